This design comes from an exercise in tuning for small area, a short achievable clock period and few clock cycles per item on the open sky130 flow, not from production work.
In this exercise RTL edits were held to simulation tests only and were not proved equivalent to the original.
Runs are listed by start time; runs that overlapped did not see each other's results, and the first one shown may already differ from the original design.
The series may have gaps, and a smaller design here may also do less where the tests do not look.
Power is estimated from default activity; no workload was simulated.

### design/flow/design.v
`timescale 1ns / 1ps
package lrf_pkg;
  localparam int unsigned MAX_LEN_DEF = 64;
  localparam int unsigned DATA_W = 32;
  typedef struct packed {
    logic signed [DATA_W-1:0] element;
    logic                     final_element;
  } in_item_t;
  typedef struct packed {
    logic signed [DATA_W-1:0] rotated_element;
    logic                     final_result;
    logic                     overflowed;
  } out_item_t;
  typedef enum logic [2:0] {
    ST_IDLE,
    ST_SETUP,
    ST_CMP_RD,
    ST_CMP_EV,
    ST_OUT_INIT,
    ST_OUT_RD,
    ST_OUT_EMIT
  } state_e;
  typedef struct packed {
    logic load;        
    logic setup;       
    logic take_best;   
    logic next_off;    
    logic next_k;      
    logic out_init;    
    logic rd;          
    logic emit;        
    logic clear;       
  } cmd_t;
  typedef struct packed {
    logic n_one;      
    logic lt;         
    logic gt;         
    logic k_last;     
    logic off_last;   
  } sts_t;
endpackage
`timescale 1ns / 1ps
module lrf_ctrl (
  input  logic            clk_i,
  input  logic            rst_ni,
  input  logic            start,
  input  logic            final_i,
  input  lrf_pkg::sts_t   sts_i,
  output lrf_pkg::cmd_t   cmd_o,
  output logic            busy
);
  lrf_pkg::state_e state_q, state_d;
  always_ff @(posedge clk_i or negedge rst_ni) begin
    if (!rst_ni) begin
      state_q <= lrf_pkg::ST_IDLE;
    end else begin
      state_q <= state_d;
    end
  end
  always_comb begin
    state_d = state_q;
    case (state_q)
      lrf_pkg::ST_IDLE: begin
        if (start && final_i) state_d = lrf_pkg::ST_SETUP;
      end
      lrf_pkg::ST_SETUP: begin
        state_d = sts_i.n_one ? lrf_pkg::ST_OUT_INIT : lrf_pkg::ST_CMP_RD;
      end
      lrf_pkg::ST_CMP_RD: begin
        state_d = lrf_pkg::ST_CMP_EV;
      end
      lrf_pkg::ST_CMP_EV: begin
        if (sts_i.lt || sts_i.gt || sts_i.k_last) begin
          state_d = sts_i.off_last ? lrf_pkg::ST_OUT_INIT : lrf_pkg::ST_CMP_RD;
        end else begin
          state_d = lrf_pkg::ST_CMP_RD;
        end
      end
      lrf_pkg::ST_OUT_INIT: begin
        state_d = lrf_pkg::ST_OUT_RD;
      end
      lrf_pkg::ST_OUT_RD: begin
        state_d = lrf_pkg::ST_OUT_EMIT;
      end
      lrf_pkg::ST_OUT_EMIT: begin
        state_d = sts_i.k_last ? lrf_pkg::ST_IDLE : lrf_pkg::ST_OUT_RD;
      end
      default: begin
        state_d = lrf_pkg::ST_IDLE;
      end
    endcase
  end
  always_comb begin
    cmd_o = '0;
    busy  = 1'b1;
    case (state_q)
      lrf_pkg::ST_IDLE: begin
        busy       = 1'b0;
        cmd_o.load = start;
      end
      lrf_pkg::ST_SETUP: begin
        cmd_o.setup = 1'b1;
      end
      lrf_pkg::ST_CMP_RD: begin
        cmd_o.rd = 1'b1;
      end
      lrf_pkg::ST_CMP_EV: begin
        cmd_o.take_best = sts_i.lt;
        cmd_o.next_off  = sts_i.lt || sts_i.gt || sts_i.k_last;
        cmd_o.next_k    = !(sts_i.lt || sts_i.gt || sts_i.k_last);
      end
      lrf_pkg::ST_OUT_INIT: begin
        cmd_o.out_init = 1'b1;
      end
      lrf_pkg::ST_OUT_RD: begin
        cmd_o.rd = 1'b1;
      end
      lrf_pkg::ST_OUT_EMIT: begin
        cmd_o.emit   = 1'b1;
        cmd_o.next_k = 1'b1;
        cmd_o.clear  = sts_i.k_last;
      end
      default: begin
        cmd_o = '0;
      end
    endcase
  end
endmodule
`timescale 1ns / 1ps
module lrf_datapath #(
  parameter int unsigned MaxLen = lrf_pkg::MAX_LEN_DEF
) (
  input  logic               clk_i,
  input  logic               rst_ni,
  input  lrf_pkg::in_item_t  in_item_i,
  input  lrf_pkg::cmd_t      cmd_i,
  output lrf_pkg::sts_t      sts_o,
  output lrf_pkg::out_item_t out_item_o,
  output logic               out_strobe_o
);
  localparam int unsigned AW = (MaxLen > 1) ? $clog2(MaxLen) : 1;
  localparam int unsigned CW = $clog2(MaxLen + 1);
  logic [lrf_pkg::DATA_W-1:0] mem_q [MaxLen];
  logic [lrf_pkg::DATA_W-1:0] rd_a_q, rd_b_q;
  logic [CW-1:0] count_q, count_d;
  logic          drop_q, drop_d;
  logic [CW-1:0] k_q, k_d;
  logic [AW-1:0] off_q, off_d;
  logic [AW-1:0] best_q, best_d;
  logic [AW-1:0] pa_q, pa_d;
  logic [AW-1:0] pb_q, pb_d;
  logic          full;
  logic [CW-1:0] pa_inc, pb_inc, off_inc;
  logic [AW-1:0] pa_wrap, pb_wrap;
  assign full = (count_q == CW'(MaxLen));
  assign pa_inc  = CW'(pa_q) + CW'(1);
  assign pb_inc  = CW'(pb_q) + CW'(1);
  assign off_inc = CW'(off_q) + CW'(1);
  assign pa_wrap = (pa_inc == count_q) ? '0 : pa_inc[AW-1:0];
  assign pb_wrap = (pb_inc == count_q) ? '0 : pb_inc[AW-1:0];
  assign sts_o.n_one    = (count_q == CW'(1));
  assign sts_o.lt       = $signed(rd_a_q) < $signed(rd_b_q);
  assign sts_o.gt       = $signed(rd_a_q) > $signed(rd_b_q);
  assign sts_o.k_last   = ((k_q + CW'(1)) == count_q);
  assign sts_o.off_last = (off_inc == count_q);
  always_ff @(posedge clk_i) begin
    if (cmd_i.load && !full) begin
      mem_q[count_q[AW-1:0]] <= in_item_i.element;
    end
    if (cmd_i.rd) begin
      rd_a_q <= mem_q[pa_q];
      rd_b_q <= mem_q[pb_q];
    end
  end
  always_comb begin
    count_d = count_q;
    drop_d  = drop_q;
    k_d     = k_q;
    off_d   = off_q;
    best_d  = best_q;
    pa_d    = pa_q;
    pb_d    = pb_q;
    if (cmd_i.load) begin
      if (full) begin
        drop_d = 1'b1;
      end else begin
        count_d = count_q + CW'(1);
      end
    end
    if (cmd_i.setup) begin
      best_d = '0;
      off_d  = AW'(1);
      pa_d   = AW'(1);
      pb_d   = '0;
      k_d    = '0;
    end
    if (cmd_i.next_k) begin
      k_d  = k_q + CW'(1);
      pa_d = pa_wrap;
      pb_d = pb_wrap;
    end
    if (cmd_i.take_best) begin
      best_d = off_q;
    end
    if (cmd_i.next_off) begin
      off_d = off_inc[AW-1:0];
      pa_d  = off_inc[AW-1:0];
      pb_d  = cmd_i.take_best ? off_q : best_q;
      k_d   = '0;
    end
    if (cmd_i.out_init) begin
      pa_d = best_q;
      pb_d = best_q;
      k_d  = '0;
    end
    if (cmd_i.clear) begin
      count_d = '0;
      drop_d  = 1'b0;
    end
  end
  always_ff @(posedge clk_i or negedge rst_ni) begin
    if (!rst_ni) begin
      count_q <= '0;
      drop_q  <= 1'b0;
    end else begin
      count_q <= count_d;
      drop_q  <= drop_d;
    end
  end
  always_ff @(posedge clk_i) begin
    k_q    <= k_d;
    off_q  <= off_d;
    best_q <= best_d;
    pa_q   <= pa_d;
    pb_q   <= pb_d;
  end
  assign out_strobe_o               = cmd_i.emit;
  assign out_item_o.rotated_element = rd_a_q;
  assign out_item_o.final_result    = sts_o.k_last;
  assign out_item_o.overflowed      = drop_q;
endmodule
`timescale 1ns / 1ps
module least_rotation_finder #(
  parameter int unsigned MaxLen = lrf_pkg::MAX_LEN_DEF
) (
  input  logic               clk_i,
  input  logic               rst_ni,
  input  logic               start,
  output logic               busy,
  input  lrf_pkg::in_item_t  in_item_i,
  output lrf_pkg::out_item_t out_item_o,
  output logic               out_strobe_o
);
  lrf_pkg::cmd_t cmd;
  lrf_pkg::sts_t sts;
  lrf_ctrl u_ctrl (
    .clk_i   (clk_i),
    .rst_ni  (rst_ni),
    .start   (start),
    .final_i (in_item_i.final_element),
    .sts_i   (sts),
    .cmd_o   (cmd),
    .busy    (busy)
  );
  lrf_datapath #(
    .MaxLen (MaxLen)
  ) u_datapath (
    .clk_i        (clk_i),
    .rst_ni       (rst_ni),
    .in_item_i    (in_item_i),
    .cmd_i        (cmd),
    .sts_o        (sts),
    .out_item_o   (out_item_o),
    .out_strobe_o (out_strobe_o)
  );
endmodule
### design/flow/run.sh
#!/bin/bash
# synth_recipe.tcl (not shown) runs the flow's synth.tcl, then flattens the netlist and writes it again
# the make line also repeats each setting of config.mk as NAME=value (left out here)
make -C /OpenROAD-flow-scripts/flow DESIGN_CONFIG=/design/flow/config.mk WORK_HOME=/design/flow/orfs CLKGATE_MAP_FILE= SYNTH_SCRIPT=/design/flow/synth_recipe.tcl finish
### design/flow/config.mk
export PLATFORM = sky130hd
export DESIGN_NAME = least_rotation_finder
export DESIGN_NICKNAME = least_rotation_finder
export VERILOG_FILES = /design/flow/design.v
export SDC_FILE = /design/flow/constraint.sdc
export NUM_CORES = 4
export LEC_CHECK = 0
export CAP_MARGIN = 20
export CORE_MARGIN = 2
export CORE_UTILIZATION = 40
export SLEW_MARGIN = 20
### design/flow/constraint.sdc
create_clock -name core_clock -period 8.0 [get_ports {clk_i}]
set_input_delay 1.6000 -clock core_clock [delete_from_list [all_inputs] [get_ports {clk_i}]]
set_output_delay 1.6000 -clock core_clock [all_outputs]
set_load 0.01 [all_outputs]
==> summary.txt, run 1 <==
Start point of the worst hold path = u_datapath.k_q[6]
Worst skew pair latency = 880 ps
Post-CTS Setup Inserts = 0
Power per cell area = 367 mW/mm^2
Vias per cell = 6.55
Number of clock buffers inserted by TritonCTS = 222
Outcome = complete, no violations
Finish-stage setup viols = 0
Number of antenna violations at the first check in global routing = 35
Overall via count from detail_route = 51200
Die footprint = 0.251 mm^2
Leakage = 34.0 nW
Max Cap Violations = 0
RSZ-0062 raised after global routing = false
Root buffer cell = sky130_fd_sc_hd__clkbuf_16
Slowest stage cell, crit path = sky130_fd_sc_hd__dfrtp_1
Core Rows = 182
Overall overflow remaining after global route = 0
Number of warnings issued by yosys = 2
Maximum number of pins on one net before global-route repair = 98
Fmax = 197 MHz
Worst max-slew margin expressed relative to the limit = 25.0%
Gate count of the mapped netlist = 4262
CTS Hold Bufs = 0
Antenna violation net count after detailed routing = 0
Share of post-route cells with drive strength above 1 = 42.8%
Max-slew violation total from the final report = 0
First-pass GRT wire length = 413000 um
Vertical die dimension = 501 um
Final hold slack = 517 ps
Launch point of the worst reg-to-reg path = u_datapath.count_q[5]
Final Hold Viols = 0
Class of the most critical hold timing path = reg -> reg
Levels on crit path = 6
Top-area cell type share of the netlist area = 64.8%
Clock Sink Count = 2154
Crit path arrival time = 3470 ps
Slew at the pin closest to its max-slew limit = 1120 ps
End point of the most critical hold path = u_datapath.k_q[6]
VDD IR-drop max = 339 uV
Hold Path Depth = 1
Top layer used by detailed routing = met5
Biggest cell delay along the critical path = 750 ps
Total global-route track usage = 23.6%
Flop and latch count out of synthesis = 2154
Critical R2R Capture = u_datapath.mem_q[7][0]
Final wirelength = 296000 um
Area growth from synthesis to final layout = 13.0%
Setup Crit Path Kind = reg -> out
Router iterations before antenna repair = 7
Register-to-register setup slack = 2960 ps
# nets final = 4462
CTS tree = built
Mean post-synth cell area = 23.2 um^2
Core Area = 0.246 mm^2
Worst reg-to-reg path cell count = 7
WP data required = 6400 ps
DR DRC count = 0
Distinct cells, synth = 60
Starting Density = 40.2%
Depth of the CTS H-tree = 4
Via count of the first global-routing pass = 51700
Ordered list of cells on the worst path = clkinv_1 > o21ai_0 > o221a_2 > o211ai_2 > inv_1 > clkdlybuf4s50_1
Post-CTS Resized = 0
Die width = 501 um
Share of the yosys chip area belonging to registers = 65.3%
Total negative slack = 0 ps
Number of input and output port buffers inserted = 71
Crit start category = register
Tcrit/Tclk final = 63.4%
Top cell type by total area after synthesis = sky130_fd_sc_hd__edfxtp_1
I/O pin count = 72
Post-layout min period = 5070 ps
Async set or reset register ratio after synthesis = 0.511%
Clock transition at the registers of the reported paths = 60 ps
Combined area of all synthesized cells = 0.0989 mm^2
Length of routed met3 wiring = 30600 um
Met2 routed wirelength = 139000 um
Post-synth EDFFs = 2136
Last weighted congestion value of the routability-driven placer = 0.836
Buffering stage count on the worst path with inverters included = 3
Most used DFF post-synth = sky130_fd_sc_hd__edfxtp_1
Main area contributors after synthesis = sky130_fd_sc_hd__edfxtp_1, sky130_fd_sc_hd__mux4_2, sky130_fd_sc_hd__clkbuf_1
Peak fanout along the critical path = 15
Maximum clock skew at final layout = 45.5 ps
Worst path top cell family by delay = buffers and inverters
Synth Net Count = 4338
Endpoint type of the worst setup path = output port
Overall Power = 41.0 mW
Met1 Wirelength = 120000 um
Count of routing violations after the opening detailed-route iteration = 6971
Detailed-placement wirelength estimate = 178000 um
WL/cell = 37.8 um
Max clock buf depth = 3
-- cell usage after synthesis, drive strengths merged, types with 4 or more instances --
library cell	instances
dfrtp	11
o221ai	6
nor3	11
a221o	8
a31oi	4
nand2	33
dfxtp	7
xor2	21
and2	8
and3	7
buf	141
mux4	1344
mux2i	4
clkbuf	192
nand3	29
ha	40
nor4	6
edfxtp	2136
nor2	95
a21oi	15
inv	46
nor2b	4
or3	7
o21ai	16
nand4	8
xnor2	22
-- stage by stage --
step                      worst slack [ps]  area [um^2]  instances  util (%)
after global routing                  2740       112000       7805      45.4
after detailed placement              2510       104000       7382      42.4
after floorplan                       2100        98900       4262         -
after CTS                             2940       112000       7801      45.4
final                                 2930       112000       7812      45.5
after global placement                2420       104000       7377      42.3
-- layout by cell type (no fill, tap or decap), types with 28 or more instances in the layout --
| cell | n |
|---|---|
| sky130_fd_sc_hd__buf_4 | 137 |
| sky130_fd_sc_hd__clkdlybuf4s50_1 | 39 |
| sky130_fd_sc_hd__bufinv_16 | 33 |
| sky130_fd_sc_hd__nand2_1 | 33 |
| sky130_fd_sc_hd__mux4_2 | 1344 |
| sky130_fd_sc_hd__clkbuf_16 | 224 |
| sky130_fd_sc_hd__nor2_4 | 60 |
| sky130_fd_sc_hd__nand3_1 | 28 |
| sky130_fd_sc_hd__clkinv_1 | 54 |
| sky130_fd_sc_hd__buf_2 | 30 |
| sky130_fd_sc_hd__nor2_1 | 34 |
| sky130_fd_sc_hd__clkinv_2 | 55 |
| sky130_fd_sc_hd__ha_1 | 40 |
| sky130_fd_sc_hd__edfxtp_1 | 2136 |
| sky130_fd_sc_hd__inv_1 | 46 |
-- registers in the layout (all words and copies together) (netlist names) --
| name | flops |
|---|---|
| u_datapath.mem_q | 2048 |
| u_datapath.rd_a_q | 32 |
| u_datapath.rd_b_q | 32 |
| u_datapath.count_q | 7 |
| u_datapath.k_q | 7 |
| u_datapath.best_q | 6 |
| u_datapath.off_q | 6 |
| u_datapath.pa_q | 6 |
| u_datapath.pb_q | 6 |
| u_ctrl.state_q | 3 |
| u_datapath.drop_q | 1 |
-- worst max path at each step --
stage,start,to,slack [ps]
after global placement,start,u_datapath.mem_q[34][12],2420
final,u_datapath.count_q[2],out_item_o[1],2930
after global routing,u_datapath.count_q[2],out_item_o[1],2740
after CTS,u_datapath.count_q[2],out_item_o[1],2940
after floorplan,u_ctrl.state_q[0],u_datapath.rd_a_q[0],2100
after detailed placement,start,u_datapath.mem_q[10][7],2510
-- layer usage --
layer / track usage [%] / vias up
li1: - / 19500
met1: 34.3 / 28600
met2: 36.3 / 2750
met3: 5.74 / 391
met4: 4.97 / 8
met5: 0 / -
-- power breakdown --
part           switching [mW]  leakage (nW)  internal, mW
registers               0.392          19.4          13.0
clock network            4.60          3.69          6.21
logic                    9.24          10.9          7.58
-- cell type report --
cell class                      instances  area [um^2]
Clock inverter                        172         1870
Antenna cell                           11         27.5
Clock buffer                          247         5690
Inverter                               47          176
Multi-Input combinational cell       1728        33300
Sequential cell                      2154        64600
Timing Repair Buffer                  233         2130
Fill cell                           20300       134000
Tap cell                             3220         4030
-- kinds of logic after synthesis --
logic type / after synthesis / share of synthesized area (%)
xor+xnor: 43 / 0.381
mux: 1349 / 30.6
fa+ha+maj: 40 / 0.506
buf+inv: 380 / 1.60
flops: 2154 / 65.3
simple gates: 220 / 1.05
compound gates: 76 / 0.555
Testbench counts, summed over its fixed seeds: cycles 74,393, elements 6,599.
==> run 2, diff against run 1 <==
==> design/flow/design.v (replaced) <==
`timescale 1ns / 1ps
package lrf_pkg;
  localparam int unsigned MAX_LEN_DEF = 64;
  localparam int unsigned DATA_W = 32;
  localparam int unsigned SW = 6;
  localparam int unsigned CW = 7;
  typedef struct packed {
    logic signed [DATA_W-1:0] element;
    logic                     final_element;
  } in_item_t;
  typedef struct packed {
    logic signed [DATA_W-1:0] rotated_element;
    logic                     final_result;
    logic                     overflowed;
  } out_item_t;
endpackage
`timescale 1ns / 1ps
module lrf_ctrl (
  input  logic                        clk_i,
  input  logic                        rst_ni,
  input  logic                        closed_i,   
  input  logic                        vis_i,      
  input  logic [lrf_pkg::CW-1:0]      n_i,        
  input  logic [lrf_pkg::CW-1:0]      nl_i,       
  output logic [lrf_pkg::SW-1:0]      ra_o,
  output logic [lrf_pkg::SW-1:0]      rb_o,
  input  logic [lrf_pkg::DATA_W-1:0]  da_i,
  input  logic [lrf_pkg::DATA_W-1:0]  db_i,
  output logic                        done_o,
  output logic [lrf_pkg::SW-1:0]      best_o
);
  localparam int unsigned SW = lrf_pkg::SW;
  localparam int unsigned CW = lrf_pkg::CW;
  logic [CW-1:0] i_q, j_q, k_q, ia_q, jb_q;
  logic [SW-1:0] pa_q, pb_q, pi_q, pj_q, base_q;
  logic [CW-1:0] i_d, j_d, k_d, ia_d, jb_d;
  logic [SW-1:0] pa_d, pb_d, pi_d, pj_d, base_d;
  logic          done, avail, step, gt, lt;
  logic [SW-1:0] inc_a, inc_b, base_nx;
  logic [CW-1:0] ia_w, jb_w;
  assign ra_o = pa_q;
  assign rb_o = pb_q;
  assign done   = vis_i && ((i_q >= n_i) || (j_q >= n_i) || (k_q >= n_i));
  assign avail  = vis_i || ((ia_q < nl_i) && (jb_q < nl_i));
  assign step   = !done && avail;
  assign done_o = done;
  assign best_o = (i_q < j_q) ? i_q[SW-1:0] : j_q[SW-1:0];
  assign gt = $signed(da_i) > $signed(db_i);
  assign lt = $signed(da_i) < $signed(db_i);
  assign inc_a = (vis_i && (ia_q + CW'(1) == n_i)) ? base_q : pa_q + SW'(1);
  assign inc_b = (vis_i && (jb_q + CW'(1) == n_i)) ? base_q : pb_q + SW'(1);
  assign ia_w = (closed_i && (ia_q >= n_i)) ? ia_q - n_i : ia_q;
  assign jb_w = (closed_i && (jb_q >= n_i)) ? jb_q - n_i : jb_q;
  assign base_nx = base_q + n_i[SW-1:0];
  always_comb begin
    i_d    = i_q;
    j_d    = j_q;
    k_d    = k_q;
    ia_d   = ia_q;
    jb_d   = jb_q;
    pa_d   = base_q + ia_w[SW-1:0];
    pb_d   = base_q + jb_w[SW-1:0];
    pi_d   = pi_q;
    pj_d   = pj_q;
    base_d = base_q;
    if (done) begin
      base_d = base_nx;
      i_d    = '0;
      j_d    = CW'(1);
      k_d    = '0;
      ia_d   = '0;
      jb_d   = CW'(1);
      pa_d   = base_nx;
      pb_d   = base_nx + SW'(1);
      pi_d   = base_nx;
      pj_d   = base_nx + SW'(1);
    end else if (step) begin
      if (gt) begin
        k_d = '0;
        if (ia_q + CW'(1) == j_q) begin
          i_d  = j_q;
          j_d  = j_q + CW'(1);
          ia_d = j_q;
          jb_d = j_q + CW'(1);
          pa_d = pj_q;
          pb_d = pj_q + SW'(1);
          pi_d = pj_q;
          pj_d = pj_q + SW'(1);
        end else begin
          i_d  = ia_q + CW'(1);
          ia_d = ia_q + CW'(1);
          jb_d = j_q;
          pa_d = inc_a;
          pb_d = pj_q;
          pi_d = inc_a;
        end
      end else if (lt) begin
        k_d  = '0;
        ia_d = i_q;
        pa_d = pi_q;
        if (jb_q + CW'(1) == i_q) begin
          j_d  = i_q + CW'(1);
          jb_d = i_q + CW'(1);
          pb_d = pi_q + SW'(1);
          pj_d = pi_q + SW'(1);
        end else begin
          j_d  = jb_q + CW'(1);
          jb_d = jb_q + CW'(1);
          pb_d = inc_b;
          pj_d = inc_b;
        end
      end else begin
        k_d  = k_q + CW'(1);
        ia_d = ia_q + CW'(1);
        jb_d = jb_q + CW'(1);
        pa_d = inc_a;
        pb_d = inc_b;
      end
    end
  end
  always_ff @(posedge clk_i or negedge rst_ni) begin
    if (!rst_ni) begin
      i_q    <= '0;
      j_q    <= CW'(1);
      k_q    <= '0;
      ia_q   <= '0;
      jb_q   <= CW'(1);
      pa_q   <= '0;
      pb_q   <= SW'(1);
      pi_q   <= '0;
      pj_q   <= SW'(1);
      base_q <= '0;
    end else begin
      i_q    <= i_d;
      j_q    <= j_d;
      k_q    <= k_d;
      ia_q   <= ia_d;
      jb_q   <= jb_d;
      pa_q   <= pa_d;
      pb_q   <= pb_d;
      pi_q   <= pi_d;
      pj_q   <= pj_d;
      base_q <= base_d;
    end
  end
endmodule
`timescale 1ns / 1ps
module lrf_datapath (
  input  logic                        clk_i,
  input  logic                        we_i,
  input  logic [lrf_pkg::SW-1:0]      wa_i,
  input  logic [lrf_pkg::DATA_W-1:0]  wd_i,
  input  logic [lrf_pkg::SW-1:0]      ra_i,
  input  logic [lrf_pkg::SW-1:0]      rb_i,
  input  logic [lrf_pkg::SW-1:0]      ro_i,
  output logic [lrf_pkg::DATA_W-1:0]  da_o,
  output logic [lrf_pkg::DATA_W-1:0]  db_o,
  output logic [lrf_pkg::DATA_W-1:0]  do_o
);
  logic [lrf_pkg::DATA_W-1:0] mem_q [lrf_pkg::MAX_LEN_DEF];
  always_ff @(posedge clk_i) begin
    if (we_i) begin
      mem_q[wa_i] <= wd_i;
    end
  end
  assign da_o = mem_q[ra_i];
  assign db_o = mem_q[rb_i];
  assign do_o = mem_q[ro_i];
endmodule
`timescale 1ns / 1ps
module least_rotation_finder (
  input  logic               clk_i,
  input  logic               rst_ni,
  input  logic               start,
  output logic               busy,
  input  lrf_pkg::in_item_t  in_item_i,
  output lrf_pkg::out_item_t out_item_o,
  output logic               out_strobe_o
);
  localparam int unsigned SW = lrf_pkg::SW;
  localparam int unsigned CW = lrf_pkg::CW;
  localparam int unsigned DW = lrf_pkg::DATA_W;
  logic          busy_q;
  logic [CW-1:0] lcnt_q;     
  logic [CW-1:0] lvis_q;     
  logic          ldrop_q;    
  logic [SW-1:0] wp_q;       
  logic [CW-1:0] used_q;     
  logic          wr_en_q;
  logic [SW-1:0] wr_slot_q;
  logic [DW-1:0] wr_data_q;
  logic          push_q;     
  logic [CW-1:0] qn_q [4];
  logic          qd_q [4];
  logic [SW-1:0] qb_q [4];
  logic [1:0]    hd_q;       
  logic [2:0]    cnt_q;      
  logic [2:0]    srch_q;     
  logic [SW-1:0] ob_q;       
  logic          oact_q;
  logic [SW-1:0] po_q;       
  logic [CW-1:0] olx_q;      
  logic [CW-1:0] ocnt_q;     
  logic          ostb_q;
  logic [DW-1:0] odat_q;
  logic          ofin_q;
  logic          odrop_q;
  logic [SW-1:0] ra, rb;
  logic [DW-1:0] da, db, dout;
  lrf_datapath u_datapath (
    .clk_i (clk_i),
    .we_i  (wr_en_q),
    .wa_i  (wr_slot_q),
    .wd_i  (wr_data_q),
    .ra_i  (ra),
    .rb_i  (rb),
    .ro_i  (po_q),
    .da_o  (da),
    .db_o  (db),
    .do_o  (dout)
  );
  logic [1:0]    se;
  logic          s_closed, s_vis, s_done;
  logic [CW-1:0] s_n;
  logic [SW-1:0] s_best;
  assign se       = hd_q + srch_q[1:0];
  assign s_closed = (srch_q != cnt_q);
  assign s_vis    = s_closed && !(push_q && (srch_q + 3'd1 == cnt_q));
  assign s_n      = qn_q[se];
  lrf_ctrl u_ctrl (
    .clk_i    (clk_i),
    .rst_ni   (rst_ni),
    .closed_i (s_closed),
    .vis_i    (s_vis),
    .n_i      (s_n),
    .nl_i     (lvis_q),
    .ra_o     (ra),
    .rb_o     (rb),
    .da_i     (da),
    .db_i     (db),
    .done_o   (s_done),
    .best_o   (s_best)
  );
  logic          acc, stored, push;
  logic [1:0]    tl;
  assign acc    = start && !busy_q;
  assign stored = acc && !lcnt_q[CW-1];
  assign push   = acc && in_item_i.final_element;
  assign tl     = hd_q + cnt_q[1:0];
  logic [CW-1:0] h_n;
  logic [SW-1:0] h_b;
  logic          h_d;
  logic [1:0]    hd1;
  logic          last, wrap;
  assign h_n  = qn_q[hd_q];
  assign h_b  = qb_q[hd_q];
  assign h_d  = qd_q[hd_q];
  assign hd1  = hd_q + 2'd1;
  assign last = oact_q && (ocnt_q + CW'(1) == h_n);
  assign wrap = (olx_q + CW'(1) == h_n);
  logic [CW-1:0] u1, x0, x1, st0, st1;
  logic          fr0, fr1;
  assign u1  = used_q + 7'd1;
  assign x0  = used_q - 7'd64;
  assign x1  = u1 - 7'd64;
  assign st0 = (x0 >= {1'b0, h_b}) ? x0 - {1'b0, h_b} : x0 + h_n - {1'b0, h_b};
  assign st1 = (x1 >= {1'b0, h_b}) ? x1 - {1'b0, h_b} : x1 + h_n - {1'b0, h_b};
  assign fr0 = !used_q[CW-1] ||
               ((cnt_q != 3'd0) && oact_q && (x0 < h_n) && (st0 < ocnt_q));
  assign fr1 = !u1[CW-1] ||
               ((cnt_q != 3'd0) && oact_q && (x1 < h_n) && (st1 < ocnt_q));
  logic b_noacc, b_acc_nf, b_acc_f, busy_d;
  assign b_noacc  = (!lcnt_q[CW-1] && !fr0) || (cnt_q == 3'd4);
  assign b_acc_nf = ((lcnt_q < CW'(63)) && !fr1) || (cnt_q == 3'd4);
  assign b_acc_f  = (lcnt_q[CW-1] ? !fr0 : !fr1) || (cnt_q >= 3'd3);
  assign busy_d   = !acc ? b_noacc : (in_item_i.final_element ? b_acc_f : b_acc_nf);
  logic pop;
  assign pop = last;
  always_ff @(posedge clk_i) begin
    wr_slot_q <= wp_q;
    wr_data_q <= in_item_i.element;
    if (oact_q) begin
      odat_q  <= dout;
      ofin_q  <= last;
      odrop_q <= h_d;
    end
    if (push) begin
      qn_q[tl] <= stored ? lcnt_q + CW'(1) : lcnt_q;
      qd_q[tl] <= ldrop_q || !stored;
    end
    if (s_done) begin
      qb_q[se] <= s_best;
    end
  end
  always_ff @(posedge clk_i or negedge rst_ni) begin
    if (!rst_ni) begin
      busy_q  <= 1'b0;
      lcnt_q  <= '0;
      lvis_q  <= '0;
      ldrop_q <= 1'b0;
      wp_q    <= '0;
      used_q  <= '0;
      wr_en_q <= 1'b0;
      push_q  <= 1'b0;
      hd_q    <= '0;
      cnt_q   <= '0;
      srch_q  <= '0;
      ob_q    <= '0;
      oact_q  <= 1'b0;
      po_q    <= '0;
      olx_q   <= '0;
      ocnt_q  <= '0;
      ostb_q  <= 1'b0;
    end else begin
      busy_q  <= busy_d;
      wr_en_q <= stored;
      push_q  <= push;
      lvis_q  <= lcnt_q;
      if (acc) begin
        if (in_item_i.final_element) begin
          lcnt_q  <= '0;
          ldrop_q <= 1'b0;
        end else begin
          if (stored) lcnt_q <= lcnt_q + CW'(1);
          else        ldrop_q <= 1'b1;
        end
      end
      if (stored) wp_q <= wp_q + SW'(1);
      used_q <= used_q + CW'(stored) - (pop ? h_n : CW'(0));
      cnt_q  <= cnt_q + 3'(push) - 3'(pop);
      srch_q <= srch_q + 3'(s_done) - 3'(pop);
      if (pop) begin
        hd_q <= hd1;
        ob_q <= ob_q + h_n[SW-1:0];
      end
      ostb_q <= oact_q;
      if (oact_q) begin
        ocnt_q <= ocnt_q + CW'(1);
        if (wrap) begin
          olx_q <= '0;
          po_q  <= ob_q;
        end else begin
          olx_q <= olx_q + CW'(1);
          po_q  <= po_q + SW'(1);
        end
      end
      if (!oact_q && (srch_q != 3'd0)) begin
        oact_q <= 1'b1;
        ocnt_q <= '0;
        olx_q  <= CW'(h_b);
        po_q   <= ob_q + h_b;
      end else if (last) begin
        if (srch_q >= 3'd2) begin
          ocnt_q <= '0;
          olx_q  <= CW'(qb_q[hd1]);
          po_q   <= ob_q + h_n[SW-1:0] + qb_q[hd1];
        end else begin
          oact_q <= 1'b0;
        end
      end
    end
  end
  assign busy                       = busy_q;
  assign out_strobe_o               = ostb_q;
  assign out_item_o.rotated_element = odat_q;
  assign out_item_o.final_result    = ofin_q;
  assign out_item_o.overflowed      = odrop_q;
endmodule
==> summary.txt, run 2 <==
Core Area = 0.317 mm^2 (+29%)
Crit start category = register
Setup Crit Path Kind = reg -> reg
Net Sw Frac = 40.4% (+5.7 points)
CTS tree = built
Start point of the worst hold path = wp_q[5]
Post-CTS Resized = 0 (unchanged)
Die width = 568 um (+13%)
Top-area cell type share of the netlist area = 50.5% (-14 points)
Max FFs per register = 2048 (unchanged)
Number of input and output port buffers inserted = 71 (unchanged)
Async set or reset register ratio after synthesis = 5.72% (+5.2 points)
Placed cell count = 10500 (+42%)
Synth Net Count = 6732 (+55%)
Vertical die dimension = 568 um (+13%)
Combined area of all synthesized cells = 0.127 mm^2 (+29%)
Post-layout min period = 7290 ps (+2210 ps)
Register-to-register setup slack = 710 ps (-2250 ps)
Clock group share of total power = 19.7% (-6.6 points)
Footprint of the flip-flops and latches = 0.0684 mm^2 (+6.0%)
Mean post-synth cell area = 19.7 um^2 (-15%)
Maximum clock skew at final layout = 99.9 ps (+54.5 ps)
Post-synth EDFFs = 2138 (+0.094%)
Worst max-slew margin expressed relative to the limit = 18.3% (-6.8 points)
Worst skew pair latency = 960 ps (+80 ps)
Root buffer cell = sky130_fd_sc_hd__clkbuf_16
Fmax = 137 MHz (-30%)
Crit path arrival time = 8050 ps (+4580 ps)
VDD IR-drop max = 900 uV (+170%)
First-pass GRT wire length = 615000 um (+49%)
Outcome = complete, no violations
DR DRC count = 0 (unchanged)
Leakage = 45.8 nW (+35%)
Comb power frac = 55.5% (+15 points)
RSZ-0062 raised after global routing = false
Fillers = 26400 (+30%)
Area growth from synthesis to final layout = 12.8%
Post-CTS Setup Inserts = 0 (unchanged)
WP data required = 8760 ps (+2360 ps)
Number of warnings issued by yosys = 3 (+1)
Xor/xnor cell area share of the yosys netlist = 1.31% (+0.93 points)
Final Hold Viols = 0 (unchanged)
Arithmetic-cell share of the synthesized area counting full adders, half adders and majority gates = 2.39% (+1.9 points)
Slew at the pin closest to its max-slew limit = 1230 ps (+101 ps)
Number of antenna violations at the first check in global routing = 21 (-40%)
Cell types with the highest counts after synthesis = sky130_fd_sc_hd__edfxtp_1, sky130_fd_sc_hd__mux4_2, sky130_fd_sc_hd__clkbuf_1, sky130_fd_sc_hd__ha_1, sky130_fd_sc_hd__inv_1
Detailed-placement wirelength estimate = 256000 um (+43%)
Most common cell in the synthesized netlist = sky130_fd_sc_hd__edfxtp_1
End point of the most critical hold path = wr_slot_q[5]
Launch point of the worst reg-to-reg path = u_ctrl.pb_q[0]
Reported net switching power = 25.8 mW (+82%)
Share of post-route cells with drive strength above 1 = 42.4% (-0.43 points)
Met3 capacity usage during global routing = 6.97% (+1.2 points)
Dominant combinational cell family by area after synthesis = multiplexers
Most used DFF post-synth = sky130_fd_sc_hd__edfxtp_1
Highest-utilization routing layer at the global route stage = met2
Clock transition at the registers of the reported paths = 70 ps (about the same)
CTS Hold Bufs = 0 (unchanged)
Commonest non-fill, non-tap cell in the layout = sky130_fd_sc_hd__edfxtp_1
Max clock buf depth = 4 (+1)
Total negative slack = 0 ps (unchanged)
Antenna violation net count after detailed routing = 0 (unchanged)
Hold Path Depth = 0 (-1)
Endpoint type of the worst setup path = register
Count of routing violations after the opening detailed-route iteration = 12000 (+72%)
Clock Sink Count = 2308 (+7.1%)
Commonest non-fill, non-tap cells in the layout = sky130_fd_sc_hd__edfxtp_1, sky130_fd_sc_hd__mux4_2, sky130_fd_sc_hd__clkbuf_16
Sequential power share = 24.8% (-7.8 points)
Router iterations before antenna repair = 6 (-1)
Complex-gate fraction of the synthesized area = 2.09% (+1.5 points)
Class of the most critical hold timing path = reg -> reg
Distinct cells, synth = 74 (+23%)
Overall overflow remaining after global route = 0 (unchanged)
Maximum number of pins on one net before global-route repair = 130 (+33%)
Share of cell area taken by muxes after synthesis = 36.5% (+5.9 points)
Critical R2R Capture = u_ctrl.i_q[2]
Vias per cell = 6.96 (+6.3%)
WL/cell = 40.4 um (+6.8%)
Via count of the first global-routing pass = 76000 (+47%)
Worst reg-to-reg path cell count = 16 (+9)
Total global-route track usage = 27.3% (+3.7 points)
Max Cap Violations = 0 (unchanged)
Die footprint = 0.323 mm^2 (+28%)
Final wirelength = 443000 um (+50%)
Internal power = 38.1 mW (+42%)
Final core utilization = 45.2% (-0.22 points)
Final non-filler cell total = 11000 (+40%)
Depth of the CTS H-tree = 5 (+1)
Top cell type by total area after synthesis = sky130_fd_sc_hd__edfxtp_1
Simple-gate share of the synthesized area = 1.96% (+0.90 points)
Share of the yosys chip area belonging to registers = 53.6% (-12 points)
Flop and latch count out of synthesis = 2308 (+7.1%)
Finish-stage setup viols = 0 (unchanged)
Core Rows = 207 (+14%)
Max-slew violation total from the final report = 0 (unchanged)
Last weighted congestion value of the routability-driven placer = 0.877 (+4.9%)
Gate count of the mapped netlist = 6468 (+52%)
Tcrit/Tclk final = 91.1% (+28 points)
I/O pin count = 72 (unchanged)
Overall via count from detail_route = 76300 (+49%)
# nets final = 6814 (+53%)
Power per cell area = 445 mW/mm^2 (+21%)
GRT met1 Usage = 37.9% (+3.6 points)
Starting Density = 40.1% (-0.12 points)
Peak fanout along the critical path = 25 (+10)
Area of combinational cells with multiple inputs = 0.0568 mm^2 (+71%)
Main area contributors after synthesis = sky130_fd_sc_hd__edfxtp_1, sky130_fd_sc_hd__mux4_2, sky130_fd_sc_hd__dfrtp_1
Fraction of met2 tracks used by global routing = 41.1% (+4.8 points)
Number of clock buffers inserted by TritonCTS = 269 (+21%)
-- run 2: cell count changes after synthesis, sizes merged, moves of 32 or more --
| cell | delta |
|---|---|
| dfrtp | +117 |
| mux2i | +32 |
| clkbuf | +181 |
| xor2 | +34 |
| nor2 | +70 |
| mux4 | +689 |
| ha | +163 |
| xnor2 | +90 |
| nand3 | +34 |
| o21ai | +81 |
| nand2 | +111 |
| a21o | +52 |
| inv | +127 |
| a21oi | +115 |
-- run 2: power groups by stage --
stage	Sequential (mW)	Combinational [mW]	Clock, mW
finish	15.8	35.5	12.6
global route	15.9	37.5	13.2
CTS	15.8	35.3	12.8
detailed placement	16.0	35.2	0
global placement	16.0	35.1	0
floorplan	14.8	25.0	0
-- run 2: worst max path at each step --
| stage | startpoint | end |
|---|---|---|
| finish | u_ctrl.pb_q[0] | u_ctrl.i_q[2] |
| global route | u_ctrl.pb_q[0] | u_ctrl.i_q[2] |
| CTS | u_ctrl.pb_q[0] | u_ctrl.i_q[2] |
| detailed placement | u_ctrl.pb_q[0] | u_ctrl.i_q[2] |
| global placement | u_ctrl.pb_q[0] | u_ctrl.i_q[1] |
| floorplan | u_ctrl.pb_q[0] | u_ctrl.j_q[4] |
-- run 2: cells by family after synthesis --
logic type,Yosys count
compound gates,419
simple gates,537
buf+inv,703
fa+ha+maj,228
mux,2097
flops,2308
xor+xnor,176
-- run 2: final cells by class --
type,instances,share of cell area [%]
clock buffers,329,4.97
inverters,174,0.455
multi-input cells,3457,39.6
repair buffers,340,2.45
flip-flops and latches,2308,47.7
well taps,4180,3.64
clock inverters,159,1.21
diodes,9,0.0157
-- run 2: metal layers --
layer  wire (um)  share of wire [%]
met1      167000                 38
met2      201000                 45
met3       52900                 12
met4       21000                4.7
met5          69              0.016
-- run 2: metrics by stage --
stage | area (um^2) | hold WS, ps | total power [mW] | setup WS, ps
final | 144000 | 381 | 63.9 | 714
after global routing | 143000 | 387 | 66.7 | 428
after detailed placement | 135000 | 379 | 51.2 | 781
after global placement | 134000 | 377 | 51.1 | 747
after floorplan | 127000 | 365 | 39.7 | 2160
after CTS | 143000 | 377 | 63.9 | 759
-- run 2: worst max-delay path, cell delays in order (launching register included) --
cell and delay, ps:
sky130_fd_sc_hd__dfstp_4 1050, sky130_fd_sc_hd__buf_4 440, sky130_fd_sc_hd__mux4_2 550, sky130_fd_sc_hd__mux4_2 490
sky130_fd_sc_hd__mux4_2 490, sky130_fd_sc_hd__inv_1 70, sky130_fd_sc_hd__ha_1 190, sky130_fd_sc_hd__nand4_1 390
sky130_fd_sc_hd__nor3_1 680, sky130_fd_sc_hd__nand4_1 710, sky130_fd_sc_hd__or3_1 780, sky130_fd_sc_hd__o21ai_1 160
sky130_fd_sc_hd__buf_4 280, sky130_fd_sc_hd__a21o_1 360, sky130_fd_sc_hd__buf_4 280, sky130_fd_sc_hd__nand2_1 80
sky130_fd_sc_hd__o31ai_1 90
Testbench counts for the RTL of run 2, summed over its fixed seeds: cycles 10,902, elements 6,599.
==> run 3, diff against run 2 <==
==> design/flow/design.v (replaced) <==
`timescale 1ns / 1ps
package lrf_pkg;
  localparam int unsigned MAX_LEN_DEF = 64;
  localparam int unsigned DATA_W = 32;
  localparam int unsigned SW = 6;
  localparam int unsigned CW = 7;
  typedef struct packed {
    logic signed [DATA_W-1:0] element;
    logic                     final_element;
  } in_item_t;
  typedef struct packed {
    logic signed [DATA_W-1:0] rotated_element;
    logic                     final_result;
    logic                     overflowed;
  } out_item_t;
endpackage
`timescale 1ns / 1ps
module lrf_ctrl (
  input  logic                        clk_i,
  input  logic                        rst_ni,
  input  logic                        we_i,
  input  logic [lrf_pkg::SW-1:0]      wa_i,
  input  logic [lrf_pkg::SW-1:0]      wpos_i,    
  input  logic [lrf_pkg::DATA_W-1:0]  wd_i,
  input  logic [lrf_pkg::SW-1:0]      base_i,    
  input  logic                        closed_i,  
  input  logic [lrf_pkg::CW-1:0]      n_i,
  input  logic [lrf_pkg::CW-1:0]      nl_i,      
  output logic [lrf_pkg::SW-1:0]      ra_o,
  output logic [lrf_pkg::SW-1:0]      rb_o,
  input  logic [lrf_pkg::DATA_W-1:0]  da_i,
  input  logic [lrf_pkg::DATA_W-1:0]  db_i,
  output logic                        done_o,
  output logic [lrf_pkg::SW-1:0]      best_o
);
  localparam int unsigned SW = lrf_pkg::SW;
  localparam int unsigned CW = lrf_pkg::CW;
  localparam int unsigned DW = lrf_pkg::DATA_W;
  logic [CW-1:0] i_q, j_q, k_q, ia_q, jb_q;
  logic [SW-1:0] pa_q, pb_q, pi_q, pj_q;
  logic [CW-1:0] i_d, j_d, k_d, ia_d, jb_d;
  logic [SW-1:0] pa_d, pb_d, pi_d, pj_d;
  logic [DW-1:0] min_q;
  logic [63:0]   mask_q;
  logic newmin, eqmin;
  assign newmin = we_i && ((wpos_i == '0) || ($signed(wd_i) < $signed(min_q)));
  assign eqmin  = we_i && (wd_i == min_q);
  always_ff @(posedge clk_i) begin
    if (newmin) begin
      min_q  <= wd_i;
      mask_q <= 64'd1 << wpos_i;
    end else if (eqmin) begin
      mask_q[wpos_i] <= 1'b1;
    end
  end
  logic [CW-1:0] lim;
  assign lim = closed_i ? n_i : nl_i;
  logic [CW-1:0] gi, gj, pi1, pj1;
  logic [63:0]   seli, selj;
  assign pi1  = ia_q + CW'(1);
  assign pj1  = jb_q + CW'(1);
  assign seli = pi1[CW-1] ? 64'd0 : (mask_q & ~((64'd1 << pi1[SW-1:0]) - 64'd1));
  assign selj = pj1[CW-1] ? 64'd0 : (mask_q & ~((64'd1 << pj1[SW-1:0]) - 64'd1));
  always_comb begin
    gi = lim;
    gj = lim;
    for (int b = 63; b >= 0; b--) begin
      if (seli[b]) gi = b[CW-1:0];
      if (selj[b]) gj = b[CW-1:0];
    end
  end
  logic          done, avail, step, gt, lt;
  logic [SW-1:0] inc_a, inc_b;
  logic [CW-1:0] ia_w, jb_w;
  assign ra_o = pa_q;
  assign rb_o = pb_q;
  assign done   = closed_i && ((i_q >= n_i) || (j_q >= n_i) || (k_q >= n_i));
  assign avail  = closed_i || ((ia_q < nl_i) && (jb_q < nl_i));
  assign step   = !done && avail;
  assign done_o = done;
  assign best_o = (i_q < j_q) ? i_q[SW-1:0] : j_q[SW-1:0];
  assign gt = $signed(da_i) > $signed(db_i);
  assign lt = $signed(da_i) < $signed(db_i);
  assign inc_a = (closed_i && (ia_q + CW'(1) == n_i)) ? base_i : pa_q + SW'(1);
  assign inc_b = (closed_i && (jb_q + CW'(1) == n_i)) ? base_i : pb_q + SW'(1);
  assign ia_w = (closed_i && (ia_q >= n_i)) ? ia_q - n_i : ia_q;
  assign jb_w = (closed_i && (jb_q >= n_i)) ? jb_q - n_i : jb_q;
  always_comb begin
    i_d  = i_q;
    j_d  = j_q;
    k_d  = k_q;
    ia_d = ia_q;
    jb_d = jb_q;
    pa_d = base_i + ia_w[SW-1:0];
    pb_d = base_i + jb_w[SW-1:0];
    pi_d = pi_q;
    pj_d = pj_q;
    if (newmin) begin
      i_d  = CW'(wpos_i);
      j_d  = CW'(wpos_i) + CW'(1);
      k_d  = '0;
      ia_d = CW'(wpos_i);
      jb_d = CW'(wpos_i) + CW'(1);
      pa_d = wa_i;
      pb_d = wa_i + SW'(1);
      pi_d = wa_i;
      pj_d = wa_i + SW'(1);
    end else if (done) begin
    end else if (step) begin
      if (gt) begin
        k_d = '0;
        if (gi == j_q) begin
          i_d  = j_q;
          j_d  = j_q + CW'(1);
          ia_d = j_q;
          jb_d = j_q + CW'(1);
          pa_d = pj_q;
          pb_d = pj_q + SW'(1);
          pi_d = pj_q;
          pj_d = pj_q + SW'(1);
        end else begin
          i_d  = gi;
          ia_d = gi;
          jb_d = j_q;
          pa_d = base_i + gi[SW-1:0];
          pb_d = pj_q;
          pi_d = base_i + gi[SW-1:0];
        end
      end else if (lt) begin
        k_d  = '0;
        ia_d = i_q;
        pa_d = pi_q;
        if (gj == i_q) begin
          j_d  = i_q + CW'(1);
          jb_d = i_q + CW'(1);
          pb_d = pi_q + SW'(1);
          pj_d = pi_q + SW'(1);
        end else begin
          j_d  = gj;
          jb_d = gj;
          pb_d = base_i + gj[SW-1:0];
          pj_d = base_i + gj[SW-1:0];
        end
      end else begin
        k_d  = k_q + CW'(1);
        ia_d = ia_q + CW'(1);
        jb_d = jb_q + CW'(1);
        pa_d = inc_a;
        pb_d = inc_b;
      end
    end
  end
  always_ff @(posedge clk_i) begin
    i_q  <= i_d;
    j_q  <= j_d;
    k_q  <= k_d;
    ia_q <= ia_d;
    jb_q <= jb_d;
    pa_q <= pa_d;
    pb_q <= pb_d;
    pi_q <= pi_d;
    pj_q <= pj_d;
  end
endmodule
`timescale 1ns / 1ps
module lrf_datapath (
  input  logic                        clk_i,
  input  logic                        we_i,
  input  logic [lrf_pkg::SW-1:0]      wa_i,
  input  logic [lrf_pkg::DATA_W-1:0]  wd_i,
  input  logic [lrf_pkg::SW-1:0]      ra_i,
  input  logic [lrf_pkg::SW-1:0]      rb_i,
  input  logic [lrf_pkg::SW-1:0]      ro_i,
  output logic [lrf_pkg::DATA_W-1:0]  da_o,
  output logic [lrf_pkg::DATA_W-1:0]  db_o,
  output logic [lrf_pkg::DATA_W-1:0]  do_o
);
  logic [lrf_pkg::DATA_W-1:0] mem_q [lrf_pkg::MAX_LEN_DEF];
  always_ff @(posedge clk_i) begin
    if (we_i) begin
      mem_q[wa_i] <= wd_i;
    end
  end
  assign da_o = mem_q[ra_i];
  assign db_o = mem_q[rb_i];
  assign do_o = mem_q[ro_i];
endmodule
`timescale 1ns / 1ps
module least_rotation_finder (
  input  logic               clk_i,
  input  logic               rst_ni,
  input  logic               start,
  output logic               busy,
  input  lrf_pkg::in_item_t  in_item_i,
  output lrf_pkg::out_item_t out_item_o,
  output logic               out_strobe_o
);
  localparam int unsigned SW = lrf_pkg::SW;
  localparam int unsigned CW = lrf_pkg::CW;
  localparam int unsigned DW = lrf_pkg::DATA_W;
  logic          busy_q;
  logic [CW-1:0] lcnt_q;     
  logic          ldrop_q;    
  logic          lwait_q;    
  logic [SW-1:0] lbase_q;    
  logic          wr_en_q;
  logic          wr_fin_q;
  logic [SW-1:0] wr_pos_q;
  logic [DW-1:0] wr_data_q;
  logic [CW-1:0] nl_q;       
  logic          closed_q;   
  logic [CW-1:0] sn_q;       
  logic          sdrop_q;
  logic [SW-1:0] qbase_q [4];
  logic [CW-1:0] qn_q    [4];
  logic          qd_q    [4];
  logic [SW-1:0] qb_q    [4];
  logic [1:0]    hd_q;
  logic [2:0]    cnt_q;
  logic [63:0]   occ_q;
  logic          lfollow_q;  
  logic          oact_q;
  logic [SW-1:0] po_q;       
  logic [CW-1:0] olx_q;      
  logic [CW-1:0] ocnt_q;     
  logic [SW-1:0] obase_q;    
  logic [CW-1:0] on_q;       
  logic          odr_q;      
  logic          ostb_q;
  logic [DW-1:0] odat_q;
  logic          ofin_q;
  logic          odrop_q;
  logic [SW-1:0] ra, rb, wslot;
  logic [DW-1:0] da, db, dout;
  assign wslot = lbase_q + wr_pos_q;
  lrf_datapath u_datapath (
    .clk_i (clk_i),
    .we_i  (wr_en_q),
    .wa_i  (wslot),
    .wd_i  (wr_data_q),
    .ra_i  (ra),
    .rb_i  (rb),
    .ro_i  (po_q),
    .da_o  (da),
    .db_o  (db),
    .do_o  (dout)
  );
  logic          s_done, take;
  logic [SW-1:0] s_best;
  lrf_ctrl u_ctrl (
    .clk_i    (clk_i),
    .rst_ni   (rst_ni),
    .we_i     (wr_en_q),
    .wa_i     (wslot),
    .wpos_i   (wr_pos_q),
    .wd_i     (wr_data_q),
    .base_i   (lbase_q),
    .closed_i (closed_q),
    .n_i      (sn_q),
    .nl_i     (nl_q),
    .ra_o     (ra),
    .rb_o     (rb),
    .da_i     (da),
    .db_i     (db),
    .done_o   (s_done),
    .best_o   (s_best)
  );
  assign take = s_done && (cnt_q != 3'd4);
  logic       last, wrap, pop;
  logic [1:0] tl, hd1, qsel;
  assign last = oact_q && (ocnt_q + CW'(1) == on_q);
  assign wrap = (olx_q + CW'(1) == on_q);
  assign pop  = last;
  assign tl   = hd_q + cnt_q[1:0];
  assign hd1  = hd_q + 2'd1;
  logic          o_start, o_from_q;
  logic [SW-1:0] n_base, n_best;
  logic [CW-1:0] n_len;
  logic          n_drop;
  always_comb begin
    qsel     = oact_q ? hd1 : hd_q;
    o_from_q = oact_q ? (cnt_q >= 3'd2) : (cnt_q != 3'd0);
    o_start  = (!oact_q || last) && (o_from_q || take);
    n_base   = o_from_q ? qbase_q[qsel] : lbase_q;
    n_best   = o_from_q ? qb_q[qsel]    : s_best;
    n_len    = o_from_q ? qn_q[qsel]    : sn_q;
    n_drop   = o_from_q ? qd_q[qsel]    : sdrop_q;
  end
  logic acc, stored, fin;
  assign acc    = start && !busy_q;
  assign fin    = in_item_i.final_element;
  assign stored = acc && !lcnt_q[CW-1];
  logic          mode_b;
  logic [SW-1:0] nbase, s0, s1;
  logic [CW-1:0] k1, olim;
  logic          k0_ok, k1_ok, n0_ok, busy_d;
  assign mode_b = (cnt_q == 3'd0) || ((cnt_q == 3'd1) && last);
  assign nbase  = mode_b ? lbase_q + s_best : lbase_q + sn_q[SW-1:0];
  assign k1     = lcnt_q + CW'(1);
  assign olim   = ocnt_q + CW'(2);
  assign s0     = lbase_q + lcnt_q[SW-1:0];
  assign s1     = lbase_q + k1[SW-1:0];
  assign k0_ok  = lcnt_q[CW-1] || !occ_q[s0] || (lfollow_q && oact_q && (lcnt_q <= olim));
  assign k1_ok  = k1[CW-1] || !occ_q[s1] || (lfollow_q && oact_q && (k1 <= olim));
  assign n0_ok  = mode_b || !occ_q[nbase];
  always_comb begin
    if (lwait_q) begin
      busy_d = !(take && n0_ok);
    end else if (!acc) begin
      busy_d = !k0_ok;
    end else if (fin) begin
      busy_d = 1'b1;
    end else begin
      busy_d = !(lcnt_q[CW-1] || k1_ok);
    end
  end
  always_ff @(posedge clk_i) begin
    wr_pos_q  <= lcnt_q[SW-1:0];
    wr_data_q <= in_item_i.element;
    if (oact_q) begin
      odat_q  <= dout;
      ofin_q  <= last;
      odrop_q <= odr_q;
    end
    if (take) begin
      qbase_q[tl] <= lbase_q;
      qn_q[tl]    <= sn_q;
      qd_q[tl]    <= sdrop_q;
      qb_q[tl]    <= s_best;
    end
    if (wr_fin_q) begin
      sn_q    <= wr_en_q ? CW'(wr_pos_q) + CW'(1) : CW'(64);
      sdrop_q <= ldrop_q;
    end
    if (o_start) begin
      po_q    <= n_base + n_best;
      olx_q   <= CW'(n_best);
      obase_q <= n_base;
      on_q    <= n_len;
      odr_q   <= n_drop;
    end else if (oact_q) begin
      if (wrap) begin
        olx_q <= '0;
        po_q  <= obase_q;
      end else begin
        olx_q <= olx_q + CW'(1);
        po_q  <= po_q + SW'(1);
      end
    end
  end
  always_ff @(posedge clk_i or negedge rst_ni) begin
    if (!rst_ni) begin
      busy_q   <= 1'b0;
      lcnt_q   <= '0;
      ldrop_q  <= 1'b0;
      lwait_q  <= 1'b0;
      lbase_q  <= '0;
      wr_en_q  <= 1'b0;
      wr_fin_q <= 1'b0;
      nl_q     <= '0;
      closed_q <= 1'b0;
      hd_q     <= 1'b0;
      cnt_q    <= '0;
      occ_q    <= '0;
      lfollow_q <= 1'b0;
      oact_q   <= 1'b0;
      ocnt_q   <= '0;
      ostb_q   <= 1'b0;
    end else begin
      busy_q   <= busy_d;
      wr_en_q  <= stored;
      wr_fin_q <= acc && fin;
      if (acc) begin
        if (fin) begin
          lcnt_q  <= '0;
          lwait_q <= 1'b1;
          if (!stored) ldrop_q <= 1'b1;
        end else if (stored) begin
          lcnt_q <= lcnt_q + CW'(1);
        end else begin
          ldrop_q <= 1'b1;
        end
      end
      if (wr_en_q) nl_q <= CW'(wr_pos_q) + CW'(1);
      if (wr_fin_q) closed_q <= 1'b1;
      if (take) begin
        closed_q <= 1'b0;
        lwait_q  <= 1'b0;
        ldrop_q  <= 1'b0;
        nl_q     <= '0;
        lbase_q  <= nbase;
      end
      cnt_q <= cnt_q + 3'(take) - 3'(pop);
      if (pop) hd_q <= hd1;
      if (take)     lfollow_q <= mode_b;
      else if (pop) lfollow_q <= 1'b0;
      for (int s = 0; s < 64; s++) begin
        if (wr_en_q && (wslot == SW'(s)))      occ_q[s] <= 1'b1;
        else if (oact_q && (po_q == SW'(s)))   occ_q[s] <= 1'b0;
      end
      ostb_q <= oact_q;
      if (o_start) begin
        oact_q <= 1'b1;
        ocnt_q <= '0;
      end else if (oact_q) begin
        ocnt_q <= ocnt_q + CW'(1);
        if (last) oact_q <= 1'b0;
      end
    end
  end
  assign busy                       = busy_q;
  assign out_strobe_o               = ostb_q;
  assign out_item_o.rotated_element = odat_q;
  assign out_item_o.final_result    = ofin_q;
  assign out_item_o.overflowed      = odrop_q;
endmodule
==> summary.txt, run 3 <==
Max clock buf depth = 4 (unchanged)
Simple-gate share of the synthesized area = 5.30% (+3.3 points)
Dominant combinational cell family by area after synthesis = multiplexers
Register-to-register setup slack = 420 ps (-290 ps)
Number of clock buffers inserted by TritonCTS = 289 (+7.4%)
Commonest non-fill, non-tap cells in the layout = sky130_fd_sc_hd__edfxtp_1, sky130_fd_sc_hd__mux4_2, sky130_fd_sc_hd__buf_4
Setup Crit Path Kind = reg -> reg
Finish-stage setup viols = 0 (unchanged)
Number of input and output port buffers inserted = 71 (unchanged)
WP data required = 8650 ps (-110 ps)
# nets final = 9075 (+33%)
Final hold slack = 428 ps (+47.0 ps)
Worst reg-to-reg path cell count = 23 (+7)
Worst-case setup margin in the final layout = 422 ps (-292 ps)
Worst max-slew margin expressed relative to the limit = 21.1% (+2.8 points)
Worst setup slack before clock tree synthesis = 586 ps (-195 ps)
Outcome = complete, no violations
Overall via count from detail_route = 97000 (+27%)
Leakage = 53.1 nW (+16%)
Synth Net Count = 8897 (+32%)
Crit path arrival time = 8230 ps (+180 ps)
Core Rows = 221 (+6.8%)
Placed cell count = 13300 (+27%)
Maximum clock skew at final layout = 96.0 ps (-3.91 ps)
Max-slew violation total from the final report = 0 (unchanged)
Final non-filler cell total = 13800 (+26%)
Router iterations before antenna repair = 8 (+2)
Clock transition at the registers of the reported paths = 60 ps (about the same)
Complex-gate fraction of the synthesized area = 5.31% (+3.2 points)
Die footprint = 0.367 mm^2 (+14%)
Vertical die dimension = 606 um (+6.7%)
Die width = 606 um (+6.7%)
Top cell type by total area after synthesis = sky130_fd_sc_hd__edfxtp_1
Slew at the pin closest to its max-slew limit = 1180 ps (-42.5 ps)
Final wirelength = 533000 um (+20%)
Power per cell area = 476 mW/mm^2 (+6.8%)
Max Cap Violations = 0 (unchanged)
Number of warnings issued by yosys = 3 (unchanged)
Endpoint type of the worst setup path = register
Biggest cell delay along the critical path = 690 ps (-360 ps)
Flop and latch count out of synthesis = 2495 (+8.1%)
Root buffer cell = sky130_fd_sc_hd__clkbuf_16
Detailed-placement wirelength estimate = 335000 um (+31%)
Main area contributors after synthesis = sky130_fd_sc_hd__edfxtp_1, sky130_fd_sc_hd__mux4_2, sky130_fd_sc_hd__ha_1
Share of post-route cells with drive strength above 1 = 36.0% (-6.4 points)
Mean post-synth cell area = 16.8 um^2 (-15%)
Post-layout min period = 7580 ps (+292 ps)
CTS tree = built
Class of the most critical hold timing path = reg -> reg
Cell types with the highest counts after synthesis = sky130_fd_sc_hd__edfxtp_1, sky130_fd_sc_hd__mux4_2, sky130_fd_sc_hd__clkbuf_1, sky130_fd_sc_hd__nand2_1, sky130_fd_sc_hd__o21ai_0
Maximum number of pins on one net before global-route repair = 113 (-13%)
Number of antenna violations at the first check in global routing = 15 (-29%)
Hold Path Depth = 0 (unchanged)
Xor/xnor cell area share of the yosys netlist = 1.12% (-0.19 points)
Depth of the CTS H-tree = 5 (unchanged)
Vias per cell = 7.01 (+0.67%)
Commonest non-fill, non-tap cell in the layout = sky130_fd_sc_hd__edfxtp_1
CTS Hold Bufs = 0 (unchanged)
Combined area of all synthesized cells = 0.145 mm^2 (+14%)
Distinct cells, synth = 126 (+70%)
Final Hold Viols = 0 (unchanged)
Last weighted congestion value of the routability-driven placer = 0.928 (+5.8%)
Antenna violation net count after detailed routing = 0 (unchanged)
Post-CTS Setup Inserts = 0 (unchanged)
Total global-route track usage = 28.7% (+1.4 points)
Ordered list of cells on the worst path = buf_4 > mux4_2 > mux4_2 > mux4_2 > inv_1 > ha_1 > o21a_1 > o21a_1 > o21a_1 > o21ai_0 > nand2b_1 > a21oi_1 > nor2b_1 > o21ai_0 > nand2_1 > a2111oi_0 > buf_4 > mux2i_4 > buf_4 > nand2b_1 > nor3_1 > a31oi_1 > o211ai_1
Clock Sink Count = 2495 (+8.1%)
Fmax = 132 MHz (-3.8%)
Share of the yosys chip area belonging to registers = 50.9% (-2.8 points)
Arithmetic-cell share of the synthesized area counting full adders, half adders and majority gates = 2.07% (-0.32 points)
Slowest stage cell, crit path = sky130_fd_sc_hd__dfxtp_4
Share of cell area taken by muxes after synthesis = 33.0% (-3.5 points)
Crit start category = register
Gate count of the mapped netlist = 8628 (+33%)
Top-area cell type share of the netlist area = 48.2% (-2.2 points)
Post-CTS Resized = 0 (unchanged)
Peak fanout along the critical path = 31 (+24%)
Total negative slack = 0 ps (unchanged)
Tcrit/Tclk final = 94.7% (+3.6 points)
Via count of the first global-routing pass = 95500 (+26%)
Area growth from synthesis to final layout = 13.2%
VDD IR-drop max = 644 uV (-28%)
WL/cell = 38.5 um (-4.8%)
RSZ-0062 raised after global routing = false
I/O pin count = 72 (unchanged)
First-pass GRT wire length = 742000 um (+21%)
Async set or reset register ratio after synthesis = 4.21% (-1.5 points)
Worst skew pair latency = 960 ps (about the same)
DR DRC count = 0 (unchanged)
Core Area = 0.362 mm^2 (+14%)
Post-synth EDFFs = 2330 (+9.0%)
Most used DFF post-synth = sky130_fd_sc_hd__edfxtp_1
Count of routing violations after the opening detailed-route iteration = 14700 (+23%)
Most common cell in the synthesized netlist = sky130_fd_sc_hd__edfxtp_1
Starting Density = 40.1% (about the same)
Max FFs per register = 2048 (unchanged)
Overall overflow remaining after global route = 0 (unchanged)
==> run 3: layout make-up <==
class,instances,area (um^2)
flip-flops and latches,2495,73900
diodes,8,20.0
clock buffers,374,7930
inverters,179,677
well taps,4794,6000
fillers,30900,197000
multi-input cells,5269,68500
clock inverters,147,1500
repair buffers,572,5700
==> run 3: cell families (layout without fill, tap and decap cells) <==
| group | count (synthesis) | count (layout) |
|---|---|---|
| AO/OA/AOI/OAI | 1187 | 1187 |
| XOR/XNOR | 183 | 183 |
| adder cells (fa/ha/maj) | 233 | 233 |
| buffers and inverters | 864 | 1272 |
| flip-flops | 2495 | 2495 |
| multiplexers | 2160 | 2160 |
| other | 0 | 8 |
| AND/OR/NAND/NOR | 1506 | 1506 |
==> run 3: layer usage <==
layer  GRT usage (%)  part of all wire (%)
met1            38.4                    37
met2            44.3                    46
met3            6.95                    12
met4            13.3                   5.3
met5               0                 0.014
==> run 3: final timing paths <==
path	start	end
setup / recovery	u_ctrl.pb_q[0]	u_ctrl.jb_q[5]
hold / removal	odr_q	odrop_q
setup reg to reg	u_ctrl.pb_q[0]	u_ctrl.jb_q[5]
hold reg to reg	odr_q	odrop_q
max in group asynchronous	rst_ni	occ_q[33]
min in group asynchronous	rst_ni	ocnt_q[6]
==> run 3: power breakdown <==
part	internal, mW	switching, mW
registers	15.9	1.62
clock network	7.80	5.61
logic	20.8	26.4
total	44.5	33.6
==> run 3: stage by stage <==
stage	power (mW)	utilization, %	instance area (um^2)
after floorplan	47.7	-	145000
after global placement	64.1	42.7	155000
after detailed placement	64.1	42.8	155000
after CTS	77.6	45.4	164000
after global routing	81.1	45.4	164000
final	78.1	45.4	164000
==> run 3: critical path, delay by kind of cell, from the launching register on <==
| kind | cells | cell delay [ps] |
|---|---|---|
| muxes | 4 | 1980 |
| adders and majority gates | 1 | 250 |
| DFF | 1 | 690 |
| AOI/OAI and AO/OA | 9 | 2230 |
| and+or+nand+nor | 5 | 790 |
| buffers and inverters | 4 | 1310 |
Testbench counts for the RTL of run 3, summed over its fixed seeds: cycles 8,465, elements 6,599.
==> run 4, diff against run 3 <==
==> design/flow/design.v (replaced) <==
`timescale 1ns / 1ps
package lrf_pkg;
  localparam int unsigned MAX_LEN_DEF = 64;
  localparam int unsigned DATA_W = 32;
  localparam int unsigned SW = 6;
  localparam int unsigned CW = 7;
  typedef struct packed {
    logic signed [DATA_W-1:0] element;
    logic                     final_element;
  } in_item_t;
  typedef struct packed {
    logic signed [DATA_W-1:0] rotated_element;
    logic                     final_result;
    logic                     overflowed;
  } out_item_t;
endpackage
`timescale 1ns / 1ps
module lrf_ctrl (
  input  logic                        clk_i,
  input  logic                        we_i,
  input  logic [lrf_pkg::SW-1:0]      wa_i,
  input  logic [lrf_pkg::SW-1:0]      wpos_i,    
  input  logic [lrf_pkg::DATA_W-1:0]  wd_i,
  input  logic                        open_i,    
  input  logic [lrf_pkg::SW-1:0]      base_i,    
  input  logic [lrf_pkg::CW-1:0]      n_i,       
  input  logic [lrf_pkg::CW-1:0]      nl_i,      
  input  logic                        next_i,
  input  logic [lrf_pkg::SW-1:0]      nbase_i,
  input  logic                        grab_i,    
  output logic [lrf_pkg::SW-1:0]      ra_o,
  output logic [lrf_pkg::SW-1:0]      rb_o,
  input  logic [lrf_pkg::DATA_W-1:0]  da_i,
  input  logic [lrf_pkg::DATA_W-1:0]  db_i,
  output logic                        done_o,
  output logic [lrf_pkg::SW-1:0]      best_o
);
  localparam int unsigned SW = lrf_pkg::SW;
  localparam int unsigned CW = lrf_pkg::CW;
  localparam int unsigned DW = lrf_pkg::DATA_W;
  logic [CW-1:0] i_q, j_q, k_q, ia_q, jb_q;
  logic [SW-1:0] pa_q, pb_q, pi_q, pj_q;
  logic          ic_q, jc_q;   
  logic          dv_q;         
  logic          mm_q;         
  logic          pw_q;         
  logic [DW-1:0] da_q, db_q;
  logic [CW-1:0] i_d, j_d, k_d, ia_d, jb_d;
  logic [SW-1:0] pa_d, pb_d, pi_d, pj_d;
  logic          ic_d, jc_d, dv_d, mm_d;
  logic [DW-1:0] min_q;
  logic [SW-1:0] fm_q;
  logic [63:0]   tmask_q, tmask_d, emask_q, mask;
  logic          newmin, eqmin;
  assign newmin = we_i && ((wpos_i == '0) || ($signed(wd_i) < $signed(min_q)));
  assign eqmin  = we_i && (wd_i == min_q);
  always_comb begin
    tmask_d = tmask_q;
    if (newmin)     tmask_d = 64'd1 << wpos_i;
    else if (eqmin) tmask_d[wpos_i] = 1'b1;
  end
  always_ff @(posedge clk_i) begin
    tmask_q <= tmask_d;
    if (newmin) begin
      min_q <= wd_i;
      fm_q  <= wpos_i;
    end
    if (grab_i) emask_q <= tmask_d;
  end
  assign mask = open_i ? tmask_q : emask_q;
  logic [CW-1:0] lim;
  assign lim = open_i ? nl_i : n_i;
  logic [CW-1:0] gi_q, gj_q;
  logic          gif_q, gjf_q;
  logic [CW-1:0] gi, gj;
  logic          gif, gjf;
  lrf_next u_next_i (.p_i(ia_q), .mask_i(mask), .lim_i(lim), .pos_o(gi), .found_o(gif));
  lrf_next u_next_j (.p_i(jb_q), .mask_i(mask), .lim_i(lim), .pos_o(gj), .found_o(gjf));
  always_ff @(posedge clk_i) begin
    gi_q  <= gi;
    gj_q  <= gj;
    gif_q <= gif;
    gjf_q <= gjf;
  end
  logic       eq, lt;
  logic [7:0] ceq, clt, clt_q, ceq_q;
  always_comb begin
    for (int c = 0; c < 8; c++) begin
      ceq[c] = (da_q[c*4 +: 4] == db_q[c*4 +: 4]);
      if (c == 7) clt[c] = $signed(da_q[31:28]) < $signed(db_q[31:28]);
      else        clt[c] = da_q[c*4 +: 4] < db_q[c*4 +: 4];
    end
  end
  assign eq = &ceq;
  always_ff @(posedge clk_i) begin
    clt_q <= clt;
    ceq_q <= ceq;
  end
  logic [3:0] l1, e1;
  logic [1:0] l2, e2;
  always_comb begin
    for (int c = 0; c < 4; c++) begin
      l1[c] = clt_q[2*c+1] || (ceq_q[2*c+1] && clt_q[2*c]);
      e1[c] = ceq_q[2*c+1] && ceq_q[2*c];
    end
    for (int c = 0; c < 2; c++) begin
      l2[c] = l1[2*c+1] || (e1[2*c+1] && l1[2*c]);
      e2[c] = e1[2*c+1] && e1[2*c];
    end
    lt = l2[1] || (e2[1] && l2[0]);
  end
  logic          closed, done, rd_ok, sp_ok;
  logic [SW-1:0] inc_a, inc_b;
  logic [CW-1:0] ia1, jb1, ia_w, jb_w;
  assign ra_o = pa_q;
  assign rb_o = pb_q;
  assign closed = !open_i;
  assign done   = closed && ((i_q >= n_i) || (j_q >= n_i) || (k_q >= n_i));
  assign ia1    = ia_q + CW'(1);
  assign jb1    = jb_q + CW'(1);
  assign rd_ok  = (closed && pw_q) || ((ia_q < nl_i) && (jb_q < nl_i));
  assign sp_ok  = (closed && pw_q) || ((ia1 < nl_i) && (jb1 < nl_i));
  logic [CW-1:0] ra_pos, rb_pos;
  assign ra_pos = dv_q ? ia1 : ia_q;
  assign rb_pos = dv_q ? jb1 : jb_q;
  assign inc_a  = (closed && (ra_pos + CW'(1) == n_i)) ? base_i : pa_q + SW'(1);
  assign inc_b  = (closed && (rb_pos + CW'(1) == n_i)) ? base_i : pb_q + SW'(1);
  assign ia_w = (closed && (ia_q >= n_i)) ? ia_q - n_i : ia_q;
  assign jb_w = (closed && (jb_q >= n_i)) ? jb_q - n_i : jb_q;
  logic [SW-1:0] gis, gjs, gis1, gjs1, pi1s, pj1s;
  assign gis  = base_i + gi_q[SW-1:0];
  assign gjs  = base_i + gj_q[SW-1:0];
  assign gis1 = (closed && (gi_q + CW'(1) == n_i)) ? base_i : gis + SW'(1);
  assign gjs1 = (closed && (gj_q + CW'(1) == n_i)) ? base_i : gjs + SW'(1);
  assign pi1s = (closed && (i_q + CW'(1) == n_i)) ? base_i : pi_q + SW'(1);
  assign pj1s = (closed && (j_q + CW'(1) == n_i)) ? base_i : pj_q + SW'(1);
  logic          rs;
  logic [SW-1:0] rs_pos, rs_slot;
  assign rs      = next_i || (newmin && open_i);
  assign rs_pos  = newmin ? wpos_i : fm_q;
  assign rs_slot = newmin ? wa_i : nbase_i + fm_q;
  always_comb begin
    i_d  = i_q;
    j_d  = j_q;
    k_d  = k_q;
    ia_d = ia_q;
    jb_d = jb_q;
    pa_d = base_i + ia_w[SW-1:0];
    pb_d = base_i + jb_w[SW-1:0];
    pi_d = pi_q;
    pj_d = pj_q;
    ic_d = ic_q;
    jc_d = jc_q;
    dv_d = 1'b0;
    mm_d = 1'b0;
    if (rs) begin
      i_d  = CW'(rs_pos);
      j_d  = CW'(rs_pos) + CW'(1);
      k_d  = '0;
      ia_d = CW'(rs_pos);
      jb_d = CW'(rs_pos) + CW'(1);
      pa_d = rs_slot;
      pb_d = rs_slot + SW'(1);
      pi_d = rs_slot;
      pj_d = rs_slot + SW'(1);
      ic_d = 1'b1;
      jc_d = 1'b0;
    end else if (mm_q) begin
      k_d = '0;
      if (!lt) begin
        if (gi_q == j_q) begin
          i_d  = j_q;
          j_d  = j_q + CW'(1);
          ia_d = j_q;
          jb_d = j_q + CW'(1);
          pa_d = pj_q;
          pb_d = pj_q + SW'(1);
          pi_d = pj_q;
          pj_d = pj_q + SW'(1);
          ic_d = jc_q;
          jc_d = 1'b0;
        end else if (gif_q && jc_q) begin
          i_d  = gi_q;
          k_d  = CW'(1);
          ia_d = gi_q + CW'(1);
          jb_d = j_q + CW'(1);
          pa_d = gis1;
          pb_d = pj1s;
          pi_d = gis;
          ic_d = 1'b1;
        end else begin
          i_d  = gi_q;
          ia_d = gi_q;
          jb_d = j_q;
          pa_d = gis;
          pb_d = pj_q;
          pi_d = gis;
          ic_d = gif_q;
        end
      end else begin
        if (gj_q == i_q) begin
          j_d  = i_q + CW'(1);
          ia_d = i_q;
          jb_d = i_q + CW'(1);
          pa_d = pi_q;
          pb_d = pi_q + SW'(1);
          pj_d = pi_q + SW'(1);
          jc_d = 1'b0;
        end else if (gjf_q && ic_q) begin
          j_d  = gj_q;
          k_d  = CW'(1);
          ia_d = i_q + CW'(1);
          jb_d = gj_q + CW'(1);
          pa_d = pi1s;
          pb_d = gjs1;
          pj_d = gjs;
          jc_d = 1'b1;
        end else begin
          j_d  = gj_q;
          ia_d = i_q;
          jb_d = gj_q;
          pa_d = pi_q;
          pb_d = gjs;
          pj_d = gjs;
          jc_d = gjf_q;
        end
      end
    end else if (done) begin
      pa_d = pa_q;
      pb_d = pb_q;
    end else if (dv_q) begin
      if (eq) begin
        k_d  = k_q + CW'(1);
        ia_d = ia1;
        jb_d = jb1;
        if (sp_ok) begin
          dv_d = 1'b1;
          pa_d = inc_a;
          pb_d = inc_b;
        end else begin
          pa_d = pa_q;
          pb_d = pb_q;
        end
      end else begin
        mm_d = 1'b1;
      end
    end else if (rd_ok) begin
      dv_d = 1'b1;
      pa_d = inc_a;
      pb_d = inc_b;
    end
  end
  logic          done_q;
  logic [SW-1:0] best_q;
  always_ff @(posedge clk_i) begin
    i_q    <= i_d;
    j_q    <= j_d;
    k_q    <= k_d;
    ia_q   <= ia_d;
    jb_q   <= jb_d;
    pa_q   <= pa_d;
    pb_q   <= pb_d;
    pi_q   <= pi_d;
    pj_q   <= pj_d;
    ic_q   <= ic_d;
    jc_q   <= jc_d;
    dv_q   <= dv_d;
    mm_q   <= mm_d;
    pw_q   <= closed;
    da_q   <= da_i;
    db_q   <= db_i;
    done_q <= done && !mm_q && !next_i;
    best_q <= (i_q < j_q) ? i_q[SW-1:0] : j_q[SW-1:0];
  end
  assign done_o = done_q;
  assign best_o = best_q;
endmodule
module lrf_next (
  input  logic [lrf_pkg::CW-1:0] p_i,
  input  logic [63:0]            mask_i,
  input  logic [lrf_pkg::CW-1:0] lim_i,
  output logic [lrf_pkg::CW-1:0] pos_o,
  output logic                   found_o
);
  logic [2:0] hi, lo;
  logic [7:0] lom, gv;
  logic [7:0] gs [8];
  logic [2:0] gx [8];
  logic [2:0] g;
  assign hi  = p_i[5:3];
  assign lo  = p_i[2:0];
  assign lom = 8'hFE << lo;   
  always_comb begin
    for (int q = 0; q < 8; q++) begin
      if (p_i[6])               gs[q] = 8'd0;
      else if (3'(q) > hi)      gs[q] = mask_i[q*8 +: 8];
      else if (3'(q) == hi)     gs[q] = mask_i[q*8 +: 8] & lom;
      else                      gs[q] = 8'd0;
      gv[q] = |gs[q];
      gx[q] = 3'd0;
      for (int b = 7; b >= 0; b--) begin
        if (gs[q][b]) gx[q] = 3'(b);
      end
    end
    g = 3'd0;
    for (int q = 7; q >= 0; q--) begin
      if (gv[q]) g = 3'(q);
    end
    found_o = |gv;
    pos_o   = found_o ? {1'b0, g, gx[g]} : lim_i;
  end
endmodule
`timescale 1ns / 1ps
module lrf_datapath (
  input  logic                        clk_i,
  input  logic                        we_i,
  input  logic [lrf_pkg::SW-1:0]      wa_i,
  input  logic [lrf_pkg::DATA_W-1:0]  wd_i,
  input  logic [lrf_pkg::SW-1:0]      ra_i,
  input  logic [lrf_pkg::SW-1:0]      rb_i,
  input  logic [lrf_pkg::SW-1:0]      ro_i,
  output logic [lrf_pkg::DATA_W-1:0]  da_o,
  output logic [lrf_pkg::DATA_W-1:0]  db_o,
  output logic [lrf_pkg::DATA_W-1:0]  do_o
);
  logic [lrf_pkg::DATA_W-1:0] mem_q [lrf_pkg::MAX_LEN_DEF];
  always_ff @(posedge clk_i) begin
    if (we_i) begin
      mem_q[wa_i] <= wd_i;
    end
  end
  assign da_o = mem_q[ra_i];
  assign db_o = mem_q[rb_i];
  assign do_o = mem_q[ro_i];
endmodule
`timescale 1ns / 1ps
module least_rotation_finder (
  input  logic               clk_i,
  input  logic               rst_ni,
  input  logic               start,
  output logic               busy,
  input  lrf_pkg::in_item_t  in_item_i,
  output lrf_pkg::out_item_t out_item_o,
  output logic               out_strobe_o
);
  localparam int unsigned SW = lrf_pkg::SW;
  localparam int unsigned CW = lrf_pkg::CW;
  localparam int unsigned DW = lrf_pkg::DATA_W;
  logic          busy_q;
  logic [CW-1:0] lcnt_q;     
  logic          ldrop_q;    
  logic [SW-1:0] lbase_q;    
  logic          lwait_q;    
  logic          lfollow_q;  
  logic          wr_en_q;
  logic          wr_fin_q;
  logic [SW-1:0] wr_pos_q;
  logic [SW-1:0] wr_slot_q;
  logic [DW-1:0] wr_data_q;
  logic [SW-1:0] wr_base_q;
  logic [CW-1:0] wr_n_q;
  logic          wr_drop_q;
  logic [SW-1:0] tbase_q;
  logic [CW-1:0] nl_q;
  logic [SW-1:0] sqb_q [2];
  logic [CW-1:0] sqn_q [2];
  logic          sqd_q [2];
  logic          sh_q;
  logic [1:0]    nq_q;
  logic [SW-1:0] qbase_q [4];
  logic [CW-1:0] qn_q    [4];
  logic          qd_q    [4];
  logic [SW-1:0] qb_q    [4];
  logic [1:0]    hd_q;
  logic [2:0]    cnt_q;
  logic [63:0]   occ_q;
  logic          oact_q;
  logic [SW-1:0] po_q;       
  logic [CW-1:0] olx_q;      
  logic [CW-1:0] ocnt_q;     
  logic [SW-1:0] obase_q;
  logic [CW-1:0] on_q;
  logic          odr_q;
  logic          ostb_q;
  logic [DW-1:0] odat_q;
  logic          ofin_q;
  logic          odrop_q;
  logic [SW-1:0] ra, rb;
  logic [DW-1:0] da, db, dout;
  lrf_datapath u_datapath (
    .clk_i (clk_i),
    .we_i  (wr_en_q),
    .wa_i  (wr_slot_q),
    .wd_i  (wr_data_q),
    .ra_i  (ra),
    .rb_i  (rb),
    .ro_i  (po_q),
    .da_o  (da),
    .db_o  (db),
    .do_o  (dout)
  );
  logic          s_open, s_done, take, grab;
  logic [SW-1:0] s_base, s_nbase, s_best;
  logic [CW-1:0] s_n;
  logic          sh1;
  assign sh1     = !sh_q;
  assign s_open  = (nq_q == 2'd0);
  assign s_base  = s_open ? tbase_q : sqb_q[sh_q];
  assign s_n     = sqn_q[sh_q];
  assign s_nbase = (nq_q == 2'd2) ? sqb_q[sh1] : tbase_q;
  assign take    = s_done && (cnt_q != 3'd4);
  assign grab    = (wr_fin_q && ((nq_q == 2'd0) || ((nq_q == 2'd1) && take))) ||
                   (take && (nq_q == 2'd2));
  lrf_ctrl u_ctrl (
    .clk_i   (clk_i),
    .we_i    (wr_en_q),
    .wa_i    (wr_slot_q),
    .wpos_i  (wr_pos_q),
    .wd_i    (wr_data_q),
    .open_i  (s_open),
    .base_i  (s_base),
    .n_i     (s_n),
    .nl_i    (nl_q),
    .next_i  (take),
    .nbase_i (s_nbase),
    .grab_i  (grab),
    .ra_o    (ra),
    .rb_o    (rb),
    .da_i    (da),
    .db_i    (db),
    .done_o  (s_done),
    .best_o  (s_best)
  );
  logic       last, wrap, pop;
  logic [1:0] tl, hd1, qsel;
  assign last = oact_q && (ocnt_q + CW'(1) == on_q);
  assign wrap = (olx_q + CW'(1) == on_q);
  assign pop  = last;
  assign tl   = hd_q + cnt_q[1:0];
  assign hd1  = hd_q + 2'd1;
  logic          o_start, o_from_q;
  logic [SW-1:0] n_base, n_best;
  logic [CW-1:0] n_len;
  logic          n_drop;
  always_comb begin
    qsel     = oact_q ? hd1 : hd_q;
    o_from_q = oact_q ? (cnt_q >= 3'd2) : (cnt_q != 3'd0);
    o_start  = (!oact_q || last) && (o_from_q || take);
    n_base   = o_from_q ? qbase_q[qsel] : sqb_q[sh_q];
    n_best   = o_from_q ? qb_q[qsel]    : s_best;
    n_len    = o_from_q ? qn_q[qsel]    : sqn_q[sh_q];
    n_drop   = o_from_q ? qd_q[qsel]    : sqd_q[sh_q];
  end
  logic          acc, stored, fin, alone, mode_b;
  logic [CW-1:0] nlen;
  logic [SW-1:0] cbase, wbase;
  assign acc    = start && !busy_q;
  assign fin    = in_item_i.final_element;
  assign stored = acc && !lcnt_q[CW-1];
  assign nlen   = lcnt_q[CW-1] ? lcnt_q : lcnt_q + CW'(1);
  assign alone  = (cnt_q == 3'd0) && (nq_q == 2'd0) && !wr_fin_q;
  assign mode_b = (cnt_q == 3'd0) || ((cnt_q == 3'd1) && last);
  assign wbase  = mode_b ? sqb_q[sh_q] + s_best : sqb_q[sh_q] + sqn_q[sh_q][SW-1:0];
  assign cbase  = lbase_q + nlen[SW-1:0];
  logic [CW-1:0] k1, olim;
  logic [SW-1:0] s0, s1;
  logic          k0_ok, k1_ok, c0_ok, trk0, trk1, busy_d;
  assign k1    = lcnt_q + CW'(1);
  assign olim  = ocnt_q + CW'(2);
  assign s0    = lbase_q + lcnt_q[SW-1:0];
  assign s1    = lbase_q + k1[SW-1:0];
  assign trk0  = (nq_q == 2'd0) || ((nq_q == 2'd1) && !wr_fin_q);
  assign trk1  = (nq_q == 2'd0) && !wr_fin_q;
  assign k0_ok = lcnt_q[CW-1] || ((lcnt_q != '0) || trk0) &&
                 (!occ_q[s0] || (lfollow_q && oact_q && (lcnt_q <= olim)));
  assign k1_ok = k1[CW-1] || !occ_q[s1] || (lfollow_q && oact_q && (k1 <= olim));
  assign c0_ok = trk1 && !occ_q[cbase];
  always_comb begin
    if (lwait_q) begin
      busy_d = !(take && mode_b);
    end else if (!acc) begin
      busy_d = !k0_ok;
    end else if (fin) begin
      busy_d = alone || !c0_ok;
    end else begin
      busy_d = !(lcnt_q[CW-1] || k1_ok);
    end
  end
  always_ff @(posedge clk_i) begin
    wr_pos_q  <= lcnt_q[SW-1:0];
    wr_slot_q <= lbase_q + lcnt_q[SW-1:0];
    wr_data_q <= in_item_i.element;
    wr_base_q <= lbase_q;
    wr_n_q    <= nlen;
    wr_drop_q <= ldrop_q || lcnt_q[CW-1];
    if (wr_en_q && (wr_pos_q == '0)) tbase_q <= wr_base_q;
    if (wr_fin_q) begin
      sqb_q[sh_q ^ nq_q[0]] <= wr_base_q;
      sqn_q[sh_q ^ nq_q[0]] <= wr_n_q;
      sqd_q[sh_q ^ nq_q[0]] <= wr_drop_q;
    end
    if (take) begin
      qbase_q[tl] <= sqb_q[sh_q];
      qn_q[tl]    <= sqn_q[sh_q];
      qd_q[tl]    <= sqd_q[sh_q];
      qb_q[tl]    <= s_best;
    end
    odat_q  <= dout;
    ofin_q  <= last;
    odrop_q <= odr_q;
    if (o_start) begin
      po_q    <= n_base + n_best;
      olx_q   <= CW'(n_best);
      obase_q <= n_base;
      on_q    <= n_len;
      odr_q   <= n_drop;
    end else if (oact_q) begin
      if (wrap) begin
        olx_q <= '0;
        po_q  <= obase_q;
      end else begin
        olx_q <= olx_q + CW'(1);
        po_q  <= po_q + SW'(1);
      end
    end
  end
  always_ff @(posedge clk_i or negedge rst_ni) begin
    if (!rst_ni) begin
      busy_q    <= 1'b0;
      lcnt_q    <= '0;
      ldrop_q   <= 1'b0;
      lbase_q   <= '0;
      lwait_q   <= 1'b0;
      lfollow_q <= 1'b0;
      wr_en_q   <= 1'b0;
      wr_fin_q  <= 1'b0;
      nl_q      <= '0;
      sh_q      <= 1'b0;
      nq_q      <= '0;
      hd_q      <= '0;
      cnt_q     <= '0;
      occ_q     <= '0;
      oact_q    <= 1'b0;
      ocnt_q    <= '0;
      ostb_q    <= 1'b0;
    end else begin
      busy_q   <= busy_d;
      wr_en_q  <= stored;
      wr_fin_q <= acc && fin;
      if (acc) begin
        if (fin) begin
          lcnt_q    <= '0;
          ldrop_q   <= 1'b0;
          lfollow_q <= 1'b0;
          if (alone) lwait_q <= 1'b1;
          else       lbase_q <= cbase;
        end else if (stored) begin
          lcnt_q <= lcnt_q + CW'(1);
        end else begin
          ldrop_q <= 1'b1;
        end
      end
      if (lwait_q && take) begin
        lwait_q   <= 1'b0;
        lbase_q   <= wbase;
        lfollow_q <= mode_b;
      end else if (pop) begin
        lfollow_q <= 1'b0;
      end
      if (wr_fin_q)     nl_q <= '0;
      else if (wr_en_q) nl_q <= CW'(wr_pos_q) + CW'(1);
      nq_q <= nq_q + 2'(wr_fin_q) - 2'(take);
      if (take) sh_q <= sh1;
      cnt_q <= cnt_q + 3'(take) - 3'(pop);
      if (pop) hd_q <= hd1;
      for (int s = 0; s < 64; s++) begin
        if (wr_en_q && (wr_slot_q == SW'(s)))  occ_q[s] <= 1'b1;
        else if (oact_q && (po_q == SW'(s)))   occ_q[s] <= 1'b0;
      end
      ostb_q <= oact_q;
      if (o_start) begin
        oact_q <= 1'b1;
        ocnt_q <= '0;
      end else if (oact_q) begin
        ocnt_q <= ocnt_q + CW'(1);
        if (last) oact_q <= 1'b0;
      end
    end
  end
  assign busy                       = busy_q;
  assign out_strobe_o               = ostb_q;
  assign out_item_o.rotated_element = odat_q;
  assign out_item_o.final_result    = ofin_q;
  assign out_item_o.overflowed      = odrop_q;
endmodule
--- a/design/flow/config.mk
+++ b/design/flow/config.mk
@@ -10,2 +10,4 @@
 export CORE_UTILIZATION = 40
+export SETUP_SLACK_MARGIN = 4.0
 export SLEW_MARGIN = 20
+export TNS_END_PERCENT = 100
==> summary.txt, run 4 <==
Cell types with the highest counts after synthesis = sky130_fd_sc_hd__edfxtp_1, sky130_fd_sc_hd__mux4_2, sky130_fd_sc_hd__clkbuf_1, sky130_fd_sc_hd__o21ai_0, sky130_fd_sc_hd__nand2_1
Post-synth EDFFs = 2333 (+0.13%)
Crit start category = register
Core Rows = 224 (+1.4%)
Area of combinational cells with multiple inputs = 0.0694 mm^2 (+1.3%)
Finish-stage setup viols = 0 (unchanged)
Maximum number of pins on one net before global-route repair = 131 (+16%)
Share of the yosys chip area belonging to registers = 52.4% (+1.5 points)
Overall overflow remaining after global route = 0 (unchanged)
Gate count of the mapped netlist = 8791 (+1.9%)
Core Area = 0.372 mm^2 (+2.8%)
Total cell area at the placement stage = 0.157 mm^2 (+1.4%)
GRT met1 Usage = 38.3% (-0.11 points)
Crit path arrival time = 4830 ps (-3400 ps)
Commonest non-fill, non-tap cells in the layout = sky130_fd_sc_hd__edfxtp_1, sky130_fd_sc_hd__mux4_2, sky130_fd_sc_hd__buf_4
Mean post-synth cell area = 17.0 um^2 (+1.1%)
I/O pin count = 72 (unchanged)
Flop and latch count out of synthesis = 2718 (+8.9%)
VDD IR-drop max = 382 uV (-41%)
Post-layout min period = 4190 ps (-3390 ps)
Vias per cell = 6.92 (-1.2%)
Peak fanout along the critical path = 3 (-90%)
Commonest non-fill, non-tap cell in the layout = sky130_fd_sc_hd__edfxtp_1
Main area contributors after synthesis = sky130_fd_sc_hd__edfxtp_1, sky130_fd_sc_hd__mux4_2, sky130_fd_sc_hd__dfxtp_1
Worst-case setup margin in the final layout = 3810 ps (+3390 ps)
WP data required = 8640 ps (about the same)
Root buffer cell = sky130_fd_sc_hd__clkbuf_16
Maximum clock skew at final layout = 132 ps (+35.8 ps)
Launch point of the worst reg-to-reg path = sh_q
Max-slew violation total from the final report = 0 (unchanged)
Top cell type by total area after synthesis = sky130_fd_sc_hd__edfxtp_1
Depth of the CTS H-tree = 5 (unchanged)
Max FFs per register = 2048 (unchanged)
Start point of the worst hold path = odr_q
Fmax = 239 MHz (+81%)
Vertical die dimension = 615 um (+1.5%)
Most common cell in the synthesized netlist = sky130_fd_sc_hd__edfxtp_1
Final hold slack = 363 ps (-64.5 ps)
Detailed-placement wirelength estimate = 320000 um (-4.5%)
Final wirelength = 563000 um (+5.7%)
Number of antenna violations at the first check in global routing = 29 (+14)
Clock transition at the registers of the reported paths = 60 ps (about the same)
Combined area of all synthesized cells = 0.149 mm^2 (+3.0%)
Number of clock buffers inserted by TritonCTS = 307 (+6.2%)
Tcrit/Tclk final = 52.3% (-42 points)
Last weighted congestion value of the routability-driven placer = 0.959 (+3.3%)
Critical Path Start = sh_q
Synth Net Count = 9078 (+2.0%)
Footprint of the flip-flops and latches = 0.0784 mm^2 (+6.1%)
Setup Crit Path Kind = reg -> reg
DR DRC count = 0 (unchanged)
Share of post-route cells with drive strength above 1 = 38.3% (+2.3 points)
WL/cell = 39.3 um (+2.2%)
Top-area cell type share of the netlist area = 46.9% (-1.3 points)
Class of the most critical hold timing path = reg -> reg
Max Cap Violations = 0 (unchanged)
Antenna violation net count after detailed routing = 0 (unchanged)
Fillers = 31200 (+1.0%)
Leakage = 56.1 nW (+5.7%)
Starting Density = 40.2% (+0.067 points)
Most used DFF post-synth = sky130_fd_sc_hd__edfxtp_1
Async set or reset register ratio after synthesis = 3.94% (-0.27 points)
Max clock buf depth = 4 (unchanged)
CTS Hold Bufs = 0 (unchanged)
Via count of the first global-routing pass = 97200 (+1.7%)
Die width = 615 um (+1.5%)
Total global-route track usage = 29.1% (+0.41 points)
Overall Power = 74.1 mW (-5.1%)
Die footprint = 0.378 mm^2 (+3.0%)
Worst skew pair latency = 1000 ps (+40 ps)
Total negative slack = 0 ps (unchanged)
Number of warnings issued by yosys = 6 (+3)
CTS tree = built
First-pass GRT wire length = 774000 um (+4.2%)
Final Hold Viols = 0 (unchanged)
RSZ-0062 raised after global routing = true
Router iterations before antenna repair = 12 (+4)
Count of routing violations after the opening detailed-route iteration = 16200 (+10%)
Highest-utilization routing layer at the global route stage = met2
Overall via count from detail_route = 99100 (+2.2%)
Outcome = complete, no violations
Worst max-slew margin expressed relative to the limit = 7.81% (-13 points)
Number of input and output port buffers inserted = 71 (unchanged)
Worst setup slack before clock tree synthesis = 2160 ps (+1580 ps)
# nets final = 9297 (+2.4%)
Distinct cells, synth = 99 (-21%)
Slew at the pin closest to its max-slew limit = 1380 ps (+199 ps)
Met3 capacity usage during global routing = 10.0% (+3.1 points)
Post-route cell area = 0.172 mm^2 (+4.9%)
Area growth from synthesis to final layout = 15.3%
Clock Sink Count = 2718 (+8.9%)
Fraction of met2 tracks used by global routing = 43.2% (-1.0 points)
Endpoint type of the worst setup path = register
Power per cell area = 430 mW/mm^2 (-9.5%)
run 4: cell types whose count changed after synthesis, moves of 37 or more:
cell,previous run,this run
sky130_fd_sc_hd__dfxtp_1,60,278
sky130_fd_sc_hd__xor2_1,50,87
sky130_fd_sc_hd__o21ai_0,351,416
sky130_fd_sc_hd__mux2i_1,45,94
sky130_fd_sc_hd__xnor2_1,131,171
sky130_fd_sc_hd__nand3_1,219,134
sky130_fd_sc_hd__nor3_1,101,51
run 4: final cells by class:
type                       count  area share [%]
multi-input combinational   5153            40.3
timing repair buffer         618            3.89
clock inverter               146            1.10
tap                         4972            3.61
inverter                     212           0.479
clock buffer                 425            5.02
sequential                  2718            45.5
antenna                       71           0.103
run 4: report_power, final:
part,internal [mW],switching [mW]
Combinational,18.6,22.2
Sequential,17.2,1.36
Clock,8.59,6.22
run 4: worst paths after layout:
path / slack [ps] / to / cells past startpoint
worst max-delay path: 3810 / u_ctrl.pa_q[5] / 23
worst min-delay path: 360 / odrop_q / 0
worst max register to register: 3810 / u_ctrl.pa_q[5] / 23
worst min register to register: 360 / odrop_q / 0
max in group asynchronous: 5830 / sh_q / 2
min in group asynchronous: 640 / ostb_q / 1
run 4: repair_timing:
action,in CTS,in global routing
pin swaps,92,52
setup buffers,212,42
gates resized for setup,231,141
endpoints found under the setup margin,1177,178
gates cloned,11,7
run 4: metal layers:
| layer | part of all wire (%) | wire length [um] |
|---|---|---|
| met1 | 36 | 203000 |
| met2 | 45 | 254000 |
| met3 | 14 | 77400 |
| met4 | 5.0 | 28200 |
| met5 | 0.088 | 494 |
run 4: metrics by stage:
step	util (%)	cells
after floorplan	-	8791
after detailed placement	42.2	13400
after global routing	46.3	14300
after CTS	46.0	14200
final	46.3	14300
after global placement	42.1	13400
run 4: worst max-delay path: stages (launching register included):
cell	delay [ps]
sky130_fd_sc_hd__dfrtp_2	430
sky130_fd_sc_hd__buf_6	130
sky130_fd_sc_hd__buf_12	120
sky130_fd_sc_hd__mux2i_4	180
sky130_fd_sc_hd__buf_12	140
sky130_fd_sc_hd__buf_8	120
sky130_fd_sc_hd__ha_4	260
sky130_fd_sc_hd__nor2b_4	150
sky130_fd_sc_hd__o21ai_2	80
sky130_fd_sc_hd__a31oi_1	200
sky130_fd_sc_hd__a211oi_2	60
sky130_fd_sc_hd__o21ai_2	190
sky130_fd_sc_hd__buf_4	160
sky130_fd_sc_hd__mux2i_4	300
sky130_fd_sc_hd__ha_1	280
sky130_fd_sc_hd__a21o_1	190
sky130_fd_sc_hd__a21oi_2	140
sky130_fd_sc_hd__o21bai_1	100
sky130_fd_sc_hd__a21oi_2	130
sky130_fd_sc_hd__xnor2_1	140
sky130_fd_sc_hd__xnor2_1	140
sky130_fd_sc_hd__nor2_1	60
sky130_fd_sc_hd__a21oi_1	130
sky130_fd_sc_hd__a21oi_1	80
run 4: logic make-up (layout without fill, tap and decap cells):
kind of cell    count (synthesis)  in the layout  synth area share, %
other cells                     0             71                    0
buf+inv                       921           1401                 2.38
xor+xnor                      265            265                 1.62
mux                          2229           2229                 32.5
fa+ha+maj                     251            251                 2.17
simple gates                 1222           1222                 4.06
compound gates               1185           1186                 4.83
flops                        2718           2718                 52.4
Testbench counts for the RTL of run 4, summed over its fixed seeds: cycles 8,993, elements 6,599.
==> run 5, diff against run 4 <==
--- a/design/flow/config.mk
+++ b/design/flow/config.mk
@@ -10,3 +10,3 @@
 export CORE_UTILIZATION = 40
-export SETUP_SLACK_MARGIN = 4.0
+export SETUP_SLACK_MARGIN = 4.7
 export SLEW_MARGIN = 20
==> summary.txt, run 5 <==
DR DRC count = 0 (unchanged)
Class of the most critical hold timing path = reg -> reg
Distinct cells, synth = 99 (unchanged)
Depth of the CTS H-tree = 5 (unchanged)
Outcome = complete, no violations
Max-slew violation total from the final report = 0 (unchanged)
Ordered list of cells on the worst path = buf_12 > mux2i_4 > inv_4 > ha_4 > nand3_4 > a31oi_4 > a211oi_2 > o21ai_4 > mux2i_4 > buf_6 > buf_6 > inv_4 > fa_2 > inv_1 > a221o_1 > a31oi_2 > a21oi_2
Vias per cell = 6.96 (+0.59%)
Synth Net Count = 9078 (unchanged)
Tcrit/Tclk final = 50.7% (-1.6 points)
CTS tree = built
Total global-route track usage = 30.2% (+1.2 points)
WL/cell = 40.4 um (+2.8%)
Async set or reset register ratio after synthesis = 3.94% (unchanged)
Clock transition at the registers of the reported paths = 60 ps (about the same)
Top cell type by total area after synthesis = sky130_fd_sc_hd__edfxtp_1
Post-layout min period = 4050 ps (-131 ps)
Final wirelength = 590000 um (+4.7%)
Starting Density = 40.2% (unchanged)
Number of input and output port buffers inserted = 71 (unchanged)
Maximum clock skew at final layout = 112 ps (-19.8 ps)
Max FFs per register = 2048 (unchanged)
Leakage = 58.9 nW (+4.9%)
Buffering stage count on the worst path with inverters included = 6 (+1)
Setup Crit Path Kind = reg -> reg
Most used DFF post-synth = sky130_fd_sc_hd__edfxtp_1
CTS Hold Bufs = 0 (unchanged)
Detailed-placement wirelength estimate = 318000 um (-0.52%)
Commonest non-fill, non-tap cells in the layout = sky130_fd_sc_hd__edfxtp_1, sky130_fd_sc_hd__mux4_2, sky130_fd_sc_hd__buf_4
Commonest non-fill, non-tap cell in the layout = sky130_fd_sc_hd__edfxtp_1
RSZ-0062 raised after global routing = true
Slowest stage cell, crit path = sky130_fd_sc_hd__fa_2
Overall via count from detail_route = 102000 (+2.4%)
Overall overflow remaining after global route = 0 (unchanged)
Number of antenna violations at the first check in global routing = 29 (unchanged)
Worst max-slew margin expressed relative to the limit = 1.33% (-6.5 points)
Power per cell area = 440 mW/mm^2 (+2.3%)
Mean post-synth cell area = 17.0 um^2 (unchanged)
Flop and latch count out of synthesis = 2718 (unchanged)
I/O pin count = 72 (unchanged)
Vertical die dimension = 615 um (unchanged)
Peak fanout along the critical path = 6 (+3)
Crit start category = register
Post-synth EDFFs = 2333 (unchanged)
Finish-stage setup viols = 0 (unchanged)
Endpoint type of the worst setup path = register
Last weighted congestion value of the routability-driven placer = 0.954 (-0.51%)
Final Hold Viols = 0 (unchanged)
Antenna violation net count after detailed routing = 0 (unchanged)
Router iterations before antenna repair = 6 (-6)
Area growth from synthesis to final layout = 20.2%
Die footprint = 0.378 mm^2 (unchanged)
Crit path arrival time = 4710 ps (-120 ps)
Cell types with the highest counts after synthesis = sky130_fd_sc_hd__edfxtp_1, sky130_fd_sc_hd__mux4_2, sky130_fd_sc_hd__clkbuf_1, sky130_fd_sc_hd__o21ai_0, sky130_fd_sc_hd__nand2_1
Worst path top cell family by delay = compound AO/OA/AOI/OAI gates
Fmax = 247 MHz (+3.2%)
Share of the yosys chip area belonging to registers = 52.4% (unchanged)
Total negative slack = 0 ps (unchanged)
Gate count of the mapped netlist = 8791 (unchanged)
Core Rows = 224 (unchanged)
Share of post-route cells with drive strength above 1 = 44.6% (+6.3 points)
Max clock buf depth = 4 (unchanged)
Root buffer cell = sky130_fd_sc_hd__clkbuf_16
Clock Sink Count = 2718 (unchanged)
Most common cell in the synthesized netlist = sky130_fd_sc_hd__edfxtp_1
Top-area cell type share of the netlist area = 46.9% (unchanged)
Number of warnings issued by yosys = 6 (unchanged)
Final core utilization = 48.3% (+2.0 points)
Max Cap Violations = 0 (unchanged)
First-pass GRT wire length = 801000 um (+3.6%)
Main area contributors after synthesis = sky130_fd_sc_hd__edfxtp_1, sky130_fd_sc_hd__mux4_2, sky130_fd_sc_hd__dfxtp_1
Die width = 615 um (unchanged)
Count of routing violations after the opening detailed-route iteration = 16500 (+2.0%)
# nets final = 9592 (+3.2%)
Biggest cell delay along the critical path = 550 ps (+120 ps)
WP data required = 8660 ps (+20 ps)
Number of clock buffers inserted by TritonCTS = 309 (+0.65%)
Maximum number of pins on one net before global-route repair = 120 (-8.4%)
Worst skew pair latency = 980 ps (-20 ps)
Via count of the first global-routing pass = 99100 (+1.9%)
Combined area of all synthesized cells = 0.149 mm^2 (unchanged)
Slew at the pin closest to its max-slew limit = 1480 ps (+94.1 ps)
Core Area = 0.372 mm^2 (unchanged)
VDD IR-drop max = 378 uV (-0.84%)
==> run 5: report_power, final <==
part           leakage (nW)  switching (mW)  internal [mW]
logic                  29.1            24.5           21.5
clock network          4.96            6.15           8.37
registers              24.8            1.37           17.2
total                  58.9            32.0           47.1
==> run 5: final cells by class <==
type | count | area, um^2
Timing Repair Buffer | 896 | 10800
Sequential cell | 2718 | 78500
Tap cell | 4972 | 6220
Inverter | 212 | 860
Clock inverter | 144 | 1630
Antenna cell | 45 | 113
Clock buffer | 424 | 8580
Timing Repair inverter | 12 | 165
Multi-Input combinational cell | 5156 | 72800
Fill cell | 30700 | 192000
==> run 5: path summary, 6_finish.rpt <==
check / start / to / slack (ps) / cells past startpoint
max: sh_q / u_ctrl.pa_q[1] / 3950 / 17
min: odr_q / odrop_q / 340 / 0
max reg2reg: sh_q / u_ctrl.pa_q[1] / 3950 / 17
min reg2reg: odr_q / odrop_q / 340 / 0
max in group asynchronous: rst_ni / occ_q[16] / 5970 / 2
min in group asynchronous: rst_ni / ostb_q / 730 / 1
==> run 5: routing by layer <==
metal  global-route usage (%)  part of all wire (%)
met2                     45.7                    45
met4                     15.6                   6.1
met3                     8.59                    13
met5                        0                 0.020
met1                     39.9                    36
==> run 5: per-stage QoR <==
stage	power [mW]	hold slack [ps]	setup slack (ps)	instances	area, um^2
after global placement	56.6	337	2260	13400	157000
final	79.0	344	3950	14600	180000
after floorplan	44.8	323	4000	8791	150000
after detailed placement	56.7	336	1990	13400	157000
after CTS	76.2	350	3910	14400	176000
after global routing	81.4	371	3760	14600	180000
==> run 5: worst register-to-register path: stages (launching register included) <==
cell and delay [ps]:
sky130_fd_sc_hd__dfrtp_2 410, sky130_fd_sc_hd__buf_12 150, sky130_fd_sc_hd__mux2i_4 390, sky130_fd_sc_hd__inv_4 110, sky130_fd_sc_hd__ha_4 300, sky130_fd_sc_hd__nand3_4 70, sky130_fd_sc_hd__a31oi_4 190, sky130_fd_sc_hd__a211oi_2 80
sky130_fd_sc_hd__o21ai_4 260, sky130_fd_sc_hd__mux2i_4 330, sky130_fd_sc_hd__buf_6 130, sky130_fd_sc_hd__buf_6 90, sky130_fd_sc_hd__inv_4 30, sky130_fd_sc_hd__fa_2 550, sky130_fd_sc_hd__inv_1 50, sky130_fd_sc_hd__a221o_1 350
sky130_fd_sc_hd__a31oi_2 200, sky130_fd_sc_hd__a21oi_2 50
==> run 5: timing repair <==
action                                   CTS  global route
pin swaps                                291           232
endpoints found under the setup margin  1637           678
cloned                                    47            15
gates resized for setup                  912           414
setup buffers                            419           114
==> run 5: kinds of logic after synthesis <==
family | synth area share [%]
DFF | 52.4
xor gates and xnor gates | 1.62
buffers and inverters | 2.38
muxes | 32.5
and+or+nand+nor | 4.06
AOI/OAI and AO/OA | 4.83
adders and majority gates | 2.17
==> run 6, diff against run 5 <==
--- a/design/flow/design.v
+++ b/design/flow/design.v
@@ -406,6 +406,30 @@
   assign sh1     = !sh_q;
-  assign s_open  = (nq_q == 2'd0);
-  assign s_base  = s_open ? tbase_q : sqb_q[sh_q];
-  assign s_n     = sqn_q[sh_q];
-  assign s_nbase = (nq_q == 2'd2) ? sqb_q[sh1] : tbase_q;
+  logic          s_open_q;
+  logic [SW-1:0] s_base_q, s_nbase_q;
+  logic [CW-1:0] s_n_q;
+  logic [1:0]    nq_n;
+  logic          sh_n, wtl;
+  logic [SW-1:0] tbase_n, sqb_n0, sqb_n1;
+  logic [CW-1:0] sqn_n0, sqn_n1;
+  assign nq_n    = nq_q + 2'(wr_fin_q) - 2'(take);
+  assign sh_n    = take ? sh1 : sh_q;
+  assign wtl     = sh_q ^ nq_q[0];
+  assign tbase_n = (wr_en_q && (wr_pos_q == '0)) ? wr_base_q : tbase_q;
+  assign sqb_n0  = (wr_fin_q && !wtl) ? wr_base_q : sqb_q[0];
+  assign sqb_n1  = (wr_fin_q &&  wtl) ? wr_base_q : sqb_q[1];
+  assign sqn_n0  = (wr_fin_q && !wtl) ? wr_n_q : sqn_q[0];
+  assign sqn_n1  = (wr_fin_q &&  wtl) ? wr_n_q : sqn_q[1];
+  always_ff @(posedge clk_i or negedge rst_ni) begin
+    if (!rst_ni) s_open_q <= 1'b1;
+    else         s_open_q <= (nq_n == 2'd0);
+  end
+  always_ff @(posedge clk_i) begin
+    s_n_q     <= sh_n ? sqn_n1 : sqn_n0;
+    s_base_q  <= (nq_n == 2'd0) ? tbase_n : (sh_n ? sqb_n1 : sqb_n0);
+    s_nbase_q <= (nq_n == 2'd2) ? (sh_n ? sqb_n0 : sqb_n1) : tbase_n;
+  end
+  assign s_open  = s_open_q;
+  assign s_base  = s_base_q;
+  assign s_n     = s_n_q;
+  assign s_nbase = s_nbase_q;
   assign take    = s_done && (cnt_q != 3'd4);
==> summary.txt, run 6 <==
Outcome = complete, no violations
Overall via count from detail_route = 100000 (-1.1%)
Placed cell count = 13200 (-0.95%)
Last weighted congestion value of the routability-driven placer = 0.914 (-4.2%)
Final wirelength = 584000 um (-0.96%)
Vias per cell = 6.95 (-0.18%)
Top cell type by total area after synthesis = sky130_fd_sc_hd__edfxtp_1
Final non-filler cell total = 14400 (-0.93%)
Worst setup slack before clock tree synthesis = 2130 ps (+137 ps)
Async set or reset register ratio after synthesis = 3.94% (+0.0078 points)
End point of the most critical hold path = odrop_q
Finish-stage setup viols = 0 (unchanged)
I/O pin count = 72 (unchanged)
Hold Path Depth = 0 (unchanged)
Worst skew pair latency = 950 ps (-30 ps)
Fillers = 30600 (-0.32%)
Maximum clock skew at final layout = 50.9 ps (-61.1 ps)
Power per cell area = 438 mW/mm^2 (-0.54%)
Most used DFF post-synth = sky130_fd_sc_hd__edfxtp_1
Clock transition at the registers of the reported paths = 60 ps (about the same)
Area growth from synthesis to final layout = 20.0%
VDD IR-drop max = 353 uV (-6.8%)
Number of clock buffers inserted by TritonCTS = 316 (+2.3%)
WP data required = 8650 ps (about the same)
Crit path arrival time = 4540 ps (-170 ps)
Max-slew violation total from the final report = 0 (unchanged)
Via count of the first global-routing pass = 98400 (-0.63%)
Setup Crit Path Kind = reg -> reg
Leakage = 59.0 nW (+0.18%)
Tcrit/Tclk final = 48.7% (-2.0 points)
Start point of the worst hold path = odr_q
RSZ-0062 raised after global routing = true
Worst max-slew margin expressed relative to the limit = 19.7% (+18 points)
Launch point of the worst reg-to-reg path = u_ctrl.ia_q[1]
Endpoint type of the worst setup path = register
Combined area of all synthesized cells = 0.149 mm^2 (about the same)
Starting Density = 40.2% (about the same)
Total cell area at the placement stage = 0.157 mm^2 (about the same)
Commonest non-fill, non-tap cells in the layout = sky130_fd_sc_hd__edfxtp_1, sky130_fd_sc_hd__mux4_2, sky130_fd_sc_hd__buf_4
Core Rows = 224 (unchanged)
Buffering stage count on the worst path with inverters included = 3 (-3)
Number of antenna violations at the first check in global routing = 24 (-17%)
Antenna violation net count after detailed routing = 0 (unchanged)
Final core utilization = 48.2% (-0.12 points)
Total global-route track usage = 30.0% (-0.28 points)
Depth of the CTS H-tree = 5 (unchanged)
First-pass GRT wire length = 794000 um (-0.90%)
Flop and latch count out of synthesis = 2738 (+0.74%)
Clock Sink Count = 2738 (+0.74%)
CTS tree = built
Final Hold Viols = 0 (unchanged)
Slowest stage cell, crit path = sky130_fd_sc_hd__or4_4
Cell types with the highest counts after synthesis = sky130_fd_sc_hd__edfxtp_1, sky130_fd_sc_hd__mux4_2, sky130_fd_sc_hd__clkbuf_1, sky130_fd_sc_hd__o21ai_0, sky130_fd_sc_hd__nor2_1
Core Area = 0.372 mm^2 (unchanged)
Number of input and output port buffers inserted = 71 (unchanged)
Distinct cells, synth = 101 (+2.0%)
Gate count of the mapped netlist = 8633 (-1.8%)
Number of warnings issued by yosys = 6 (unchanged)
Biggest cell delay along the critical path = 430 ps (-120 ps)
Max FFs per register = 2048 (unchanged)
Class of the most critical hold timing path = reg -> reg
Total negative slack = 0 ps (unchanged)
Mean post-synth cell area = 17.3 um^2 (+1.8%)
Die footprint = 0.378 mm^2 (about the same)
Final hold slack = 340 ps (-4.47 ps)
Ordered list of cells on the worst path = buf_6 > buf_6 > buf_4 > ha_4 > xor2_4 > a31oi_4 > or4_4 > a2111o_1 > a2111oi_4 > and3_4 > mux2_4 > a211oi_4 > o22ai_2
Share of the yosys chip area belonging to registers = 52.7% (+0.25 points)
Levels on crit path = 13 (-4)
# nets final = 9461 (-1.4%)
Post-synth EDFFs = 2327 (-0.26%)
Overall overflow remaining after global route = 0 (unchanged)
Fmax = 257 MHz (+4.1%)
Die width = 615 um (about the same)
Post-layout min period = 3890 ps (-161 ps)
Most common cell in the synthesized netlist = sky130_fd_sc_hd__edfxtp_1
Synth Net Count = 8920 (-1.7%)
Main area contributors after synthesis = sky130_fd_sc_hd__edfxtp_1, sky130_fd_sc_hd__mux4_2, sky130_fd_sc_hd__dfxtp_1
Worst path top cell family by delay = compound AO/OA/AOI/OAI gates
Maximum number of pins on one net before global-route repair = 127 (+5.8%)
Worst-case setup margin in the final layout = 4110 ps (+161 ps)
Commonest non-fill, non-tap cell in the layout = sky130_fd_sc_hd__edfxtp_1
Vertical die dimension = 615 um (about the same)
Router iterations before antenna repair = 6 (unchanged)
Slew at the pin closest to its max-slew limit = 1200 ps (-280 ps)
Worst reg-to-reg path cell count = 13 (-4)
Post-route cell area = 0.179 mm^2 (-0.24%)
DR DRC count = 0 (unchanged)
Count of routing violations after the opening detailed-route iteration = 15300 (-7.2%)
Overall Power = 78.4 mW (-0.78%)
Max clock buf depth = 4 (unchanged)
Max Cap Violations = 0 (unchanged)
Root buffer cell = sky130_fd_sc_hd__clkbuf_16
Detailed-placement wirelength estimate = 324000 um (+1.8%)
Peak fanout along the critical path = 5 (-1)
Cell seen most often among critical-path stages = sky130_fd_sc_hd__buf_6
Top-area cell type share of the netlist area = 46.8% (-0.10 points)
Crit start category = register
WL/cell = 40.4 um (about the same)
Critical R2R Capture = u_ctrl.pa_q[3]
Share of post-route cells with drive strength above 1 = 44.2% (-0.36 points)
Register-to-register setup slack = 4110 ps (+160 ps)
==> run 6: changes by cell type in the layout (fill, tap and decap cells not counted), moves of 22 or more <==
cell                       before  now
sky130_fd_sc_hd__mux2_2        25   69
sky130_fd_sc_hd__nand3_1      113   90
sky130_fd_sc_hd__or3b_2        27    4
sky130_fd_sc_hd__a21oi_4       54   10
sky130_fd_sc_hd__o21ai_2       66   40
sky130_fd_sc_hd__o211ai_1      29   53
sky130_fd_sc_hd__buf_6        182  140
sky130_fd_sc_hd__a21oi_1      192  222
sky130_fd_sc_hd__buf_4        427  449
sky130_fd_sc_hd__mux2i_4       19   43
sky130_fd_sc_hd__a21oi_2       67   45
sky130_fd_sc_hd__o21ai_0      296  246
sky130_fd_sc_hd__nand2_1      297  248
==> run 6: worst max path at each step <==
stage | from | endpoint | slack, ps
floorplan | wr_en_q | u_datapath.mem_q[14][0] | 4150
global placement | wr_data_q[14] | u_ctrl.emask_q[46] | 2220
detailed placement | wr_data_q[14] | u_ctrl.emask_q[46] | 2130
CTS | u_ctrl.ia_q[1] | u_ctrl.pa_q[3] | 4240
global route | u_ctrl.jb_q[1] | u_ctrl.pb_q[5] | 4030
finish | u_ctrl.ia_q[1] | u_ctrl.pa_q[3] | 4110
==> run 6: layer usage <==
metal	global-route usage (%)	share of wire, %	vias up
met1	38.1	35	53100
met5	0	0.011	-
met3	7.25	12	1697
met2	47.0	47	7702
met4	17.4	7.0	10
li1	-	-	37900
==> run 6: worst register-to-register path, delay by kind of cell, from the launching register on <==
kind / cells / cell delay, ps
flip-flops: 1 / 420
AND/OR/NAND/NOR: 2 / 760
buffers and inverters: 3 / 380
AO/OA/AOI/OAI: 5 / 1390
multiplexers: 1 / 330
adder cells (fa/ha/maj): 1 / 180
XOR/XNOR: 1 / 170
==> run 6: area by class of cell <==
type / instances / area [um^2] / area share (%)
well taps: 4972 / 6220 / 3.47
clock inverters: 145 / 1380 / 0.770
inverters: 202 / 817 / 0.456
repair buffers: 898 / 11000 / 6.17
clock buffers: 433 / 8800 / 4.91
diodes: 38 / 95.1 / 0.0531
flip-flops and latches: 2738 / 78900 / 44.0
multi-input cells: 5013 / 71900 / 40.1
repair inverters: 5 / 71.3 / 0.0398
==> run 6: logic make-up after synthesis <==
group                      after synthesis  synth area share (%)
AOI/OAI and AO/OA                     1125                  4.75
and+or+nand+nor                       1070                  3.46
adders and majority gates              251                  2.17
DFF                                   2738                  52.7
muxes                                 2315                  33.1
xor gates and xnor gates               248                  1.53
buffers and inverters                  886                  2.28
==> run 6: where the power goes <==
group          internal, mW  switching, mW
Combinational          21.4           23.5
Sequential             17.4           1.58
Clock                  8.40           6.17
==> run 6: timing repair <==
action / CTS / global route
pin swaps: 180 / 143
gates resized for setup: 764 / 412
gates cloned: 43 / 23
setup endpoints to repair: 1847 / 808
hold buffers: 0 / 0
setup buffers: 376 / 142
Testbench counts for the RTL of run 6, summed over its fixed seeds: cycles 8,993, elements 6,599.
==> run 7, diff against run 6 <==
--- a/design/flow/design.v
+++ b/design/flow/design.v
@@ -26,2 +26,4 @@
   input  logic [lrf_pkg::CW-1:0]      n_i,       
+  input  logic [lrf_pkg::CW-1:0]      nm1_i,     
+  input  logic [lrf_pkg::CW-1:0]      nm2_i,     
   input  logic [lrf_pkg::CW-1:0]      nl_i,      
@@ -122,7 +124,4 @@
   assign sp_ok  = (closed && pw_q) || ((ia1 < nl_i) && (jb1 < nl_i));
-  logic [CW-1:0] ra_pos, rb_pos;
-  assign ra_pos = dv_q ? ia1 : ia_q;
-  assign rb_pos = dv_q ? jb1 : jb_q;
-  assign inc_a  = (closed && (ra_pos + CW'(1) == n_i)) ? base_i : pa_q + SW'(1);
-  assign inc_b  = (closed && (rb_pos + CW'(1) == n_i)) ? base_i : pb_q + SW'(1);
+  assign inc_a  = (closed && (ia_q == (dv_q ? nm2_i : nm1_i))) ? base_i : pa_q + SW'(1);
+  assign inc_b  = (closed && (jb_q == (dv_q ? nm2_i : nm1_i))) ? base_i : pb_q + SW'(1);
   assign ia_w = (closed && (ia_q >= n_i)) ? ia_q - n_i : ia_q;
@@ -132,6 +131,6 @@
   assign gjs  = base_i + gj_q[SW-1:0];
-  assign gis1 = (closed && (gi_q + CW'(1) == n_i)) ? base_i : gis + SW'(1);
-  assign gjs1 = (closed && (gj_q + CW'(1) == n_i)) ? base_i : gjs + SW'(1);
-  assign pi1s = (closed && (i_q + CW'(1) == n_i)) ? base_i : pi_q + SW'(1);
-  assign pj1s = (closed && (j_q + CW'(1) == n_i)) ? base_i : pj_q + SW'(1);
+  assign gis1 = (closed && (gi_q == nm1_i)) ? base_i : gis + SW'(1);
+  assign gjs1 = (closed && (gj_q == nm1_i)) ? base_i : gjs + SW'(1);
+  assign pi1s = (closed && (i_q == nm1_i)) ? base_i : pi_q + SW'(1);
+  assign pj1s = (closed && (j_q == nm1_i)) ? base_i : pj_q + SW'(1);
   logic          rs;
@@ -408,3 +407,3 @@
   logic [SW-1:0] s_base_q, s_nbase_q;
-  logic [CW-1:0] s_n_q;
+  logic [CW-1:0] s_n_q, s_nm1_q, s_nm2_q;
   logic [1:0]    nq_n;
@@ -427,2 +426,4 @@
     s_n_q     <= sh_n ? sqn_n1 : sqn_n0;
+    s_nm1_q   <= (sh_n ? sqn_n1 : sqn_n0) - CW'(1);
+    s_nm2_q   <= (sh_n ? sqn_n1 : sqn_n0) - CW'(2);
     s_base_q  <= (nq_n == 2'd0) ? tbase_n : (sh_n ? sqb_n1 : sqb_n0);
@@ -446,2 +447,4 @@
     .n_i     (s_n),
+    .nm1_i   (s_nm1_q),
+    .nm2_i   (s_nm2_q),
     .nl_i    (nl_q),
@@ -485,3 +488,3 @@
   assign alone  = (cnt_q == 3'd0) && (nq_q == 2'd0) && !wr_fin_q;
-  assign mode_b = (cnt_q == 3'd0) || ((cnt_q == 3'd1) && last);
+  assign mode_b = (cnt_q == 3'd0);
   assign wbase  = mode_b ? sqb_q[sh_q] + s_best : sqb_q[sh_q] + sqn_q[sh_q][SW-1:0];
==> summary.txt, run 7 <==
Endpoint type of the worst setup path = register
Overall Power = 75.1 mW (-4.2%)
RSZ-0062 raised after global routing = true
Worst skew pair latency = 960 ps (about the same)
Most common cell in the synthesized netlist = sky130_fd_sc_hd__edfxtp_1
Dominant combinational cell family by area after synthesis = multiplexers
Hold Path Depth = 0 (unchanged)
Crit path arrival time = 4720 ps (+180 ps)
Peak fanout along the critical path = 6 (+1)
Antenna violation net count after detailed routing = 0 (unchanged)
Combined area of all synthesized cells = 0.149 mm^2 (-0.29%)
Count of routing violations after the opening detailed-route iteration = 15500 (+1.3%)
Final wirelength = 561000 um (-3.9%)
Worst max-slew margin expressed relative to the limit = 5.93% (-14 points)
Number of antenna violations at the first check in global routing = 33 (+38%)
Outcome = complete, no violations
Maximum number of pins on one net before global-route repair = 110 (-13%)
Commonest non-fill, non-tap cell in the layout = sky130_fd_sc_hd__edfxtp_1
Overall overflow remaining after global route = 0 (unchanged)
Ordered list of cells on the worst path = inv_1 > ha_1 > and3_1 > a31oi_1 > a21oi_2 > a221oi_4 > buf_6 > mux2_4 > ha_4 > a21o_1 > a21oi_2 > o21bai_1 > a21oi_1 > xor2_1 > xnor2_1 > a311o_1 > a21oi_1
Via count of the first global-routing pass = 96500 (-2.0%)
Max-slew violation total from the final report = 0 (unchanged)
I/O pin count = 72 (unchanged)
Xor/xnor cell area share of the yosys netlist = 1.47% (-0.060 points)
Gate count of the mapped netlist = 8590 (-0.50%)
Max Cap Violations = 0 (unchanged)
Core Rows = 224 (unchanged)
Starting Density = 40.1% (-0.058 points)
Main area contributors after synthesis = sky130_fd_sc_hd__edfxtp_1, sky130_fd_sc_hd__mux4_2, sky130_fd_sc_hd__dfxtp_1
Share of cell area taken by muxes after synthesis = 33.1% (about the same)
Die width = 614 um (-0.15%)
Commonest non-fill, non-tap cells in the layout = sky130_fd_sc_hd__edfxtp_1, sky130_fd_sc_hd__mux4_2, sky130_fd_sc_hd__buf_4
VDD IR-drop max = 365 uV (+3.5%)
Total negative slack = 0 ps (unchanged)
Biggest cell delay along the critical path = 390 ps (-40 ps)
Share of the yosys chip area belonging to registers = 53.0% (+0.33 points)
Final Hold Viols = 0 (unchanged)
Tcrit/Tclk final = 49.0% (+0.32 points)
Synth Net Count = 8877 (-0.48%)
First-pass GRT wire length = 769000 um (-3.1%)
Detailed-placement wirelength estimate = 314000 um (-3.1%)
Die footprint = 0.377 mm^2 (-0.29%)
Simple-gate share of the synthesized area = 3.36% (-0.099 points)
Area growth from synthesis to final layout = 18.0%
Vias per cell = 6.91 (-0.61%)
Overall via count from detail_route = 98300 (-2.1%)
Start point of the worst hold path = odr_q
Top-area cell type share of the netlist area = 46.9% (+0.14 points)
Router iterations before antenna repair = 6 (unchanged)
Number of clock buffers inserted by TritonCTS = 310 (-1.9%)
Number of input and output port buffers inserted = 71 (unchanged)
Async set or reset register ratio after synthesis = 3.93% (-0.019 points)
Mean post-synth cell area = 17.3 um^2 (+0.20%)
Register-to-register setup slack = 4080 ps (-30 ps)
CTS Hold Bufs = 0 (unchanged)
Complex-gate fraction of the synthesized area = 4.60% (-0.15 points)
DR DRC count = 0 (unchanged)
Share of post-route cells with drive strength above 1 = 42.0% (-2.2 points)
Depth of the CTS H-tree = 5 (unchanged)
Slowest stage cell, crit path = sky130_fd_sc_hd__dfxtp_1
Vertical die dimension = 614 um (-0.15%)
# nets final = 9244 (-2.3%)
Launch point of the worst reg-to-reg path = s_n_q[3]
CTS tree = built
Clock transition at the registers of the reported paths = 60 ps (about the same)
Core Area = 0.371 mm^2 (-0.15%)
Placed cell count = 13200 (-0.50%)
End point of the most critical hold path = odrop_q
Power per cell area = 428 mW/mm^2 (-2.3%)
Max FFs per register = 2048 (unchanged)
Class of the most critical hold timing path = reg -> reg
Fmax = 255 MHz (-0.66%)
Last weighted congestion value of the routability-driven placer = 0.896 (-1.9%)
Maximum clock skew at final layout = 54.9 ps (+4.03 ps)
Max clock buf depth = 4 (unchanged)
Total global-route track usage = 28.9% (-1.0 points)
Post-layout min period = 3920 ps (+25.7 ps)
Final non-filler cell total = 14200 (-1.5%)
Post-synth EDFFs = 2327 (unchanged)
Distinct cells, synth = 102 (+0.99%)
Final hold slack = 348 ps (+8.57 ps)
Critical R2R Capture = u_ctrl.pb_q[5]
Flop and latch count out of synthesis = 2751 (+0.47%)
Slew at the pin closest to its max-slew limit = 1400 ps (+204 ps)
Number of warnings issued by yosys = 6 (unchanged)
WP data required = 8800 ps (+150 ps)
Setup Crit Path Kind = reg -> reg
Arithmetic-cell share of the synthesized area counting full adders, half adders and majority gates = 2.17% (+0.0064 points)
Crit start category = register
WL/cell = 39.4 um (-2.4%)
Clock Sink Count = 2751 (+0.47%)
Top cell type by total area after synthesis = sky130_fd_sc_hd__edfxtp_1
Leakage = 57.6 nW (-2.4%)
Finish-stage setup viols = 0 (unchanged)
Cell types with the highest counts after synthesis = sky130_fd_sc_hd__edfxtp_1, sky130_fd_sc_hd__mux4_2, sky130_fd_sc_hd__clkbuf_1, sky130_fd_sc_hd__o21ai_0, sky130_fd_sc_hd__dfxtp_1
Most used DFF post-synth = sky130_fd_sc_hd__edfxtp_1
Root buffer cell = sky130_fd_sc_hd__clkbuf_16
Worst reg-to-reg path cell count = 17 (+4)
-- run 7: changes by cell type in the layout (fill, tap and decap cells not counted), sizes merged, moves of 17 or more --
cell	previous run	this run
buf	791	632
mux2	84	61
a21oi	277	300
nand2	273	300
o21ai	327	385
xor2	83	100
o21a	52	33
inv	216	196
clkbuf	453	429
-- run 7: worst max-delay path: cells and delay by family (launching register included) --
family          cells  cell delay, ps
compound gates      9            1500
fa+ha+maj           2             600
flops               1             390
buf+inv             2             380
xor+xnor            2             350
mux                 1             330
simple gates        1             190
-- run 7: worst max path at each step --
| stage | startpoint | to | slack, ps | depth (start not counted) |
|---|---|---|---|---|
| after floorplan | u_ctrl.jb_q[1] | u_ctrl.pb_q[5] | 4370 | 17 |
| after global placement | wr_data_q[13] | u_ctrl.pb_q[4] | 2230 | 16 |
| after detailed placement | wr_data_q[14] | u_ctrl.pb_q[4] | 2120 | 16 |
| after CTS | s_n_q[1] | u_ctrl.pb_q[5] | 4080 | 19 |
| after global routing | u_ctrl.jb_q[0] | u_ctrl.pb_q[5] | 3940 | 19 |
| final | s_n_q[3] | u_ctrl.pb_q[5] | 4080 | 17 |
-- run 7: timing repair --
item	CTS	global route
setup buffers	278	98
gates resized for setup	482	420
cloned	41	22
endpoints found under the hold margin	0	0
setup endpoints to repair	1907	674
pin swaps	130	112
-- run 7: metal layers --
layer / wire, um / vias up / share of wire, % / global-route usage (%)
li1: - / 37300 / - / -
met2: 261000 / 7320 / 47 / 45.2
met3: 64000 / 1519 / 11 / 6.37
met5: 13 / - / 0.0023 / 0
met4: 35100 / 2 / 6.2 / 15.6
met1: 201000 / 52200 / 36 / 37.9
-- run 7: cells by family (layout without fill, tap and decap cells) --
| logic type | count (synthesis) | count (layout) |
|---|---|---|
| muxes | 2294 | 2294 |
| DFF | 2751 | 2751 |
| xor gates and xnor gates | 248 | 248 |
| buffers and inverters | 875 | 1497 |
| AOI/OAI and AO/OA | 1122 | 1123 |
| adders and majority gates | 251 | 251 |
| other | 0 | 37 |
| and+or+nand+nor | 1049 | 1052 |
-- run 7: through the flow --
stage	cell area (um^2)	setup WS [ps]	utilization [%]
final	176000	4080	47.3
after floorplan	149000	4370	-
after global routing	176000	3940	47.3
after global placement	156000	2230	42.1
after CTS	173000	4080	46.5
after detailed placement	156000	2120	42.1
-- run 7: report_power, final --
| part | switching (mW) | internal, mW |
|---|---|---|
| clock | 6.20 | 8.34 |
| sequential | 1.52 | 17.4 |
| combinational | 21.9 | 19.8 |
-- run 7: layout make-up --
type	instances	area (um^2)
Inverter	188	738
Multi-Input combinational cell	4968	70100
Tap cell	4972	6220
Clock inverter	159	1560
Sequential cell	2751	79000
Clock buffer	412	8660
Antenna cell	37	92.6
Fill cell	30700	196000
Timing Repair Buffer	738	9240
Testbench counts for the RTL of run 7, summed over its fixed seeds: cycles 8,993, elements 6,599.
==> run 8, diff against run 7 <==
--- a/design/flow/config.mk
+++ b/design/flow/config.mk
@@ -10,2 +10,4 @@
 export CORE_UTILIZATION = 40
+export CTS_CLUSTER_DIAMETER = 70
+export CTS_CLUSTER_SIZE = 24
 export SETUP_SLACK_MARGIN = 4.7
==> summary.txt, run 8 <==
Tcrit/Tclk final = 49.5% (+0.46 points)
Die footprint = 0.377 mm^2 (unchanged)
Antenna violation net count after detailed routing = 0 (unchanged)
Most used DFF post-synth = sky130_fd_sc_hd__edfxtp_1
Hold Path Depth = 0 (unchanged)
Crit path arrival time = 4740 ps (+20 ps)
Number of clock buffers inserted by TritonCTS = 180 (-42%)
DR DRC count = 0 (unchanged)
Via count of the first global-routing pass = 94900 (-1.7%)
Clock transition at the registers of the reported paths = 90 ps (+30 ps)
Number of warnings issued by yosys = 6 (unchanged)
Power per cell area = 416 mW/mm^2 (-2.8%)
Vias per cell = 6.97 (+0.88%)
Total negative slack = 0 ps (unchanged)
Root buffer cell = sky130_fd_sc_hd__clkbuf_16
WL/cell = 40.0 um (+1.5%)
Outcome = complete, no violations
Combined area of all synthesized cells = 0.149 mm^2 (unchanged)
Commonest non-fill, non-tap cells in the layout = sky130_fd_sc_hd__edfxtp_1, sky130_fd_sc_hd__mux4_2, sky130_fd_sc_hd__buf_4
Core Rows = 224 (unchanged)
Buffering stage count on the worst path with inverters included = 3 (+1)
RSZ-0062 raised after global routing = true
Setup Crit Path Kind = reg -> reg
Main area contributors after synthesis = sky130_fd_sc_hd__edfxtp_1, sky130_fd_sc_hd__mux4_2, sky130_fd_sc_hd__dfxtp_1
Launch point of the worst reg-to-reg path = s_n_q[1]
Die width = 614 um (unchanged)
Router iterations before antenna repair = 7 (+1)
Overall overflow remaining after global route = 0 (unchanged)
Count of routing violations after the opening detailed-route iteration = 15200 (-2.0%)
Async set or reset register ratio after synthesis = 3.93% (unchanged)
Post-synth EDFFs = 2327 (unchanged)
Share of the yosys chip area belonging to registers = 53.0% (unchanged)
WP data required = 8780 ps (-20 ps)
Number of input and output port buffers inserted = 71 (unchanged)
Flop and latch count out of synthesis = 2751 (unchanged)
GRT met1 Usage = 38.2% (+0.33 points)
Leakage = 56.1 nW (-2.6%)
First-pass GRT wire length = 766000 um (-0.43%)
Depth of the CTS H-tree = 4 (-1)
Top cell type by total area after synthesis = sky130_fd_sc_hd__edfxtp_1
Starting Density = 40.1% (unchanged)
I/O pin count = 72 (unchanged)
Post-layout min period = 3960 ps (+37.1 ps)
Peak fanout along the critical path = 6 (unchanged)
Area growth from synthesis to final layout = 15.9%
Overall via count from detail_route = 97800 (-0.52%)
Gate count of the mapped netlist = 8590 (unchanged)
Detailed-placement wirelength estimate = 314000 um (unchanged)
End point of the most critical hold path = odrop_q
Worst path top cell family by delay = compound AO/OA/AOI/OAI gates
# nets final = 9156 (-0.95%)
Slew at the pin closest to its max-slew limit = 1350 ps (-53.1 ps)
CTS tree = built
Worst max-slew margin expressed relative to the limit = 9.50% (+3.6 points)
Worst-case setup margin in the final layout = 4040 ps (-37.1 ps)
Share of post-route cells with drive strength above 1 = 41.5% (-0.55 points)
Met3 capacity usage during global routing = 5.90% (-0.47 points)
Fillers = 31000 (+0.78%)
Crit start category = register
Max Cap Violations = 0 (unchanged)
Commonest non-fill, non-tap cell in the layout = sky130_fd_sc_hd__edfxtp_1
Last weighted congestion value of the routability-driven placer = 0.896 (unchanged)
Mean post-synth cell area = 17.3 um^2 (unchanged)
Worst setup slack before clock tree synthesis = 2120 ps (unchanged)
Register-to-register setup slack = 4040 ps (-40 ps)
Class of the most critical hold timing path = reg -> reg
Number of antenna violations at the first check in global routing = 23 (-30%)
Maximum clock skew at final layout = 90.2 ps (+35.2 ps)
Max FFs per register = 2048 (unchanged)
Core Area = 0.371 mm^2 (unchanged)
Max clock buf depth = 4 (unchanged)
Endpoint type of the worst setup path = register
Max-slew violation total from the final report = 0 (unchanged)
VDD IR-drop max = 377 uV (+3.2%)
Finish-stage setup viols = 0 (unchanged)
Worst skew pair latency = 970 ps (about the same)
Final wirelength = 561000 um (about the same)
Ordered list of cells on the worst path = clkinvlp_4 > buf_4 > ha_4 > nor2b_1 > o21ai_2 > a21boi_2 > o21ai_2 > a21oi_2 > a221oi_4 > buf_6 > mux2_4 > ha_4 > a21o_1 > a21oi_2 > o21bai_1 > a21oi_1 > xor2_1 > xnor2_1 > a311o_1 > a21oi_1
Highest-utilization routing layer at the global route stage = met2
Footprint of the flip-flops and latches = 0.0791 mm^2 (about the same)
Most common cell in the synthesized netlist = sky130_fd_sc_hd__edfxtp_1
Distinct cells, synth = 102 (unchanged)
Start point of the worst hold path = odr_q
Cell types with the highest counts after synthesis = sky130_fd_sc_hd__edfxtp_1, sky130_fd_sc_hd__mux4_2, sky130_fd_sc_hd__clkbuf_1, sky130_fd_sc_hd__o21ai_0, sky130_fd_sc_hd__dfxtp_1
Critical R2R Capture = u_ctrl.pb_q[5]
Total global-route track usage = 28.8% (-0.078 points)
Fraction of met2 tracks used by global routing = 45.2% (about the same)
Worst reg-to-reg path cell count = 20 (+3)
Clock Sink Count = 2751 (unchanged)
Top-area cell type share of the netlist area = 46.9% (unchanged)
Slowest stage cell, crit path = sky130_fd_sc_hd__dfxtp_2
Area of combinational cells with multiple inputs = 0.0699 mm^2 (-0.31%)
Maximum number of pins on one net before global-route repair = 110 (unchanged)
Vertical die dimension = 614 um (unchanged)
Fmax = 253 MHz (-0.94%)
Biggest cell delay along the critical path = 350 ps (-40 ps)
Synth Net Count = 8877 (unchanged)
Final Hold Viols = 0 (unchanged)
[run 8: report_power, final]
part	switching (mW)	internal, mW	leakage (nW)
Sequential	1.53	17.4	25.1
Combinational	22.0	20.1	27.9
Clock	5.76	4.97	3.10
Total	29.3	42.5	56.1
[run 8: how the worst max path moves through the flow]
stage | from | end | slack (ps) | cells past startpoint
2_1_floorplan | u_ctrl.jb_q[1] | u_ctrl.pb_q[5] | 4370 | 17
3_3_place_gp | wr_data_q[13] | u_ctrl.pb_q[4] | 2230 | 16
3_5_place_dp | wr_data_q[14] | u_ctrl.pb_q[4] | 2120 | 16
4_1_cts | s_n_q[1] | u_ctrl.pa_q[5] | 4100 | 18
5_1_grt | s_n_q[1] | u_ctrl.pa_q[5] | 3860 | 18
6_report | s_n_q[1] | u_ctrl.pb_q[5] | 4040 | 20
[run 8: what timing repair did]
item,4_1_cts,5_1_grt
resized for setup,525,371
setup endpoints to repair,1912,583
cloned,49,31
endpoints found under the hold margin,0,0
hold buffers,0,0
pin swaps,120,94
setup buffers,279,122
[run 8: area by class of cell]
| class | instances | area share [%] |
|---|---|---|
| Sequential cell | 2751 | 45.8 |
| Multi-Input combinational cell | 4968 | 40.5 |
| Timing Repair Buffer | 780 | 5.88 |
| Tap cell | 4972 | 3.60 |
| Clock buffer | 212 | 2.80 |
| Clock inverter | 119 | 0.937 |
| Inverter | 188 | 0.428 |
| Antenna cell | 38 | 0.0551 |
[run 8: kinds of logic (layout without fill, tap and decap cells)]
group | count (synthesis) | in the layout | share of synthesized area [%]
DFF | 2751 | 2751 | 53.0
muxes | 2294 | 2294 | 33.1
AOI/OAI and AO/OA | 1122 | 1123 | 4.60
and+or+nand+nor | 1049 | 1052 | 3.36
buffers and inverters | 875 | 1299 | 2.26
adders and majority gates | 251 | 251 | 2.17
xor gates and xnor gates | 248 | 248 | 1.47
other | 0 | 38 | 0
[run 8: per-stage QoR]
step | total power [mW] | hold slack, ps | utilization [%] | area [um^2] | std cells
floorplan | 44.1 | 323 | - | 149000 | 8590
global placement | 55.1 | 331 | 42.1 | 156000 | 13200
detailed placement | 55.3 | 335 | 42.1 | 156000 | 13200
CTS | 69.6 | 346 | 45.6 | 169000 | 13800
global route | 74.3 | 361 | 46.5 | 173000 | 14000
finish | 71.8 | 346 | 46.5 | 173000 | 14000
[run 8: routing by layer]
metal	part of all wire, %	vias to the layer above	wire (um)
met5	0.0043	-	24
met4	6.5	4	36600
met3	11	1468	61900
met2	46	7098	260000
met1	36	52200	203000
li1	-	37000	-
[run 8: worst register-to-register path: stages, from the launching register on]
cell	delay, ps
sky130_fd_sc_hd__dfxtp_2	350
sky130_fd_sc_hd__clkinvlp_4	180
sky130_fd_sc_hd__buf_4	200
sky130_fd_sc_hd__ha_4	210
sky130_fd_sc_hd__nor2b_1	140
sky130_fd_sc_hd__o21ai_2	150
sky130_fd_sc_hd__a21boi_2	90
sky130_fd_sc_hd__o21ai_2	160
sky130_fd_sc_hd__a21oi_2	90
sky130_fd_sc_hd__a221oi_4	190
sky130_fd_sc_hd__buf_6	170
sky130_fd_sc_hd__mux2_4	330
sky130_fd_sc_hd__ha_4	210
sky130_fd_sc_hd__a21o_1	160
sky130_fd_sc_hd__a21oi_2	160
sky130_fd_sc_hd__o21bai_1	90
sky130_fd_sc_hd__a21oi_1	190
sky130_fd_sc_hd__xor2_1	190
sky130_fd_sc_hd__xnor2_1	110
sky130_fd_sc_hd__a311o_1	290
sky130_fd_sc_hd__a21oi_1	140

==> afterwards: timing with drivers on the ports <==
The flow's constraints put no driver on any port. The routed layouts listed below were extracted and timed again, unchanged, in two steps.
Step 1 (the two cells are an assumption about what drives the block):
set clk [get_ports {clk_i}]
set_driving_cell -lib_cell sky130_fd_sc_hd__clkbuf_16 $clk
set_driving_cell -lib_cell sky130_fd_sc_hd__buf_2 [delete_from_list [all_inputs] $clk]
Step 2 moves the port delays by t, midway between the first and last clock arrival at a register: inputs arrive t later, outputs are due t later. That takes back most of the time a late clock gives input paths.
a / b / c = ideal ports / drivers / drivers and shift; a / b = the first two.
run | t, ns | slack for setup (ns) | worst setup path at the end | worst data-port slew with drivers (ns)
run 1 | 0.954 | 2.925 / 2.832 / 2.403 | input to register | 0.16
run 2 | 1.004 | 0.714 / 0.714 / 0.714 | register to register | 0.07
run 3 | 1.012 | 0.422 / 0.422 / 0.422 | register to register | 0.25
run 4 | 1.045 | 3.814 / 3.814 / 3.814 | register to register | 0.19
run 5 | 1.040 | 3.945 / 3.945 / 3.945 | register to register | 0.18
run 6 | 1.028 | 4.106 / 4.106 / 4.106 | register to register | 0.20
run 7 | 1.052 | 4.081 / 4.081 / 4.081 | register to register | 0.21
run 8 | 1.046 | 4.043 / 4.043 / 4.043 | register to register | 0.21
After both steps every run listed still meets setup and hold. For run 1, which loses most, drivers alone change the setup slack by -0.093 ns; drivers and shift together by -0.522 ns.
